From an optimization exercise on the open Yosys and OpenROAD flow, aimed at small area, a short achievable clock period and few clock cycles; shortcuts taken in it are not production practice. In this exercise RTL edits were held to simulation tests only and were not proved equivalent to the original. The runs stand in the order in which they began. Some may have run side by side, so a run need not build on the results above it, and the first need not be the original design. The series may have gaps, and a smaller design here may also do less where the tests do not look.

<file path="flow/design.v">
package kcc_pkg;
	localparam int MAX_VERTICES_DEF = 64;
	localparam int MAX_CLIQUE_DEF   = 16;
	localparam int CFG_DW = 7;
	localparam int CFG_IW = 2;
	localparam logic [CFG_IW-1:0] CFG_VERTEX_COUNT = 2'd0;
	localparam logic [CFG_IW-1:0] CFG_CLIQUE_SIZE  = 2'd1;
	localparam logic [CFG_IW-1:0] CFG_START_OFFSET = 2'd2;
	localparam logic [CFG_IW-1:0] CFG_START_STRIDE = 2'd3;
	localparam logic [1:0] MODE_CLEAR = 2'd0;
	localparam logic [1:0] MODE_EDGE  = 2'd1;
	localparam logic [1:0] MODE_COUNT = 2'd2;
	typedef struct packed {
		logic [1:0] mode;
		logic [5:0] first_vertex;
		logic [5:0] second_vertex;
	} in_word_t;
	typedef struct packed {
		logic [31:0] clique_count;
		logic        saturated;
	} out_word_t;
	typedef enum logic [3:0] {
		S_IDLE,
		S_EDGE_RA,
		S_EDGE_WA,
		S_EDGE_WB,
		S_CINIT,
		S_START,
		S_ROOT,
		S_STEP,
		S_EXPAND,
		S_ADD,
		S_NEXT,
		S_DONE
	} state_t;
	typedef struct packed {
		logic load_in;
		logic clear_rows;
		logic edge_rd_a;
		logic edge_wr_a;
		logic edge_wr_b;
		logic count_init;
		logic start_read;
		logic root_load;
		logic step_push;
		logic expand;
		logic chunk_clr;
		logic add_chunk;
		logic add_one;
		logic level_pop;
		logic next_start;
		logic out_load;
	} cmd_t;
	typedef struct packed {
		logic edge_ok;
		logic k_valid;
		logic k_is_one;
		logic start_ok;
		logic at_max;
		logic leaf;
		logic cur_empty;
		logic depth_zero;
		logic chunk_last;
		logic last_start;
		logic out_free;
	} sts_t;
endpackage
module kcc_ctrl (
	input  logic          clk,
	input  logic          arst_n,
	input  logic          in_valid,
	input  logic [1:0]    in_mode,
	output logic          in_stall,
	input  kcc_pkg::sts_t sts,
	output kcc_pkg::cmd_t cmd
);
	kcc_pkg::state_t state_q, state_d;
	always_ff @(posedge clk or negedge arst_n) begin
		if (!arst_n) begin
			state_q <= kcc_pkg::S_IDLE;
		end else begin
			state_q <= state_d;
		end
	end
	assign in_stall = (state_q != kcc_pkg::S_IDLE);
	always_comb begin
		state_d = state_q;
		cmd     = '0;
		case (state_q)
			kcc_pkg::S_IDLE: begin
				if (in_valid) begin
					cmd.load_in = 1'b1;
					case (in_mode)
						kcc_pkg::MODE_CLEAR: cmd.clear_rows = 1'b1;
						kcc_pkg::MODE_EDGE:  state_d = kcc_pkg::S_EDGE_RA;
						kcc_pkg::MODE_COUNT: state_d = kcc_pkg::S_CINIT;
						default: ;
					endcase
				end
			end
			kcc_pkg::S_EDGE_RA: begin
				if (sts.edge_ok) begin
					cmd.edge_rd_a = 1'b1;
					state_d = kcc_pkg::S_EDGE_WA;
				end else begin
					state_d = kcc_pkg::S_IDLE;
				end
			end
			kcc_pkg::S_EDGE_WA: begin
				cmd.edge_wr_a = 1'b1;
				state_d = kcc_pkg::S_EDGE_WB;
			end
			kcc_pkg::S_EDGE_WB: begin
				cmd.edge_wr_b = 1'b1;
				state_d = kcc_pkg::S_IDLE;
			end
			kcc_pkg::S_CINIT: begin
				cmd.count_init = 1'b1;
				state_d = sts.k_valid ? kcc_pkg::S_START : kcc_pkg::S_DONE;
			end
			kcc_pkg::S_START: begin
				if (!sts.start_ok) begin
					state_d = kcc_pkg::S_DONE;
				end else if (sts.k_is_one) begin
					cmd.add_one = 1'b1;
					state_d = kcc_pkg::S_NEXT;
				end else begin
					cmd.start_read = 1'b1;
					state_d = kcc_pkg::S_ROOT;
				end
			end
			kcc_pkg::S_ROOT: begin
				cmd.root_load = 1'b1;
				state_d = kcc_pkg::S_STEP;
			end
			kcc_pkg::S_STEP: begin
				if (sts.at_max) begin
					state_d = kcc_pkg::S_DONE;
				end else if (sts.leaf) begin
					cmd.chunk_clr = 1'b1;
					state_d = kcc_pkg::S_ADD;
				end else if (sts.cur_empty) begin
					if (sts.depth_zero) begin
						state_d = kcc_pkg::S_NEXT;
					end else begin
						cmd.level_pop = 1'b1;
					end
				end else begin
					cmd.step_push = 1'b1;
					state_d = kcc_pkg::S_EXPAND;
				end
			end
			kcc_pkg::S_EXPAND: begin
				cmd.expand = 1'b1;
				state_d = kcc_pkg::S_STEP;
			end
			kcc_pkg::S_ADD: begin
				cmd.add_chunk = 1'b1;
				if (sts.chunk_last) begin
					if (sts.depth_zero) begin
						state_d = kcc_pkg::S_NEXT;
					end else begin
						cmd.level_pop = 1'b1;
						state_d = kcc_pkg::S_STEP;
					end
				end
			end
			kcc_pkg::S_NEXT: begin
				if (sts.last_start) begin
					state_d = kcc_pkg::S_DONE;
				end else begin
					cmd.next_start = 1'b1;
					state_d = kcc_pkg::S_START;
				end
			end
			kcc_pkg::S_DONE: begin
				if (sts.out_free) begin
					cmd.out_load = 1'b1;
					state_d = kcc_pkg::S_IDLE;
				end
			end
			default: state_d = kcc_pkg::S_IDLE;
		endcase
	end
endmodule
module kcc_datapath #(
	parameter int MAX_VERTICES = kcc_pkg::MAX_VERTICES_DEF,
	parameter int MAX_CLIQUE   = kcc_pkg::MAX_CLIQUE_DEF
) (
	input  logic                       clk,
	input  logic                       arst_n,
	input  kcc_pkg::in_word_t          in_word,
	input  logic                       cfg_we,
	input  logic [kcc_pkg::CFG_IW-1:0] cfg_index,
	input  logic [kcc_pkg::CFG_DW-1:0] cfg_data,
	output logic                       out_valid,
	input  logic                       out_stall,
	output kcc_pkg::out_word_t         out_word,
	input  kcc_pkg::cmd_t              cmd,
	output kcc_pkg::sts_t              sts
);
	localparam int VW   = $clog2(MAX_VERTICES);
	localparam int CW   = $clog2(MAX_VERTICES + 1);
	localparam int SVW  = ((CW > 7) ? CW : 7) + 1;
	localparam int DW   = (MAX_CLIQUE > 2) ? $clog2(MAX_CLIQUE) : 1;
	localparam int KW   = ((DW > 5) ? DW : 5) + 1;
	localparam int NCH  = (MAX_VERTICES + 7) / 8;
	localparam int CHW  = (NCH > 1) ? $clog2(NCH) : 1;
	localparam int PADW = NCH * 8;
	logic [6:0] vc_q;
	logic [4:0] k_q;
	logic [5:0] off_q;
	logic [6:0] stride_q;
	always_ff @(posedge clk or negedge arst_n) begin
		if (!arst_n) begin
			vc_q     <= 7'd64;
			k_q      <= 5'd3;
			off_q    <= 6'd0;
			stride_q <= 7'd1;
		end else if (cfg_we) begin
			case (cfg_index)
				kcc_pkg::CFG_VERTEX_COUNT: vc_q     <= cfg_data[6:0];
				kcc_pkg::CFG_CLIQUE_SIZE:  k_q      <= cfg_data[4:0];
				kcc_pkg::CFG_START_OFFSET: off_q    <= cfg_data[5:0];
				kcc_pkg::CFG_START_STRIDE: stride_q <= cfg_data[6:0];
				default: ;
			endcase
		end
	end
	logic [SVW-1:0] nv;
	always_comb begin
		nv = (SVW'(vc_q) > SVW'(MAX_VERTICES)) ? SVW'(MAX_VERTICES) : SVW'(vc_q);
	end
	logic [5:0] a_q, b_q;
	always_ff @(posedge clk) begin
		if (cmd.load_in) begin
			a_q <= in_word.first_vertex;
			b_q <= in_word.second_vertex;
		end
	end
	logic [VW-1:0] a_idx, b_idx;
	assign a_idx = VW'(a_q);
	assign b_idx = VW'(b_q);
	logic [SVW-1:0]          sv_q;
	logic [MAX_VERTICES-1:0] cur_q;
	logic [DW-1:0]           depth_q;
	logic [CHW-1:0]          chunk_q;
	logic [31:0]             count_q;
	logic [MAX_VERTICES-1:0] stack_q [MAX_CLIQUE];
	logic [VW-1:0] low_idx;
	always_comb begin
		low_idx = '0;
		for (int i = MAX_VERTICES - 1; i >= 0; i--) begin
			if (cur_q[i]) low_idx = VW'(i);
		end
	end
	logic [MAX_VERTICES-1:0] adj_mem [MAX_VERTICES];
	logic [MAX_VERTICES-1:0] row_valid_q;
	logic [MAX_VERTICES-1:0] rd_data_q;
	logic                    rd_valid_q;
	logic [MAX_VERTICES-1:0] row_data;
	logic                    rd_en, wr_en;
	logic [VW-1:0]           rd_addr, wr_addr;
	logic [MAX_VERTICES-1:0] wr_data;
	assign row_data = rd_valid_q ? rd_data_q : '0;
	always_comb begin
		rd_en   = cmd.edge_rd_a | cmd.edge_wr_a | cmd.start_read | cmd.step_push;
		rd_addr = low_idx;
		if (cmd.edge_rd_a) rd_addr = a_idx;
		else if (cmd.edge_wr_a) rd_addr = b_idx;
		else if (cmd.start_read) rd_addr = sv_q[VW-1:0];
		wr_en   = cmd.edge_wr_a | cmd.edge_wr_b;
		wr_addr = cmd.edge_wr_a ? a_idx : b_idx;
		wr_data = row_data | (cmd.edge_wr_a ? (MAX_VERTICES'(1) << b_idx)
			: (MAX_VERTICES'(1) << a_idx));
	end
	always_ff @(posedge clk) begin
		if (wr_en) adj_mem[wr_addr] <= wr_data;
		if (rd_en) rd_data_q <= adj_mem[rd_addr];
	end
	always_ff @(posedge clk or negedge arst_n) begin
		if (!arst_n) begin
			row_valid_q <= '0;
			rd_valid_q  <= 1'b0;
		end else begin
			if (cmd.clear_rows) row_valid_q <= '0;
			else if (wr_en) row_valid_q[wr_addr] <= 1'b1;
			if (rd_en) rd_valid_q <= row_valid_q[rd_addr];
		end
	end
	logic [MAX_VERTICES-1:0] root_mask;
	always_comb begin
		for (int i = 0; i < MAX_VERTICES; i++) begin
			root_mask[i] = (SVW'(i) > sv_q) && (SVW'(i) < nv);
		end
	end
	logic [PADW-1:0] cur_pad;
	logic [7:0]      chunk;
	logic [3:0]      chunk_pop;
	assign cur_pad = PADW'(cur_q);
	assign chunk   = cur_pad[chunk_q*8 +: 8];
	always_comb begin
		chunk_pop = '0;
		for (int i = 0; i < 8; i++) begin
			chunk_pop = chunk_pop + 4'(chunk[i]);
		end
	end
	logic [3:0]  addend;
	logic [32:0] sum;
	assign addend = cmd.add_one ? 4'd1 : chunk_pop;
	assign sum    = {1'b0, count_q} + 33'(addend);
	logic at_max;
	assign at_max = (count_q == 32'hFFFF_FFFF);
	always_ff @(posedge clk) begin
		if (cmd.count_init) begin
			sv_q    <= SVW'(off_q);
			depth_q <= '0;
		end else if (cmd.next_start) begin
			sv_q <= sv_q + SVW'(stride_q);
		end
		if (cmd.root_load) begin
			cur_q   <= row_data & root_mask;
			depth_q <= '0;
		end else if (cmd.step_push) begin
			cur_q            <= cur_q & ~(MAX_VERTICES'(1) << low_idx);
			stack_q[depth_q] <= cur_q & ~(MAX_VERTICES'(1) << low_idx);
		end else if (cmd.expand) begin
			cur_q   <= cur_q & row_data;
			depth_q <= depth_q + 1'b1;
		end else if (cmd.level_pop) begin
			cur_q   <= stack_q[depth_q - 1'b1];
			depth_q <= depth_q - 1'b1;
		end
		if (cmd.chunk_clr) chunk_q <= '0;
		else if (cmd.add_chunk) chunk_q <= chunk_q + 1'b1;
	end
	always_ff @(posedge clk or negedge arst_n) begin
		if (!arst_n) begin
			count_q <= '0;
		end else if (cmd.count_init) begin
			count_q <= '0;
		end else if (cmd.add_chunk || cmd.add_one) begin
			count_q <= sum[32] ? 32'hFFFF_FFFF : sum[31:0];
		end
	end
	logic               out_valid_q;
	kcc_pkg::out_word_t out_q;
	always_ff @(posedge clk or negedge arst_n) begin
		if (!arst_n) begin
			out_valid_q <= 1'b0;
		end else if (cmd.out_load) begin
			out_valid_q <= 1'b1;
		end else if (!out_stall) begin
			out_valid_q <= 1'b0;
		end
	end
	always_ff @(posedge clk) begin
		if (cmd.out_load) begin
			out_q.clique_count <= count_q;
			out_q.saturated    <= at_max;
		end
	end
	assign out_valid = out_valid_q;
	assign out_word  = out_q;
	always_comb begin
		sts.edge_ok    = (SVW'(a_q) < nv) && (SVW'(b_q) < nv);
		sts.k_valid    = (k_q != 5'd0) && (KW'(k_q) <= KW'(MAX_CLIQUE));
		sts.k_is_one   = (k_q == 5'd1);
		sts.start_ok   = (sv_q < nv);
		sts.at_max     = at_max;
		sts.leaf       = (KW'(depth_q) + KW'(2)) == KW'(k_q);
		sts.cur_empty  = (cur_q == '0);
		sts.depth_zero = (depth_q == '0);
		sts.chunk_last = (chunk_q == CHW'(NCH - 1));
		sts.last_start = (stride_q == 7'd0) || at_max;
		sts.out_free   = !out_valid_q || !out_stall;
	end
endmodule
module k_clique_counter #(
	parameter int MAX_VERTICES = kcc_pkg::MAX_VERTICES_DEF,
	parameter int MAX_CLIQUE   = kcc_pkg::MAX_CLIQUE_DEF
) (
	input  logic                       clk,
	input  logic                       arst_n,
	input  logic                       in_valid,
	output logic                       in_stall,
	input  logic [13:0]                in_word,
	output logic                       out_valid,
	input  logic                       out_stall,
	output logic [32:0]                out_word,
	input  logic                       cfg_we,
	input  logic [1:0]                 cfg_index,
	input  logic [6:0]                 cfg_data
);
	kcc_pkg::cmd_t      cmd;
	kcc_pkg::sts_t      sts;
	kcc_pkg::in_word_t  in_word_s;
	kcc_pkg::out_word_t out_word_s;
	assign in_word_s = in_word;
	assign out_word  = out_word_s;
	kcc_ctrl u_ctrl (
		.clk      (clk),
		.arst_n   (arst_n),
		.in_valid (in_valid),
		.in_mode  (in_word_s.mode),
		.in_stall (in_stall),
		.sts      (sts),
		.cmd      (cmd)
	);
	kcc_datapath #(
		.MAX_VERTICES (MAX_VERTICES),
		.MAX_CLIQUE   (MAX_CLIQUE)
	) u_dp (
		.clk       (clk),
		.arst_n    (arst_n),
		.in_word   (in_word_s),
		.cfg_we    (cfg_we),
		.cfg_index (cfg_index),
		.cfg_data  (cfg_data),
		.out_valid (out_valid),
		.out_stall (out_stall),
		.out_word  (out_word_s),
		.cmd       (cmd),
		.sts       (sts)
	);
endmodule
</file>
<file path="flow/config.mk">
export PLATFORM = sky130hd
export DESIGN_NAME = k_clique_counter
export DESIGN_NICKNAME = k_clique_counter
export VERILOG_FILES = /design/flow/design.v
export SDC_FILE = /design/flow/constraint.sdc
export NUM_CORES = 4
export LEC_CHECK = 0
export CAP_MARGIN = 20
export CORE_MARGIN = 2
export CORE_UTILIZATION = 40
export SLEW_MARGIN = 20
</file>
<file path="flow/run.sh">
#!/bin/bash
# synth_recipe.tcl (not shown) runs the flow's synth.tcl, then flattens the netlist and writes it again
# the make line also repeats each setting of config.mk as NAME=value (left out here)
make -C /OpenROAD-flow-scripts/flow DESIGN_CONFIG=/design/flow/config.mk WORK_HOME=/design/flow/orfs CLKGATE_MAP_FILE= SYNTH_SCRIPT=/design/flow/synth_recipe.tcl finish
</file>
<file path="flow/constraint.sdc">
create_clock -name core_clock -period 8.0 [get_ports {clk}]
set_input_delay 1.6000 -clock core_clock [delete_from_list [all_inputs] [get_ports {clk}]]
set_output_delay 1.6000 -clock core_clock [all_outputs]
set_load 0.01 [all_outputs]
</file>
==> results of run 1 <==
synthesized netlist by cell type, types with 45 or more instances:
library cell	n
nand3_1	925
a2111oi_0	191
edfxtp_1	5299
o2111ai_1	84
a32oi_1	67
a31oi_1	350
o21ai_0	361
nor2_1	322
nand4_1	74
a211oi_1	1010
o211ai_1	152
dfrtp_1	123
and2_1	84
or3_1	79
mux2i_1	551
mux4_2	398
nor4_1	99
o22ai_1	69
a32o_1	65
clkbuf_1	867
and3_1	146
nand2_1	1906
inv_1	495
a21oi_1	408
nor3_1	55
buf_1	108
a311oi_1	137
a221oi_1	67
o21a_1	63
o21ai_1	92
ha_1	45
buf_2	153
area by class of cell:
class | count | area, um2 | area share [%]
antenna | 49 | 122.6 | 0.04801
clock buffer | 710 | 15110 | 5.915
clock inverter | 301 | 2675 | 1.047
inverter | 495 | 1858 | 0.7275
multi-input combinational | 8095 | 57350 | 22.45
sequential | 5435 | 162500 | 63.62
tap | 7479 | 9358 | 3.664
timing repair buffer | 589 | 6435 | 2.520
registers in the layout, indices dropped and copies added, names as in the netlist, 7 cells and up:
register	cells
u_dp.row_valid_q	64
u_dp.cur_q	64
u_dp.stride_q	7
u_dp.count_q	32
u_dp.stack_q	1024
u_dp.sv_q	8
u_dp.rd_data_q	64
u_dp.out_q	33
u_dp.vc_q	7
u_dp.adj_mem	4096
stage by stage:
step / area [um2] / setup TNS (ns) / utilization (%)
2_1_floorplan: 224400 / -260.38 / -
3_3_place_gp: 237400 / 0 / 42.40
3_5_place_dp: 237500 / 0 / 42.42
4_1_cts: 255300 / 0 / 45.60
5_1_grt: 255400 / 0 / 45.62
6_report: 255400 / 0 / 45.62
routing by layer:
layer	wire [um]	vias up	part of all wire, %	global-route usage [%]
met5	89	-	0.012	0
met4	30270	12	4.2	9.908
met3	80460	1324	11	4.932
met2	322300	8644	44	36.96
met1	293300	73970	40	35.40
li1	-	59800	-	-
path summary, 6_finish.rpt:
kind	startpoint	to	slack [ns]	cells after the start
worst max-delay path	u_dp.chunk_q[0]	u_dp.count_q[31]	0.74	22
worst min-delay path	arst_n	u_dp.off_q[4]	0.49	1
worst max register to register	u_dp.chunk_q[0]	u_dp.count_q[31]	0.74	22
worst min register to register	u_dp.row_valid_q[5]	u_dp.row_valid_q[5]	0.49	2
max in group asynchronous	arst_n	u_dp.rd_valid_q	6.22	2
min in group core_clock	u_dp.row_valid_q[5]	u_dp.row_valid_q[5]	0.49	2
worst max-delay path: stages (launching register included):
cell	delay (ns)
dfxtp_1	0.68
mux4_2	0.59
mux2_2	0.29
ha_1	0.32
fa_1	0.52
fa_1	0.57
fa_1	0.48
inv_1	0.09
fa_1	0.43
or2_2	0.35
inv_1	0.08
ha_1	0.13
a21o_1	0.12
a21oi_1	0.11
o21bai_1	0.20
nor4b_1	0.53
or3b_2	0.59
or3_1	0.37
nor2_1	0.21
a21oi_1	0.11
nor2_1	0.10
nor2_1	0.05
a211oi_1	0.23
cells by family after synthesis:
logic type	after synthesis	synth area share (%)
other	1	0.001671
adders and majority gates	51	0.3045
xor gates and xnor gates	25	0.09758
buffers and inverters	1665	2.946
AOI/OAI and AO/OA	3240	10.08
DFF	5435	72.41
muxes	983	6.623
and+or+nand+nor	3780	7.539
==> metrics.md, run 1 <==
| Metric | Value |
|---|---|
| Gr usage total | `around 25%` |
| Die ar. | `about 0.57 mm2` |
| Post-synth EDFFs | `~5.3k` |
| Synth warn | `2` |
| Hold Crit Class | `input port to async pin` |
| Post-synthesis async set-or-reset flop share | `roughly 2.3%` |
| Most frequent cells in the layout | `edfxtp_1, nand2_1, a211oi_1, nand3_1, clkbuf_16` |
| H-tree depth | `6` |
| Register bit total from synthesis | `5435` |
| Slew HR | `around an eighth` |
| Post-CTS resize count | `0` |
| Cell Rows | `between 200 and 300` |
| I/O Buffers | `slightly above 60` |
| Crit path required time | `~9.0 ns` |
| Largest net degree at the start of global routing | `147` |
| DRT Wirelength | `between 700000 and 800000 um` |
| Fmax | `between 100 and 150 MHz` |
| Most common cell after layout, fill and taps aside | `edfxtp_1` |
| Top cell type's share of synthesized area | `between 70% and 80%` |
| Actual transition at the worst max-transition pin | `between 1 and 1.5 ns` |
| Clk sink count | `about 5.4k` |
| IO Count | `63` |
| DR DRC count | `0` |
| Slew Limit Fails | `0` |
| Initial antenna violation count | `between 40 and 50` |
| Area contributors post-synth | `edfxtp_1, mux4_2, a211oi_1` |
| Hold Buf Count CTS | `0` |
| Crit path DAT | `8.26 ns` |
| Setup violators final | `0` |
| Dpl ws | `just over 0.8 ns` |
| Avg Cell Area, Syn | `14.78 um2` |
| Worst hold margin | `a little under 0.5 ns` |
| Core Area | `0.5598 mm2` |
| Num CTS Buffers | `about 570` |
| Postcts setup bufs | `0` |
| Fillers | `48.31k` |
| Clk buf depth | `4` |
| GRT overflow | `0` |
| Vias in the first global route | `roughly 140k` |
| Mapped Area | `approximately 0.22 mm2` |
| Post-DP HPWL | `around 400000 um` |
| Clock latency (worst-skew pair) | `roughly 1.1 ns` |
| Post-synthesis sequential area ratio | `between 70% and 80%` |
| Height of the die | `about 750 um` |
| CP max FO | `10` |
| Slack of the critical path | `roughly 0.74 ns` |
| Post-route clock period utilization | `between 90% and 100%` |
| Post-DRT Antenna Nets | `0` |
| Maxcap violations | `0` |
| Crit path time final | `roughly 7.3 ns` |
| WS Path Type | `flop to flop` |
| Die W | `753.0 um` |
| Worst setup SP type | `flop` |
| Initial DRC count | `around 22k` |
| Avg WL per Cell | `approximately 31 um` |
| First-pass GRT wire length | `1024000 um` |
| Yosys top cell by area | `edfxtp_1` |
| DR vias | `about 140k` |
| Hold Vio Cnt, Final | `0` |
| Setup crit end kind | `flop` |
| Distinct cells, synth | `84` |
| TritonRoute pass-1 iters | `9` |
| Inst Count DP | `22.09k` |
| Synth Flop Type | `edfxtp_1` |
| Synth-to-layout area growth | `13.82%` |
| Avg Vias per Cell | `around 6.2` |
| CTS tree | `built` |
| Non-filler cells, final | `between 20k and 25k` |
| Ratio of cells with drive above 1 in the final layout | `around an eighth` |
| Worst Skew | `0.1182 ns` |
| GP Congestion | `between 0.9 and 1` |
| Starting Density | `about two fifths` |
| Final layout net count | `~15k` |
| RSZ-0062 raised after global routing | `no` |
| Status | `finished clean` |
| Gate Count Post-Synth | `between 15k and 20k` |
| Clk slew on worst S/H paths | `0.06 ns` |
| CTS Root Buffer Type | `clkbuf_16` |
Testbench counts, summed over its fixed seeds: cycles 985,253.
Power of run 1 is not shown: the default activity estimate is doubtful for this run.
==> run 2: changes to the inputs <==
==> flow/design.v (replaced) <==
package kcc_pkg;
	localparam int MAX_VERTICES_DEF = 64;
	localparam int MAX_CLIQUE_DEF   = 16;
	localparam logic [1:0] MODE_CLEAR = 2'd0;
	localparam logic [1:0] MODE_EDGE  = 2'd1;
	localparam logic [1:0] MODE_COUNT = 2'd2;
endpackage
module k_clique_counter (
	input  logic        clk,
	input  logic        arst_n,
	input  logic        in_valid,
	output logic        in_stall,
	input  logic [13:0] in_word,
	output logic        out_valid,
	input  logic        out_stall,
	output logic [32:0] out_word,
	input  logic        cfg_we,
	input  logic [1:0]  cfg_index,
	input  logic [6:0]  cfg_data
);
	localparam logic [1:0] PH_IDLE   = 2'd0;
	localparam logic [1:0] PH_SEARCH = 2'd1;
	localparam logic [1:0] PH_FIN1   = 2'd2;
	localparam logic [1:0] PH_FIN2   = 2'd3;
	function automatic logic [4:0] therm5_64(input logic [63:0] x);
		logic [319:0] t;
		logic [4:0]   a, b, c;
		for (int i = 0; i < 64; i++) t[5*i +: 5] = {4'b0000, x[i]};
		for (int w = 32; w >= 1; w = w / 2) begin
			for (int i = 0; i < w; i++) begin
				a = t[10*i +: 5];
				b = t[10*i+5 +: 5];
				c[0] = a[0] | b[0];
				c[1] = a[1] | b[1] | (a[0] & b[0]);
				c[2] = a[2] | b[2] | (a[1] & b[0]) | (a[0] & b[1]);
				c[3] = a[3] | b[3] | (a[2] & b[0]) | (a[1] & b[1]) | (a[0] & b[2]);
				c[4] = a[4] | b[4] | (a[3] & b[0]) | (a[2] & b[1]) | (a[1] & b[2]) | (a[0] & b[3]);
				t[5*i +: 5] = c;
			end
		end
		therm5_64 = t[4:0];
	endfunction
	function automatic logic [2:0] therm3_64(input logic [63:0] x);
		logic [191:0] t;
		logic [2:0]   a, b, c;
		for (int i = 0; i < 64; i++) t[3*i +: 3] = {2'b00, x[i]};
		for (int w = 32; w >= 1; w = w / 2) begin
			for (int i = 0; i < w; i++) begin
				a = t[6*i +: 3];
				b = t[6*i+3 +: 3];
				c[0] = a[0] | b[0];
				c[1] = a[1] | b[1] | (a[0] & b[0]);
				c[2] = a[2] | b[2] | (a[1] & b[0]) | (a[0] & b[1]);
				t[3*i +: 3] = c;
			end
		end
		therm3_64 = t[2:0];
	endfunction
	function automatic logic [47:0] pop4x16(input logic [63:0] x);
		for (int i = 0; i < 16; i++)
			pop4x16[3*i +: 3] = {2'b00, x[4*i]} + {2'b00, x[4*i+1]} + {2'b00, x[4*i+2]} + {2'b00, x[4*i+3]};
	endfunction
	function automatic logic [63:0] lowest64(input logic [63:0] x);
		logic [63:0] p;
		p = x;
		for (int s = 1; s < 64; s = s * 2) p = p | (p << s);
		lowest64 = x & ~(p << 1);
	endfunction
	logic [6:0] vc_q;
	logic [4:0] k_q;
	logic [5:0] off_q;
	logic [6:0] stride_q;
	always_ff @(posedge clk or negedge arst_n) begin
		if (!arst_n) begin
			vc_q     <= 7'd64;
			k_q      <= 5'd3;
			off_q    <= 6'd0;
			stride_q <= 7'd1;
		end else if (cfg_we) begin
			case (cfg_index)
				2'd0: vc_q     <= cfg_data[6:0];
				2'd1: k_q      <= cfg_data[4:0];
				2'd2: off_q    <= cfg_data[5:0];
				2'd3: stride_q <= cfg_data[6:0];
				default: ;
			endcase
		end
	end
	logic [6:0] nv;
	assign nv = (vc_q > 7'd64) ? 7'd64 : vc_q;
	logic [63:0] vmask;
	always_comb begin
		for (int j = 0; j < 64; j++) vmask[j] = (7'(j) < nv);
	end
	logic        in_stall_q;
	logic [13:0] word_q;
	logic        wv_q;
	logic        clr_pend_q;
	logic        accept;
	assign accept   = in_valid & ~in_stall_q;
	assign in_stall = in_stall_q;
	always_ff @(posedge clk) word_q <= in_word;
	always_ff @(posedge clk or negedge arst_n) begin
		if (!arst_n) begin
			wv_q       <= 1'b0;
			clr_pend_q <= 1'b1;
		end else begin
			wv_q       <= accept;
			clr_pend_q <= 1'b0;
		end
	end
	logic [1:0] w_mode;
	logic [5:0] w_a, w_b, w_lo, w_hi;
	logic       w_edge, w_clr, w_count;
	assign w_mode  = word_q[13:12];
	assign w_a     = word_q[11:6];
	assign w_b     = word_q[5:0];
	assign w_lo    = (w_a < w_b) ? w_a : w_b;
	assign w_hi    = (w_a < w_b) ? w_b : w_a;
	assign w_edge  = wv_q & (w_mode == 2'd1) & ({1'b0, w_a} < nv) & ({1'b0, w_b} < nv);
	assign w_clr   = clr_pend_q | (wv_q & (w_mode == 2'd0));
	assign w_count = wv_q & (w_mode == 2'd2);
	logic [63:0] wrow, wcol;
	always_comb begin
		for (int i = 0; i < 64; i++) begin
			wrow[i] = w_edge & (w_lo == 6'(i));
			wcol[i] = (w_hi == 6'(i));
		end
	end
	logic [63:0] adj [64];
	for (genvar r = 0; r < 64; r++) begin : g_row
		for (genvar c = 0; c < 64; c++) begin : g_col
			if (c > r) begin : g_bit
				logic q;
				always_ff @(posedge clk) q <= (q & ~w_clr) | (wrow[r] & wcol[c]);
				assign adj[r][c] = q;
			end else begin : g_zero
				assign adj[r][c] = 1'b0;
			end
		end
	end
	logic [1:0]  phase_q;
	logic [1:0]  fin_q;
	logic [63:0] cur_f, cur_b;
	logic [3:0]  t_f, t_b;
	logic [15:0] alive_f, alive_b;
	logic [3:0]  lvl_f [64];
	logic [3:0]  lvl_b [64];
	logic        act_f, act_b;
	logic [63:0] nxt_q;
	logic [5:0]  nsv_q;
	logic        nsv_ok_q;
	logic [47:0] g_q;
	logic [19:0] h_q;
	logic [6:0]  pc_q;
	logic [31:0] count_q;
	logic        out_valid_q;
	logic [32:0] out_q;
	logic searching;
	assign searching = (phase_q == PH_SEARCH);
	logic [63:0] oh_f, rem_f, rd, opnd;
	always_comb begin
		oh_f  = lowest64(cur_f);
		rem_f = cur_f & ~oh_f;
		for (int c = 0; c < 64; c++) begin
			rd[c] = 1'b0;
			for (int r = 0; r < c; r++) rd[c] = rd[c] | (oh_f[r] & adj[r][c]);
		end
		opnd = (t_f == 4'd0) ? vmask : rem_f;
	end
	always_ff @(posedge clk) nxt_q <= opnd & rd;
	logic [63:0] oh_b, rem_b;
	logic [4:0]  need;        
	logic [4:0]  th_cur;
	logic [2:0]  th_nxt;
	logic        viable, tae, push_ok, leafpar, k_one, push, op, stay;
	assign oh_b   = lowest64(cur_b);
	assign rem_b  = cur_b & ~oh_b;
	assign need   = k_q - {1'b0, t_b};
	assign th_cur = th_q;
	assign th_nxt = therm3_64(nxt_q);
	assign k_one  = (k_q == 5'd1);
	always_comb begin
		case (need)
			5'd0, 5'd1: viable = 1'b1;
			5'd2:       viable = th_cur[1];
			5'd3:       viable = th_cur[2];
			default:    viable = th_cur[3];
		endcase
		case (need)
			5'd0:       tae = 1'b1;
			5'd1:       tae = th_cur[1];
			5'd2:       tae = th_cur[2];
			5'd3:       tae = th_cur[3];
			default:    tae = th_cur[4];
		endcase
		case (need)
			5'd0, 5'd1, 5'd2: push_ok = th_nxt[0];
			5'd3:             push_ok = th_nxt[1];
			default:          push_ok = th_nxt[2];
		endcase
		if (t_b == 4'd0) begin
			viable = 1'b1;
			tae    = 1'b0;
		end
	end
	assign leafpar = k_one | (need == 5'd2);
	assign op      = searching & act_b & viable;
	assign push    = op & ~leafpar & push_ok;
	assign stay    = op & ~push & tae;
	logic [3:0]  ptgt_f, ptgt_q;
	logic        any_alive_q, popl, grab;
	logic [63:0] recon_f, recon_q;
	logic [4:0]  th_q;
	always_comb begin
		ptgt_f = 4'd0;
		for (int i = 1; i < 16; i++) if (alive_f[i]) ptgt_f = 4'(i);
		for (int j = 0; j < 64; j++) recon_f[j] = (lvl_f[j] >= ptgt_f);
	end
	always_ff @(posedge clk) begin
		ptgt_q      <= ptgt_f;
		any_alive_q <= |alive_f;
		recon_q     <= recon_f;
		th_q        <= therm5_64(cur_f);
	end
	logic [3:0]  ptgt;
	logic        any_alive;
	logic [63:0] recon;
	assign ptgt      = ptgt_q;
	assign any_alive = any_alive_q;
	assign recon     = recon_q;
	assign popl = act_b & ~push & ~stay & any_alive;
	assign grab = ~push & ~stay & ~popl;     
	logic [7:0]  nsv_sum;
	logic [63:0] nsv_oh;
	logic        k_ok;
	assign nsv_sum = {2'b0, nsv_q} + {1'b0, stride_q};
	assign k_ok    = (k_q != 5'd0) && (k_q <= 5'd16);
	always_comb begin
		for (int j = 0; j < 64; j++) nsv_oh[j] = (nsv_q == 6'(j));
	end
	logic sat, done;
	assign sat  = (count_q == 32'hFFFF_FFFF);
	assign done = searching & ((~act_f & ~act_b & ~nsv_ok_q) | sat);
	always_ff @(posedge clk or negedge arst_n) begin
		if (!arst_n) begin
			phase_q <= PH_IDLE;
			fin_q   <= 2'd0;
		end else begin
			case (phase_q)
				PH_IDLE:   if (w_count) phase_q <= k_ok ? PH_SEARCH : PH_FIN1;
				PH_SEARCH: if (done) phase_q <= PH_FIN1;
				PH_FIN1:   if (fin_q == 2'd2) phase_q <= PH_FIN2;
				PH_FIN2:   if (!out_valid_q) phase_q <= PH_IDLE;
				default:   phase_q <= PH_IDLE;
			endcase
			fin_q <= (phase_q == PH_FIN1) ? fin_q + 2'd1 : 2'd0;
		end
	end
	always_ff @(posedge clk) begin
		cur_b   <= cur_f;
		t_b     <= t_f;
		alive_b <= alive_f;
		act_b   <= act_f;
		for (int j = 0; j < 64; j++) lvl_b[j] <= lvl_f[j];
		if (phase_q == PH_IDLE) begin
			act_f    <= 1'b0;
			act_b    <= 1'b0;
			nsv_q    <= off_q;
			nsv_ok_q <= ({1'b0, off_q} < nv);
		end else if (push) begin
			cur_f   <= nxt_q;
			t_f     <= t_b + 4'd1;
			alive_f <= alive_b;
			if (t_b != 4'd0) alive_f[t_b] <= tae;
			act_f   <= 1'b1;
		end else if (stay) begin
			cur_f   <= rem_b;
			t_f     <= t_b;
			alive_f <= alive_b;
			act_f   <= 1'b1;
		end else if (popl) begin
			cur_f   <= recon;
			t_f     <= ptgt;
			for (int i = 0; i < 16; i++) alive_f[i] <= alive_b[i] & (4'(i) < ptgt);
			act_f   <= 1'b1;
		end else begin
			cur_f   <= nsv_oh;
			t_f     <= 4'd0;
			alive_f <= '0;
			act_f   <= searching & nsv_ok_q;
			if (searching & nsv_ok_q) begin
				nsv_q    <= nsv_sum[5:0];
				nsv_ok_q <= (stride_q != 7'd0) && ({1'b0, nsv_sum} < {1'b0, nv});
			end
		end
		for (int j = 0; j < 64; j++) begin
			if (op & (t_b == 4'd0)) lvl_f[j] <= 4'd0;
			else if (op & oh_b[j]) lvl_f[j] <= t_b - 4'd1;
			else if (push & rem_b[j]) lvl_f[j] <= t_b;
			else lvl_f[j] <= lvl_b[j];
		end
	end
	logic [32:0] sum;
	logic [31:0] sum_sat;
	assign sum     = {1'b0, count_q} + {26'b0, pc_q};
	assign sum_sat = sum[32] ? 32'hFFFF_FFFF : sum[31:0];
	always_ff @(posedge clk) begin
		g_q <= (op & leafpar) ? pop4x16(k_one ? oh_b : nxt_q) : '0;
		for (int i = 0; i < 4; i++)
			h_q[5*i +: 5] <= {2'b0, g_q[12*i +: 3]} + {2'b0, g_q[12*i+3 +: 3]}
				+ {2'b0, g_q[12*i+6 +: 3]} + {2'b0, g_q[12*i+9 +: 3]};
		if (phase_q == PH_IDLE) begin
			pc_q    <= '0;
			count_q <= '0;
		end else begin
			pc_q    <= {2'b0, h_q[4:0]} + {2'b0, h_q[9:5]} + {2'b0, h_q[14:10]} + {2'b0, h_q[19:15]};
			count_q <= sum_sat;
		end
	end
	logic out_load;
	assign out_load = (phase_q == PH_FIN2) & ~out_valid_q;
	always_ff @(posedge clk or negedge arst_n) begin
		if (!arst_n) begin
			out_valid_q <= 1'b0;
			in_stall_q  <= 1'b0;
		end else begin
			out_valid_q <= out_load | (out_valid_q & out_stall);
			if (in_stall_q) in_stall_q <= ~out_load;
			else in_stall_q <= in_valid & (in_word[13:12] == 2'd2);
		end
	end
	always_ff @(posedge clk) begin
		if (out_load) out_q <= {sum_sat, (sum_sat == 32'hFFFF_FFFF)};
	end
	assign out_valid = out_valid_q;
	assign out_word  = out_q;
endmodule
--- a/flow/config.mk
+++ b/flow/config.mk
@@ -9,3 +9,4 @@
 export CORE_MARGIN = 2
 export CORE_UTILIZATION = 40
+export SETUP_SLACK_MARGIN = 4
 export SLEW_MARGIN = 20
==> metrics.md, run 2 <==
| Metric | Value |
|---|---|
| Fillers | `27.88k (-42%)` |
| Synth-to-layout area growth | `18.65%` |
| Starting Density | `40.26% (+0.18 points)` |
| Most frequent cell after synthesis | `dfxtp_1` |
| First-pass GRT wire length | `737300 um (-28%)` |
| Synth Flop Type | `dfxtp_1` |
| Setup crit end kind | `flop` |
| Hold Crit Class | `flop to flop` |
| Post-synthesis async set-or-reset flop share | `1.090% (-1.2 points)` |
| Clk buf depth | `4 (unchanged)` |
| Fmax | `239.8 MHz (+74%)` |
| Die ar. | `0.3128 mm2 (-45%)` |
| Num CTS Buffers | `324 (-43%)` |
| DR vias | `110.0k (-24%)` |
| Post-route clock period utilization | `52.13% (-39 points)` |
| RR Startpoint | `cur_f[5]` |
| Largest net degree at the start of global routing | `233 (+59%)` |
| I/O Buffers | `62 (unchanged)` |
| Post-synthesis simple-gate area fraction | `10.10% (+2.6 points)` |
| Most common cell after layout, fill and taps aside | `dfxtp_1` |
| Max reg flops | `2016 (-51%)` |
| Distinct cells, synth | `98 (+17%)` |
| WS Path Type | `flop to flop` |
| Clk slew on worst S/H paths | `0.07 ns (about the same)` |
| TritonRoute pass-1 iters | `9 (unchanged)` |
| Final layout net count | `12.57k (-18%)` |
| Multiplexer share of the synthesized area | `1.314% (-5.3 points)` |
| Xor/xnor share of the synthesized area | `0.1988% (+0.10 points)` |
| Slew Limit Fails | `0 (unchanged)` |
| Setup violators final | `0 (unchanged)` |
| Avg WL per Cell | `31.83 um (+1.4%)` |
| Post-synthesis adder-cell area fraction | `4.827% (+4.5 points)` |
| Post-DRT Antenna Nets | `0 (unchanged)` |
| Vias in the first global route | `101.8k (-25%)` |
| Crit path time final | `4.170 ns (-3.091 ns)` |
| Top cell type's share of synthesized area | `46.60% (-24 points)` |
| Non-filler cells, final | `16.50k (-29%)` |
| Die W | `559.3 um (-26%)` |
| Register bit total from synthesis | `3028 (-44%)` |
| CTS Root Buffer Type | `clkbuf_16` |
| R2r worst-path depth | `13 (-41%)` |
| H-tree depth | `5 (-1)` |
| Mapped Area | `0.1233 mm2 (-45%)` |
| Ratio of cells with drive above 1 in the final layout | `14.96% (+2.2 points)` |
| Yosys top cell by area | `dfxtp_1` |
| Height of the die | `559.3 um (-26%)` |
| IO Count | `63 (unchanged)` |
| Core Area | `0.3063 mm2 (-45%)` |
| Post-synth top cells | `dfxtp_1, a22o_1, clkbuf_1, nand2_1, o21ai_0` |
| CTS tree | `built` |
| Sum Neg Setup Slack | `0 ns (unchanged)` |
| Gr usage total | `31.36% (+6.7 points)` |
| Avg Cell Area, Syn | `10.09 um2 (-32%)` |
| Compound-gate portion of the synthesized area | `28.93% (+19 points)` |
| Post-synth EDFFs | `124 (-98%)` |
| Actual transition at the worst max-transition pin | `1.274 ns (-0.01963 ns)` |
| Post-DP HPWL | `315200 um (-20%)` |
| Crit path required time | `8.81 ns (-0.19 ns)` |
| GP Congestion | `0.9812 (+5.5%)` |
| Worst Skew | `0.07540 ns (-0.04279 ns)` |
| Crit path DAT | `4.98 ns (-3.28 ns)` |
| CP Launch Point | `cur_f[5]` |
| Worst setup SP type | `flop` |
| Main combinational cell family by area after synthesis | `compound AO/OA/AOI/OAI gates` |
| Gate Count Post-Synth | `12.22k (-19%)` |
| CP max FO | `10 (unchanged)` |
| DR DRC count | `0 (unchanged)` |
| Status | `finished clean` |
| GRT overflow | `0 (unchanged)` |
| Worst setup path endpoint | `nxt_q[47]` |
| R2R setup slack | `3.83 ns (+3.09 ns)` |
| Initial antenna violation count | `22 (-46%)` |
| Area contributors post-synth | `dfxtp_1, a22o_1, ha_1` |
| RSZ-0062 raised after global routing | `yes` |
| Hold Vio Cnt, Final | `0 (unchanged)` |
| Most frequent cells in the layout | `dfxtp_1, a22o_1, nand2_1, o21ai_0, a21oi_1` |
| Top reg by flops | `g_row.g_col.g_bit.q` |
| R2R Path End | `nxt_q[47]` |
| Inst Count DP | `15.51k (-30%)` |
| Initial DRC count | `17.06k (-23%)` |
| Slew HR | `15.08% (+2.0 points)` |
| Cell Rows | `203 (-26%)` |
| Synth warn | `4 (+2)` |
| Biggest regs | `g_row.g_col.g_bit.q x2016, lvl_b x256, lvl_f x256` |
| Maxcap violations | `0 (unchanged)` |
| DRT Wirelength | `525100 um (-28%)` |
| Avg Vias per Cell | `6.665 (+7.4%)` |
| Post-synthesis sequential area ratio | `50.30% (-22 points)` |
| Clk sink count | `3028 (-44%)` |
| Clock latency (worst-skew pair) | `0.98 ns (-0.14 ns)` |
==> run 2: changes by cell type in the layout (fill, tap and decap cells not counted), moves of 398 or more <==
cell,delta
a211oi_1,-931
a22o_1,+2046
a22oi_1,+414
dfxtp_1,+2817
edfxtp_1,-5175
mux2i_1,-454
mux4_2,-398
nand2_1,-1238
nand3_1,-667
==> run 2: layout make-up <==
class,instances,area [um2],area share (%)
multi-input cells,7844,59400,40.59
clock buffers,462,9447,6.455
clock inverters,126,1530,1.046
flip-flops and latches,3028,62110,42.45
well taps,4100,5130,3.506
repair buffers,733,7943,5.428
diodes,11,27.53,0.01881
inverters,192,744.5,0.5087
==> run 2: cells by family (layout without fill, tap and decap cells) <==
kind of cell	count (synthesis)	count (layout)
other	1	12
AND/OR/NAND/NOR	2520	2551
multiplexers	156	156
XOR/XNOR	28	28
adder cells (fa/ha/maj)	451	451
flip-flops	3028	3028
AO/OA/AOI/OAI	4657	4657
buffers and inverters	1379	1513
==> run 2: worst min path at each step <==
stage | endpoint | cells past startpoint | start
after CTS | lvl_b[21][0] | 0 | lvl_f[21][0]
after global placement | lvl_b[52][0] | 0 | lvl_f[52][0]
after floorplan | lvl_b[0][0] | 0 | lvl_f[0][0]
after global routing | lvl_b[19][0] | 0 | lvl_f[19][0]
after detailed placement | lvl_b[34][0] | 0 | lvl_f[34][0]
final | lvl_b[21][0] | 0 | lvl_f[21][0]
==> run 2: per-layer routing <==
layer,part of all wire (%),global-route usage (%),vias to the layer above
li1,-,-,46560
met1,41,43.66,54560
met5,0.053,0,-
met3,12,7.480,1441
met4,5.9,15.68,14
met2,41,45.02,7385
==> run 2: through the flow <==
stage	setup slack, ns	hold WS, ns	utilization [%]	instance area [um2]
2_1_floorplan	3.824	0.3308	-	123400
3_3_place_gp	2.353	0.3332	41.73	127800
3_5_place_dp	2.347	0.3377	41.80	128100
4_1_cts	3.698	0.2994	46.95	143800
5_1_grt	3.839	0.3213	47.77	146300
6_report	3.830	0.3078	47.77	146300
==> run 2: worst max-delay path, stage by stage (launching register included) <==
cell and delay, ns:
edfxtp_1 0.47, buf_4 0.22, nor4_4 0.42, nand4_1 0.20, buf_6 0.21, nor4b_4 0.71
buf_4 0.23, buf_6 0.14, buf_8 0.18, a221oi_2 0.10, nand4_1 0.41, a221oi_2 0.12
nand4_1 0.21, o31a_1 0.38
==> run 2: repair_timing <==
action / 4_1_cts / 5_1_grt
pin swaps: 122 / 125
endpoints found under the setup margin: 2474 / 1713
hold buffers: 0 / 0
setup buffers: 213 / 107
resized for setup: 503 / 269
gates cloned: 47 / 21
Testbench counts for the RTL of run 2, summed over its fixed seeds: cycles 93,942.
Power of run 2 is not shown: the default activity estimate is doubtful for this run.
==> run 3: changes to the inputs <==
--- a/flow/design.v
+++ b/flow/design.v
@@ -41,19 +41,20 @@
 		therm5_64 = t[4:0];
 	endfunction
-	function automatic logic [2:0] therm3_64(input logic [63:0] x);
-		logic [191:0] t;
-		logic [2:0]   a, b, c;
-		for (int i = 0; i < 64; i++) t[3*i +: 3] = {2'b00, x[i]};
+	function automatic logic [3:0] therm4_64(input logic [63:0] x);
+		logic [255:0] t;
+		logic [3:0]   a, b, c;
+		for (int i = 0; i < 64; i++) t[4*i +: 4] = {3'b000, x[i]};
 		for (int w = 32; w >= 1; w = w / 2) begin
 			for (int i = 0; i < w; i++) begin
-				a = t[6*i +: 3];
-				b = t[6*i+3 +: 3];
+				a = t[8*i +: 4];
+				b = t[8*i+4 +: 4];
 				c[0] = a[0] | b[0];
 				c[1] = a[1] | b[1] | (a[0] & b[0]);
 				c[2] = a[2] | b[2] | (a[1] & b[0]) | (a[0] & b[1]);
-				t[3*i +: 3] = c;
+				c[3] = a[3] | b[3] | (a[2] & b[0]) | (a[1] & b[1]) | (a[0] & b[2]);
+				t[4*i +: 4] = c;
 			end
 		end
-		therm3_64 = t[2:0];
+		therm4_64 = t[3:0];
 	endfunction
 	function automatic logic [47:0] pop4x16(input logic [63:0] x);
@@ -61,4 +62,21 @@
 			pop4x16[3*i +: 3] = {2'b00, x[4*i]} + {2'b00, x[4*i+1]} + {2'b00, x[4*i+2]} + {2'b00, x[4*i+3]};
 	endfunction
+	function automatic logic [3:0] msb16(input logic [15:0] x);
+		logic [7:0] a1;
+		logic [3:0] a2;
+		logic [1:0] a3;
+		for (int i = 0; i < 8; i++) a1[i] = x[2*i] | x[2*i+1];
+		for (int i = 0; i < 4; i++) a2[i] = a1[2*i] | a1[2*i+1];
+		for (int i = 0; i < 2; i++) a3[i] = a2[2*i] | a2[2*i+1];
+		msb16[3] = a3[1];
+		msb16[2] = a3[1] ? a2[3] : a2[1];
+		case (msb16[3:2])
+			2'd0: msb16[1] = a1[1];
+			2'd1: msb16[1] = a1[3];
+			2'd2: msb16[1] = a1[5];
+			default: msb16[1] = a1[7];
+		endcase
+		msb16[0] = x[{msb16[3:1], 1'b1}];
+	endfunction
 	function automatic logic [63:0] lowest64(input logic [63:0] x);
 		logic [63:0] p;
@@ -96,5 +114,6 @@
 	logic [13:0] word_q;
 	logic        wv_q;
-	logic        clr_pend_q;
+	logic        e_clr_q, e_ok_q;
+	logic [5:0]  e_lo_q, e_hi_q;
 	logic        accept;
 	assign accept   = in_valid & ~in_stall_q;
@@ -104,8 +123,10 @@
 		if (!arst_n) begin
 			wv_q       <= 1'b0;
-			clr_pend_q <= 1'b1;
+			e_clr_q    <= 1'b1;
+			e_ok_q     <= 1'b0;
 		end else begin
 			wv_q       <= accept;
-			clr_pend_q <= 1'b0;
+			e_clr_q    <= w_clr;
+			e_ok_q     <= w_edge;
 		end
 	end
@@ -119,11 +140,15 @@
 	assign w_hi    = (w_a < w_b) ? w_b : w_a;
 	assign w_edge  = wv_q & (w_mode == 2'd1) & ({1'b0, w_a} < nv) & ({1'b0, w_b} < nv);
-	assign w_clr   = clr_pend_q | (wv_q & (w_mode == 2'd0));
+	assign w_clr   = wv_q & (w_mode == 2'd0);
+	always_ff @(posedge clk) begin
+		e_lo_q <= w_lo;
+		e_hi_q <= w_hi;
+	end
 	assign w_count = wv_q & (w_mode == 2'd2);
 	logic [63:0] wrow, wcol;
 	always_comb begin
 		for (int i = 0; i < 64; i++) begin
-			wrow[i] = w_edge & (w_lo == 6'(i));
-			wcol[i] = (w_hi == 6'(i));
+			wrow[i] = e_ok_q & (e_lo_q == 6'(i));
+			wcol[i] = (e_hi_q == 6'(i));
 		end
 	end
@@ -133,5 +158,5 @@
 			if (c > r) begin : g_bit
 				logic q;
-				always_ff @(posedge clk) q <= (q & ~w_clr) | (wrow[r] & wcol[c]);
+				always_ff @(posedge clk) q <= (q & ~e_clr_q) | (wrow[r] & wcol[c]);
 				assign adj[r][c] = q;
 			end else begin : g_zero
@@ -169,65 +194,67 @@
 		opnd = (t_f == 4'd0) ? vmask : rem_f;
 	end
-	always_ff @(posedge clk) nxt_q <= opnd & rd;
-	logic [63:0] oh_b, rem_b;
-	logic [4:0]  need;        
-	logic [4:0]  th_cur;
-	logic [2:0]  th_nxt;
-	logic        viable, tae, push_ok, leafpar, k_one, push, op, stay;
-	assign oh_b   = lowest64(cur_b);
-	assign rem_b  = cur_b & ~oh_b;
-	assign need   = k_q - {1'b0, t_b};
-	assign th_cur = th_q;
-	assign th_nxt = therm3_64(nxt_q);
+	always_ff @(posedge clk) nxt_q <= (k_q == 5'd1) ? oh_f : (opnd & rd);
+	logic [4:0]  need_f;        
+	logic [4:0]  th_f;
+	logic        viable_f, tae_f, leafpar_f, k_one;
+	logic [3:0]  psel_f;        
+	assign need_f = k_q - {1'b0, t_f};
+	assign th_f   = therm5_64(cur_f);
 	assign k_one  = (k_q == 5'd1);
 	always_comb begin
-		case (need)
-			5'd0, 5'd1: viable = 1'b1;
-			5'd2:       viable = th_cur[1];
-			5'd3:       viable = th_cur[2];
-			default:    viable = th_cur[3];
+		case (need_f)
+			5'd0, 5'd1: viable_f = 1'b1;
+			5'd2:       viable_f = th_f[1];
+			5'd3:       viable_f = th_f[2];
+			default:    viable_f = th_f[3];
 		endcase
-		case (need)
-			5'd0:       tae = 1'b1;
-			5'd1:       tae = th_cur[1];
-			5'd2:       tae = th_cur[2];
-			5'd3:       tae = th_cur[3];
-			default:    tae = th_cur[4];
+		case (need_f)
+			5'd0:       tae_f = 1'b1;
+			5'd1:       tae_f = th_f[1];
+			5'd2:       tae_f = th_f[2];
+			5'd3:       tae_f = th_f[3];
+			default:    tae_f = th_f[4];
 		endcase
-		case (need)
-			5'd0, 5'd1, 5'd2: push_ok = th_nxt[0];
-			5'd3:             push_ok = th_nxt[1];
-			default:          push_ok = th_nxt[2];
+		case (need_f)
+			5'd0, 5'd1, 5'd2: psel_f = 4'b0001;
+			5'd3:             psel_f = 4'b0010;
+			5'd4:             psel_f = 4'b0100;
+			default:          psel_f = 4'b1000;
 		endcase
-		if (t_b == 4'd0) begin
-			viable = 1'b1;
-			tae    = 1'b0;
+		if (t_f == 4'd0) begin
+			viable_f = 1'b1;
+			tae_f    = 1'b0;
 		end
+		leafpar_f = k_one | (need_f == 5'd2);
 	end
-	assign leafpar = k_one | (need == 5'd2);
-	assign op      = searching & act_b & viable;
-	assign push    = op & ~leafpar & push_ok;
-	assign stay    = op & ~push & tae;
-	logic [3:0]  ptgt_f, ptgt_q;
-	logic        any_alive_q, popl, grab;
-	logic [63:0] recon_f, recon_q;
-	logic [4:0]  th_q;
+	logic [3:0]  ptgt_f;
+	logic [63:0] recon_f;
 	always_comb begin
-		ptgt_f = 4'd0;
-		for (int i = 1; i < 16; i++) if (alive_f[i]) ptgt_f = 4'(i);
+		ptgt_f = msb16(alive_f);
 		for (int j = 0; j < 64; j++) recon_f[j] = (lvl_f[j] >= ptgt_f);
 	end
+	logic [3:0]  ptgt, psel;
+	logic        any_alive, viable, tae, leafpar, t0;
+	logic [63:0] recon;
 	always_ff @(posedge clk) begin
-		ptgt_q      <= ptgt_f;
-		any_alive_q <= |alive_f;
-		recon_q     <= recon_f;
-		th_q        <= therm5_64(cur_f);
+		ptgt      <= ptgt_f;
+		any_alive <= |alive_f;
+		recon     <= recon_f;
+		viable    <= viable_f;
+		tae       <= tae_f;
+		leafpar   <= leafpar_f;
+		psel      <= psel_f;
+		t0        <= (t_f == 4'd0);
 	end
-	logic [3:0]  ptgt;
-	logic        any_alive;
-	logic [63:0] recon;
-	assign ptgt      = ptgt_q;
-	assign any_alive = any_alive_q;
-	assign recon     = recon_q;
+	logic [63:0] oh_b, rem_b;
+	logic [3:0]  th_nxt;
+	logic        push_ok, push, op, stay, popl, grab;
+	assign oh_b    = lowest64(cur_b);
+	assign rem_b   = cur_b & ~oh_b;
+	assign th_nxt  = therm4_64(nxt_q);
+	assign push_ok = |(th_nxt & psel);
+	assign op      = searching & act_b & viable;
+	assign push    = op & ~leafpar & push_ok;
+	assign stay    = op & ~push & tae;
 	assign popl = act_b & ~push & ~stay & any_alive;
 	assign grab = ~push & ~stay & ~popl;     
@@ -273,5 +300,5 @@
 			t_f     <= t_b + 4'd1;
 			alive_f <= alive_b;
-			if (t_b != 4'd0) alive_f[t_b] <= tae;
+			if (!t0) alive_f[t_b] <= tae;
 			act_f   <= 1'b1;
 		end else if (stay) begin
@@ -296,5 +323,5 @@
 		end
 		for (int j = 0; j < 64; j++) begin
-			if (op & (t_b == 4'd0)) lvl_f[j] <= 4'd0;
+			if (op & t0) lvl_f[j] <= 4'd0;
 			else if (op & oh_b[j]) lvl_f[j] <= t_b - 4'd1;
 			else if (push & rem_b[j]) lvl_f[j] <= t_b;
@@ -307,5 +334,5 @@
 	assign sum_sat = sum[32] ? 32'hFFFF_FFFF : sum[31:0];
 	always_ff @(posedge clk) begin
-		g_q <= (op & leafpar) ? pop4x16(k_one ? oh_b : nxt_q) : '0;
+		g_q <= (op & leafpar) ? pop4x16(nxt_q) : '0;
 		for (int i = 0; i < 4; i++)
 			h_q[5*i +: 5] <= {2'b0, g_q[12*i +: 3]} + {2'b0, g_q[12*i+3 +: 3]}
--- a/flow/config.mk
+++ b/flow/config.mk
@@ -9,4 +9,4 @@
 export CORE_MARGIN = 2
 export CORE_UTILIZATION = 40
-export SETUP_SLACK_MARGIN = 4
+export SETUP_SLACK_MARGIN = 4.5
 export SLEW_MARGIN = 20
==> metrics.md, run 3 <==
| Metric | Value |
|---|---|
| Post-DP HPWL | `285100 um (-9.6%)` |
| Height of the die | `565.2 um (+1.1%)` |
| Hold Buf Count CTS | `0 (unchanged)` |
| Area contributors post-synth | `dfxtp_1, o22ai_1, inv_1` |
| Ratio of cells with drive above 1 in the final layout | `18.46% (+3.5 points)` |
| Avg WL per Cell | `28.26 um (-11%)` |
| Core Area | `0.3142 mm2 (+2.6%)` |
| Setup violators final | `0 (unchanged)` |
| Register bit total from synthesis | `3046 (+0.59%)` |
| Placed inst area | `0.1303 mm2 (+1.7%)` |
| Compound-gate portion of the synthesized area | `23.96% (-5.0 points)` |
| Worst setup SP type | `flop` |
| DRT Wirelength | `527400 um (+0.45%)` |
| Post-synth EDFFs | `124 (unchanged)` |
| DR DRC count | `0 (unchanged)` |
| Post-synth top cells | `dfxtp_1, inv_1, o22ai_1, clkbuf_1, nand2_1` |
| Largest net degree at the start of global routing | `231 (-0.86%)` |
| Slew HR | `7.388% (-7.7 points)` |
| Top reg by flops | `g_row.g_col.g_bit.q` |
| Clk slew on worst S/H paths | `0.06 ns (about the same)` |
| Avg Vias per Cell | `6.147 (-7.8%)` |
| Most frequent CP cell | `buf_12` |
| Crit path required time | `8.66 ns (-0.15 ns)` |
| CP cell instances | `inv_4, ha_4, nor3b_4, nand4_1, or2_1, o31ai_2, or3b_1, o21a_1, a31oi_4, a21o_4, buf_12, buf_12, buf_16, nor2_4, a222oi_1` |
| Synth-to-layout area growth | `24.20%` |
| CP max FO | `6 (-4)` |
| Mapped Area | `0.1260 mm2 (+2.1%)` |
| Top cell type's share of synthesized area | `45.90% (-0.70 points)` |
| Xor/xnor share of the synthesized area | `0.2295% (+0.031 points)` |
| Clock latency (worst-skew pair) | `0.92 ns (-0.06 ns)` |
| Gr usage total | `30.54% (-0.81 points)` |
| Critical-path top delay cell | `dfxtp_4` |
| Distinct cells, synth | `107 (+9.2%)` |
| Crit path DAT | `4.66 ns (-0.32 ns)` |
| Synth Flop Type | `dfxtp_1` |
| Gate Count Post-Synth | `14.08k (+15%)` |
| Num CTS Buffers | `315 (-2.8%)` |
| RSZ-0062 raised after global routing | `yes` |
| H-tree depth | `5 (unchanged)` |
| Top delay family on crit path | `simple AND/OR/NAND/NOR gates` |
| I/O Buffers | `62 (unchanged)` |
| Post-synthesis sequential area ratio | `49.54% (-0.76 points)` |
| Worst Skew | `0.08204 ns (+0.006643 ns)` |
| Crit path buffers/inverters | `4 (-1)` |
| Die ar. | `0.3194 mm2 (+2.1%)` |
| IO Count | `63 (unchanged)` |
| GRT overflow | `0 (unchanged)` |
| Most frequent cells in the layout | `dfxtp_1, inv_1, o22ai_1, nand2_1, buf_4` |
| Post-synthesis simple-gate area fraction | `9.905% (-0.19 points)` |
| Dpl ws | `2.836 ns (+0.4890 ns)` |
| Vias in the first global route | `103.0k (+1.2%)` |
| GP Congestion | `1.007 (+2.6%)` |
| Cell Rows | `206 (+1.5%)` |
| Yosys top cell by area | `dfxtp_1` |
| First-pass GRT wire length | `727300 um (-1.3%)` |
| CTS tree | `built` |
| Fillers | `28.81k (+3.4%)` |
| Starting Density | `40.09% (-0.17 points)` |
| Hold Crit Class | `flop to flop` |
| Die W | `565.2 um (+1.1%)` |
| Main combinational cell family by area after synthesis | `compound AO/OA/AOI/OAI gates` |
| Initial DRC count | `16.46k (-3.5%)` |
| Final Cell Area | `0.1564 mm2 (+6.9%)` |
| Setup crit end kind | `flop` |
| Max reg flops | `2016 (unchanged)` |
| Most common cell after layout, fill and taps aside | `dfxtp_1` |
| Post-synthesis adder-cell area fraction | `4.901% (+0.074 points)` |
| Multiplexer share of the synthesized area | `1.197% (-0.12 points)` |
| Status | `finished clean` |
| Slack of the critical path | `3.994 ns (+0.1640 ns)` |
| Crit path largest cell delay | `0.38 ns (-0.33 ns)` |
| Hold Vio Cnt, Final | `0 (unchanged)` |
| DR vias | `114.7k (+4.3%)` |
| Fmax | `249.6 MHz (+4.1%)` |
| CTS Root Buffer Type | `clkbuf_16` |
| WS Path Type | `flop to flop` |
| Post-route clock period utilization | `50.08% (-2.1 points)` |
| Sum Neg Setup Slack | `0 ns (unchanged)` |
| Clk buf depth | `4 (unchanged)` |
| Most frequent cell after synthesis | `dfxtp_1` |
| Post-DRT Antenna Nets | `0 (unchanged)` |
| Biggest regs | `g_row.g_col.g_bit.q x2016, lvl_b x256, lvl_f x256` |
| Post-synthesis async set-or-reset flop share | `1.116% (+0.026 points)` |
| Synth warn | `4 (unchanged)` |
| Crit path time final | `4.006 ns (-0.1640 ns)` |
| Maxcap violations | `0 (unchanged)` |
| Clk sink count | `3046 (+0.59%)` |
| Actual transition at the worst max-transition pin | `1.375 ns (+0.1008 ns)` |
| Slew Limit Fails | `0 (unchanged)` |
| Final core occ | `49.79% (+2.0 points)` |
| Final layout net count | `14.73k (+17%)` |
| TritonRoute pass-1 iters | `9 (unchanged)` |
| Initial antenna violation count | `30 (+36%)` |
| Avg Cell Area, Syn | `8.945 um2 (-11%)` |
==> run 3: cell types whose count changed in the layout (fill, tap and decap cells not counted), moves of 94 or more <==
cell / change
nor2_1: -108
a22o_1: -1938
o21ai_1: +190
o21ai_0: -282
o22ai_1: +1979
inv_1: +2067
a21oi_2: +94
a21oi_1: -128
==> run 3: per-stage QoR <==
step	hold slack, ns	cells
2_1_floorplan	0.3308	14080
3_3_place_gp	0.3334	17410
3_5_place_dp	0.3360	17420
4_1_cts	0.3295	18360
5_1_grt	0.3427	18650
6_report	0.3304	18660
==> run 3: cell families (layout without fill, tap and decap cells) <==
logic type               after synthesis  after routing
other                                  0             12
adder cells (fa/ha/maj)              465            465
XOR/XNOR                              33             33
AO/OA/AOI/OAI                       4548           4553
flip-flops                          3046           3046
multiplexers                         146            146
buffers and inverters               3405           3801
AND/OR/NAND/NOR                     2439           2445
==> run 3: worst paths after layout <==
| check | from | endpoint | slack [ns] | cells past startpoint |
|---|---|---|---|---|
| worst min register to register | lvl_f[36][2] | lvl_b[36][2] | 0.33 | 0 |
| worst max-delay path | nxt_q[48] | t_f[2] | 3.99 | 15 |
| worst max register to register | nxt_q[48] | t_f[2] | 3.99 | 15 |
| min in group asynchronous | arst_n | in_stall_q | 0.76 | 1 |
| worst min-delay path | lvl_f[36][2] | lvl_b[36][2] | 0.33 | 0 |
| max in group asynchronous | arst_n | off_q[0] | 6.68 | 1 |
==> run 3: repair_timing <==
| item | 4_1_cts | 5_1_grt |
|---|---|---|
| setup endpoints to repair | 467 | 461 |
| resized for setup | 911 | 993 |
| pin swaps | 296 | 588 |
| gates cloned | 54 | 43 |
| setup buffers | 337 | 241 |
==> run 3: cell type report <==
cell class | count | area [um2] | share of cell area (%)
Multi-Input combinational cell | 7642 | 58350 | 37.30
Inverter | 2283 | 8591 | 5.491
Sequential cell | 3046 | 62450 | 39.92
Timing Repair Buffer | 961 | 11290 | 7.215
Clock buffer | 446 | 9188 | 5.873
Tap cell | 4160 | 5205 | 3.327
Antenna cell | 12 | 30.03 | 0.01919
Clock inverter | 111 | 1346 | 0.8606
==> run 3: worst reg2reg max path: stages (launching register included) <==
cell and delay [ns]:
dfxtp_4 0.38, inv_4 0.08, ha_4 0.14, nor3b_4 0.25, nand4_1 0.31, or2_1 0.35, o31ai_2 0.28, or3b_1 0.37
o21a_1 0.21, a31oi_4 0.26, a21o_4 0.24, buf_12 0.12, buf_12 0.15, buf_16 0.18, nor2_4 0.11, a222oi_1 0.34
==> run 3: metal layers <==
| layer | GRT usage (%) | wire [um] |
|---|---|---|
| met1 | 41.12 | 207700 |
| met2 | 46.05 | 223700 |
| met5 | 0 | 234 |
| met3 | 5.766 | 58800 |
| met4 | 16.74 | 36940 |
Testbench counts for the RTL of run 3, summed over its fixed seeds: cycles 92,106.
Power of run 3 is not shown: the default activity estimate is doubtful for this run.
==> run 4: changes to the inputs <==
--- a/flow/design.v
+++ b/flow/design.v
@@ -291,10 +291,5 @@
 		act_b   <= act_f;
 		for (int j = 0; j < 64; j++) lvl_b[j] <= lvl_f[j];
-		if (phase_q == PH_IDLE) begin
-			act_f    <= 1'b0;
-			act_b    <= 1'b0;
-			nsv_q    <= off_q;
-			nsv_ok_q <= ({1'b0, off_q} < nv);
-		end else if (push) begin
+		if (push) begin
 			cur_f   <= nxt_q;
 			t_f     <= t_b + 4'd1;
@@ -322,4 +317,10 @@
 			end
 		end
+		if (phase_q == PH_IDLE) begin
+			act_f    <= 1'b0;
+			act_b    <= 1'b0;
+			nsv_q    <= off_q;
+			nsv_ok_q <= ({1'b0, off_q} < nv);
+		end
 		for (int j = 0; j < 64; j++) begin
 			if (op & t0) lvl_f[j] <= 4'd0;
--- a/flow/config.mk
+++ b/flow/config.mk
@@ -9,4 +9,4 @@
 export CORE_MARGIN = 2
 export CORE_UTILIZATION = 40
-export SETUP_SLACK_MARGIN = 4.5
+export SETUP_SLACK_MARGIN = 4
 export SLEW_MARGIN = 20
==> metrics.md, run 4 <==
| Metric | Value |
|---|---|
| Status | `finished clean` |
| Hold endpoint | `lvl_b[27][0]` |
| Final Cell Area | `0.1445 mm2 (-7.7%)` |
| Gr usage total | `28.86% (-1.7 points)` |
| Crit path time final | `4.047 ns (+0.04089 ns)` |
| DRT Wirelength | `480300 um (-8.9%)` |
| Critical-path top delay cell | `o41ai_1` |
| Post-synthesis async set-or-reset flop share | `1.116% (unchanged)` |
| Worst hold margin | `0.3303 ns (-0.0001020 ns)` |
| Actual transition at the worst max-transition pin | `1.336 ns (-0.03910 ns)` |
| Synth Flop Type | `dfxtp_1` |
| DR vias | `108.5k (-5.4%)` |
| Initial antenna violation count | `12 (-60%)` |
| Area contributors post-synth | `dfxtp_1, o22ai_1, inv_1` |
| Biggest regs | `g_row.g_col.g_bit.q x2016, lvl_b x256, lvl_f x256` |
| Slew Limit Fails | `0 (unchanged)` |
| Die ar. | `0.3176 mm2 (-0.56%)` |
| R2r worst-path depth | `13 (-2)` |
| Most frequent CP cell | `buf_4` |
| Most frequent cell after synthesis | `dfxtp_1` |
| Clock latency (worst-skew pair) | `0.94 ns (+0.02 ns)` |
| Area used by multi-input combinational logic | `0.05330 mm2 (-8.6%)` |
| Core Area | `0.3116 mm2 (-0.81%)` |
| DR DRC count | `0 (unchanged)` |
| Gate Count Post-Synth | `14.11k (+0.20%)` |
| CTS Root Buffer Type | `clkbuf_16` |
| Sum Neg Setup Slack | `0 ns (unchanged)` |
| Post-DRT Antenna Nets | `0 (unchanged)` |
| Post-synthesis simple-gate area fraction | `9.844% (-0.060 points)` |
| Crit path DAT | `4.78 ns (+0.12 ns)` |
| Register bit total from synthesis | `3046 (unchanged)` |
| Fillers | `30.06k (+4.3%)` |
| Synth-to-layout area growth | `15.34%` |
| Register area | `0.06166 mm2 (-1.3%)` |
| Slew HR | `10.63% (+3.2 points)` |
| Setup violators final | `0 (unchanged)` |
| IO Count | `63 (unchanged)` |
| Post-synthesis adder-cell area fraction | `4.905% (about the same)` |
| Hold Vio Cnt, Final | `0 (unchanged)` |
| Worst Skew | `0.07328 ns (-0.008763 ns)` |
| Cell Rows | `205 (-0.49%)` |
| Yosys top cell by area | `dfxtp_1` |
| Avg Vias per Cell | `5.959 (-3.1%)` |
| Synth warn | `4 (unchanged)` |
| Fmax | `247.1 MHz (-1.0%)` |
| TritonRoute pass-1 iters | `10 (+1)` |
| Post-DP HPWL | `288500 um (+1.2%)` |
| CTS tree | `built` |
| Worst hold start | `lvl_f[27][0]` |
| Clk slew on worst S/H paths | `0.06 ns (about the same)` |
| WHS Path Cells | `0 (unchanged)` |
| Crit path largest cell delay | `0.49 ns (+0.11 ns)` |
| Starting Density | `40.19% (+0.099 points)` |
| Multiplexer share of the synthesized area | `1.433% (+0.24 points)` |
| H-tree depth | `5 (unchanged)` |
| GRT overflow | `0 (unchanged)` |
| Most common cell after layout, fill and taps aside | `dfxtp_1` |
| CP max FO | `19 (+13)` |
| Main combinational cell family by area after synthesis | `compound AO/OA/AOI/OAI gates` |
| CP Launch Point | `cur_f[0]` |
| Xor/xnor share of the synthesized area | `0.1888% (-0.041 points)` |
| Compound-gate portion of the synthesized area | `24.07% (+0.10 points)` |
| Avg WL per Cell | `26.38 um (-6.7%)` |
| Vias in the first global route | `100.0k (-3.0%)` |
| Distinct cells, synth | `100 (-6.5%)` |
| Placed inst area | `0.1298 mm2 (-0.37%)` |
| Avg Cell Area, Syn | `8.876 um2 (-0.76%)` |
| Max reg flops | `2016 (unchanged)` |
| Post-synth EDFFs | `40 (-68%)` |
| First-pass GRT wire length | `692600 um (-4.8%)` |
| Post-synthesis sequential area ratio | `49.15% (-0.39 points)` |
| Final layout net count | `14.29k (-3.0%)` |
| Height of the die | `563.6 um (-0.28%)` |
| Post-route clock period utilization | `50.59% (+0.51 points)` |
| Clk sink count | `3046 (unchanged)` |
| Top cell type's share of synthesized area | `47.50% (+1.6 points)` |
| RR Startpoint | `cur_f[0]` |
| Clk buf depth | `4 (unchanged)` |
| Mapped Area | `0.1252 mm2 (-0.57%)` |
| R2R Path End | `nxt_q[58]` |
| Num CTS Buffers | `322 (+2.2%)` |
| Hold Crit Class | `flop to flop` |
| RSZ-0062 raised after global routing | `yes` |
| Ratio of cells with drive above 1 in the final layout | `11.15% (-7.3 points)` |
| Die W | `563.6 um (-0.28%)` |
| WS Path Type | `flop to flop` |
| Top reg by flops | `g_row.g_col.g_bit.q` |
| Worst setup SP type | `flop` |
| I/O Buffers | `62 (unchanged)` |
| Initial DRC count | `13.94k (-15%)` |
| Largest net degree at the start of global routing | `210 (-9.1%)` |
| Maxcap violations | `0 (unchanged)` |
| Setup crit end kind | `flop` |
| Crit path required time | `8.73 ns (+0.07 ns)` |
| GP Congestion | `0.9778 (-2.9%)` |
| R2R setup slack | `3.95 ns (-0.04 ns)` |
| Hold Buf Count CTS | `0 (unchanged)` |
| Post-synth top cells | `dfxtp_1, inv_1, o22ai_1, clkbuf_1, nand2_1` |
| CP cell instances | `nor4_2, buf_4, nand4_1, buf_12, nor4_1, buf_4, and2_2, buf_6, a222oi_1, nand2_1, a221oi_1, and4_1, o41ai_1` |
| Most frequent cells in the layout | `dfxtp_1, inv_1, o22ai_1, nand2_1, a21oi_1` |
==> run 4: cell count changes in the layout (fill, tap and decap cells not counted), sizes merged, moves of 29 or more <==
cell / previous run / this run
nand4: 134 / 182
dfxtp: 2888 / 2972
a211oi: 130 / 71
o21ai: 593 / 515
nand3: 311 / 268
inv: 2289 / 2337
a221oi: 232 / 186
a21oi: 456 / 517
and3: 163 / 129
a222oi: 171 / 209
edfxtp: 124 / 40
nor3: 145 / 116
buf: 853 / 443
==> run 4: repair_timing <==
item                                    4_1_cts  5_1_grt
endpoints found under the setup margin      439      379
setup buffers                                91       63
pin swaps                                    57       86
cloned                                        9        7
resized for setup                           319      258
hold endpoints to repair                      0        0
==> run 4: metrics by stage <==
step | setup slack, ns | util, % | instances
global route | 3.862 | 46.35 | 18200
CTS | 3.924 | 45.77 | 18120
floorplan | 1.102 | - | 14110
detailed placement | 2.252 | 41.64 | 17460
finish | 3.953 | 46.35 | 18210
global placement | 1.938 | 41.63 | 17460
==> run 4: worst max-delay path by stage <==
| stage | end |
|---|---|
| floorplan | recon[0] |
| global placement | nxt_q[43] |
| detailed placement | nsv_q[5] |
| CTS | alive_f[15] |
| global route | nxt_q[53] |
| finish | nxt_q[58] |
==> run 4: area by class of cell <==
| cell class | instances | share of cell area, % |
|---|---|---|
| multi-input cells | 7600 | 36.90 |
| inverters | 2330 | 6.059 |
| well taps | 4140 | 3.586 |
| clock inverters | 83 | 0.6730 |
| flip-flops and latches | 3046 | 42.69 |
| clock buffers | 484 | 6.693 |
| repair buffers | 514 | 3.391 |
| diodes | 8 | 0.01386 |
==> run 4: routing by layer <==
| layer | wire (um) | track usage, % |
|---|---|---|
| met5 | 42 | 0 |
| met4 | 27430 | 14.27 |
| met3 | 43910 | 4.739 |
| met2 | 207900 | 44.10 |
| met1 | 201000 | 39.39 |
==> run 4: critical path, delay by kind of cell (launching register included) <==
kind | cells | cell delay, ns
flip-flops | 1 | 0.38
AO/OA/AOI/OAI | 3 | 0.75
buffers and inverters | 4 | 1.03
AND/OR/NAND/NOR | 6 | 1.69
==> run 4: cells by family after synthesis <==
| family | count (synthesis) |
|---|---|
| AOI/OAI and AO/OA | 4529 |
| buffers and inverters | 3467 |
| DFF | 3046 |
| and+or+nand+nor | 2406 |
| adders and majority gates | 462 |
| muxes | 173 |
| xor gates and xnor gates | 27 |
Testbench counts for the RTL of run 4, summed over its fixed seeds: cycles 92,106.
Power of run 4 is not shown: the default activity estimate is doubtful for this run.
==> run 5: changes to the inputs <==
--- a/flow/design.v
+++ b/flow/design.v
@@ -58,4 +58,26 @@
 		therm4_64 = t[3:0];
 	endfunction
+	function automatic logic [2:0] therm3_64(input logic [63:0] x);
+		logic [191:0] t;
+		logic [2:0]   a, b, c;
+		for (int i = 0; i < 64; i++) t[3*i +: 3] = {2'b00, x[i]};
+		for (int w = 32; w >= 1; w = w / 2) begin
+			for (int i = 0; i < w; i++) begin
+				a = t[6*i +: 3];
+				b = t[6*i+3 +: 3];
+				c[0] = a[0] | b[0];
+				c[1] = a[1] | b[1] | (a[0] & b[0]);
+				c[2] = a[2] | b[2] | (a[1] & b[0]) | (a[0] & b[1]);
+				t[3*i +: 3] = c;
+			end
+		end
+		therm3_64 = t[2:0];
+	endfunction
+	function automatic logic [7:0] lowest8(input logic [7:0] x);
+		logic [7:0] p;
+		p = x;
+		for (int s = 1; s < 8; s = s * 2) p = p | (p << s);
+		lowest8 = x & ~(p << 1);
+	endfunction
 	function automatic logic [47:0] pop4x16(input logic [63:0] x);
 		for (int i = 0; i < 16; i++)
@@ -146,9 +168,9 @@
 	end
 	assign w_count = wv_q & (w_mode == 2'd2);
-	logic [63:0] wrow, wcol;
+	logic [63:0] wrow_n, wcol_n;
 	always_comb begin
 		for (int i = 0; i < 64; i++) begin
-			wrow[i] = e_ok_q & (e_lo_q == 6'(i));
-			wcol[i] = (e_hi_q == 6'(i));
+			wrow_n[i] = ~(e_ok_q & (e_lo_q == 6'(i)));
+			wcol_n[i] = ~(e_hi_q == 6'(i));
 		end
 	end
@@ -157,7 +179,7 @@
 		for (genvar c = 0; c < 64; c++) begin : g_col
 			if (c > r) begin : g_bit
-				logic q;
-				always_ff @(posedge clk) q <= (q & ~e_clr_q) | (wrow[r] & wcol[c]);
-				assign adj[r][c] = q;
+				logic qn;
+				always_ff @(posedge clk) qn <= (qn | e_clr_q) & (wrow_n[r] | wcol_n[c]);
+				assign adj[r][c] = ~qn;
 			end else begin : g_zero
 				assign adj[r][c] = 1'b0;
@@ -170,4 +192,6 @@
 	logic [3:0]  t_f, t_b;
 	logic [15:0] alive_f, alive_b;
+	logic [3:0]  ptgt_f, ptgt_b;    
+	logic        anyal_f, anyal_b;  
 	logic [3:0]  lvl_f [64];
 	logic [3:0]  lvl_b [64];
@@ -184,11 +208,25 @@
 	logic searching;
 	assign searching = (phase_q == PH_SEARCH);
-	logic [63:0] oh_f, rem_f, rd, opnd;
+	logic [63:0]  oh_f, rem_f, rd, opnd, loh;
+	logic [7:0]   gany, gfirst;
+	logic [511:0] grd;
 	always_comb begin
-		oh_f  = lowest64(cur_f);
+		for (int g = 0; g < 8; g++) begin
+			loh[8*g +: 8] = lowest8(cur_f[8*g +: 8]);
+			gany[g]       = |cur_f[8*g +: 8];
+		end
+		gfirst = lowest8(gany);
+		for (int r = 0; r < 64; r++) oh_f[r] = loh[r] & gfirst[r/8];
 		rem_f = cur_f & ~oh_f;
+		for (int g = 0; g < 8; g++) begin
+			for (int c = 0; c < 64; c++) begin
+				grd[64*g + c] = 1'b0;
+				for (int r = 8*g; r < 8*g + 8; r++)
+					if (r < c) grd[64*g + c] = grd[64*g + c] | (loh[r] & adj[r][c]);
+			end
+		end
 		for (int c = 0; c < 64; c++) begin
 			rd[c] = 1'b0;
-			for (int r = 0; r < c; r++) rd[c] = rd[c] | (oh_f[r] & adj[r][c]);
+			for (int g = 0; g < 8; g++) rd[c] = rd[c] | (gfirst[g] & grd[64*g + c]);
 		end
 		opnd = (t_f == 4'd0) ? vmask : rem_f;
@@ -198,5 +236,5 @@
 	logic [4:0]  th_f;
 	logic        viable_f, tae_f, leafpar_f, k_one;
-	logic [3:0]  psel_f;        
+	logic [2:0]  psel_f;        
 	assign need_f = k_q - {1'b0, t_f};
 	assign th_f   = therm5_64(cur_f);
@@ -217,8 +255,7 @@
 		endcase
 		case (need_f)
-			5'd0, 5'd1, 5'd2: psel_f = 4'b0001;
-			5'd3:             psel_f = 4'b0010;
-			5'd4:             psel_f = 4'b0100;
-			default:          psel_f = 4'b1000;
+			5'd0, 5'd1, 5'd2: psel_f = 3'b001;
+			5'd3:             psel_f = 3'b010;
+			default:          psel_f = 3'b100;
 		endcase
 		if (t_f == 4'd0) begin
@@ -228,16 +265,15 @@
 		leafpar_f = k_one | (need_f == 5'd2);
 	end
-	logic [3:0]  ptgt_f;
 	logic [63:0] recon_f;
 	always_comb begin
-		ptgt_f = msb16(alive_f);
 		for (int j = 0; j < 64; j++) recon_f[j] = (lvl_f[j] >= ptgt_f);
 	end
-	logic [3:0]  ptgt, psel;
+	logic [3:0]  ptgt;
+	logic [2:0]  psel;
 	logic        any_alive, viable, tae, leafpar, t0;
+	assign ptgt      = ptgt_b;
+	assign any_alive = anyal_b;
 	logic [63:0] recon;
 	always_ff @(posedge clk) begin
-		ptgt      <= ptgt_f;
-		any_alive <= |alive_f;
 		recon     <= recon_f;
 		viable    <= viable_f;
@@ -248,9 +284,9 @@
 	end
 	logic [63:0] oh_b, rem_b;
-	logic [3:0]  th_nxt;
+	logic [2:0]  th_nxt;
 	logic        push_ok, push, op, stay, popl, grab;
 	assign oh_b    = lowest64(cur_b);
 	assign rem_b   = cur_b & ~oh_b;
-	assign th_nxt  = therm4_64(nxt_q);
+	assign th_nxt  = therm3_64(nxt_q);
 	assign push_ok = |(th_nxt & psel);
 	assign op      = searching & act_b & viable;
@@ -285,8 +321,14 @@
 		end
 	end
+	logic [15:0] alive_below;
+	always_comb begin
+		for (int i = 0; i < 16; i++) alive_below[i] = alive_b[i] & (4'(i) < ptgt);
+	end
 	always_ff @(posedge clk) begin
 		cur_b   <= cur_f;
 		t_b     <= t_f;
 		alive_b <= alive_f;
+		ptgt_b  <= ptgt_f;
+		anyal_b <= anyal_f;
 		act_b   <= act_f;
 		for (int j = 0; j < 64; j++) lvl_b[j] <= lvl_f[j];
@@ -296,4 +338,6 @@
 			alive_f <= alive_b;
 			if (!t0) alive_f[t_b] <= tae;
+			ptgt_f  <= (tae & ~t0) ? t_b : ptgt_b;
+			anyal_f <= anyal_b | (tae & ~t0);
 			act_f   <= 1'b1;
 		end else if (stay) begin
@@ -301,9 +345,13 @@
 			t_f     <= t_b;
 			alive_f <= alive_b;
+			ptgt_f  <= ptgt_b;
+			anyal_f <= anyal_b;
 			act_f   <= 1'b1;
 		end else if (popl) begin
 			cur_f   <= recon;
 			t_f     <= ptgt;
-			for (int i = 0; i < 16; i++) alive_f[i] <= alive_b[i] & (4'(i) < ptgt);
+			alive_f <= alive_below;
+			ptgt_f  <= msb16(alive_below);
+			anyal_f <= |alive_below;
 			act_f   <= 1'b1;
 		end else begin
@@ -311,4 +359,6 @@
 			t_f     <= 4'd0;
 			alive_f <= '0;
+			ptgt_f  <= 4'd0;
+			anyal_f <= 1'b0;
 			act_f   <= searching & nsv_ok_q;
 			if (searching & nsv_ok_q) begin
--- a/flow/config.mk
+++ b/flow/config.mk
@@ -9,4 +9,6 @@
 export CORE_MARGIN = 2
 export CORE_UTILIZATION = 40
-export SETUP_SLACK_MARGIN = 4
+export CTS_CLUSTER_DIAMETER = 70
+export CTS_CLUSTER_SIZE = 20
+export SETUP_SLACK_MARGIN = 4.2
 export SLEW_MARGIN = 20
==> metrics.md, run 5 <==
| Metric | Value |
|---|---|
| Die ar. | `0.3138 mm2 (-1.2%)` |
| Slew HR | `10.31% (-0.32 points)` |
| Post-DRT Antenna Nets | `0 (unchanged)` |
| RR Startpoint | `nxt_q[44]` |
| GP Congestion | `0.9804 (+0.27%)` |
| Max reg flops | `2016 (unchanged)` |
| CTS tree | `built` |
| Clk buf depth | `4 (unchanged)` |
| Fmax | `242.8 MHz (-1.7%)` |
| Busiest grt layer | `met2` |
| Gr usage total | `28.31% (-0.54 points)` |
| GRT overflow | `0 (unchanged)` |
| Crit path time final | `4.118 ns (+0.07094 ns)` |
| Area contributors post-synth | `dfxtp_1, a21oi_1, nor2_1` |
| Status | `finished clean` |
| Ratio of cells with drive above 1 in the final layout | `8.816% (-2.3 points)` |
| Hold Crit Class | `flop to flop` |
| Slew Limit Fails | `0 (unchanged)` |
| Vias in the first global route | `98.67k (-1.3%)` |
| Clk sink count | `3048 (+0.066%)` |
| Post-synth EDFFs | `40 (unchanged)` |
| Avg Cell Area, Syn | `8.571 um2 (-3.4%)` |
| CP cell instances | `inv_2, ha_4, or3b_4, a211o_1, a2111oi_4, nand4b_1, or3_4, a221o_1, nor4_4, buf_6, o21ai_4, buf_8, buf_16, and4_4, a31oi_1, a21oi_1` |
| Fillers | `30.23k (+0.56%)` |
| Synth warn | `4 (unchanged)` |
| R2R setup slack | `3.88 ns (-0.07 ns)` |
| Largest net degree at the start of global routing | `236 (+12%)` |
| Sum Neg Setup Slack | `0 ns (unchanged)` |
| Post-DP HPWL | `293300 um (+1.7%)` |
| I/O Buffers | `62 (unchanged)` |
| Hold Vio Cnt, Final | `0 (unchanged)` |
| Setup crit end kind | `flop` |
| Met3 Use GR | `4.618% (-0.12 points)` |
| Starting Density | `40.13% (-0.054 points)` |
| Mapped Area | `0.1237 mm2 (-1.2%)` |
| Clock latency (worst-skew pair) | `0.94 ns (about the same)` |
| WS Path Type | `flop to flop` |
| Gate Count Post-Synth | `14.44k (+2.3%)` |
| WHS Path Cells | `0 (unchanged)` |
| IO Count | `63 (unchanged)` |
| Cell Rows | `204 (-0.49%)` |
| Die W | `560.2 um (-0.59%)` |
| Post-synth top cells | `dfxtp_1, nor2_1, a21oi_1, clkbuf_1, o21ai_0` |
| Synth Flop Type | `dfxtp_1` |
| TritonRoute pass-1 iters | `8 (-2)` |
| CP Launch Point | `nxt_q[44]` |
| Crit path required time | `8.72 ns (about the same)` |
| CTS Root Buffer Type | `clkbuf_16` |
| Worst setup path endpoint | `lvl_f[21][0]` |
| Crit path DAT | `4.84 ns (+0.06 ns)` |
| Avg WL per Cell | `25.86 um (-2.0%)` |
| Post-synthesis async set-or-reset flop share | `1.115% (about the same)` |
| Placed inst area | `0.1282 mm2 (-1.2%)` |
| Avg Vias per Cell | `6.023 (+1.1%)` |
| Worst setup SP type | `flop` |
| DR vias | `109.0k (+0.52%)` |
| Top reg by flops | `g_row.g_col.g_bit.qn` |
| Num CTS Buffers | `192 (-40%)` |
| Post-route clock period utilization | `51.48% (+0.89 points)` |
| Initial DRC count | `13.14k (-5.7%)` |
| Initial antenna violation count | `21 (+9)` |
| Most frequent cell after synthesis | `dfxtp_1` |
| Met2 Use GR | `43.62% (-0.48 points)` |
| Clk slew on worst S/H paths | `0.08 ns (+0.02 ns)` |
| Most common cell after layout, fill and taps aside | `dfxtp_1` |
| CP max FO | `7 (-12)` |
| Post-synthesis sequential area ratio | `49.77% (+0.63 points)` |
| Register bit total from synthesis | `3048 (+0.066%)` |
| Register area | `0.06165 mm2 (about the same)` |
| R2r worst-path depth | `16 (+3)` |
| Most frequent cells in the layout | `dfxtp_1, nor2_1, a21oi_1, o21ai_0, nand2_1` |
| Worst Skew | `0.1037 ns (+0.03038 ns)` |
| Final Cell Area | `0.1380 mm2 (-4.5%)` |
| Met1 usage | `38.79% (-0.59 points)` |
| Synth-to-layout area growth | `11.51%` |
| DR DRC count | `0 (unchanged)` |
| Final layout net count | `14.39k (+0.70%)` |
| RSZ-0062 raised after global routing | `yes` |
| Height of the die | `560.2 um (-0.59%)` |
| Biggest regs | `g_row.g_col.g_bit.qn x2016, lvl_b x256, lvl_f x256` |
| Critical-path top delay cell | `a2111oi_4` |
| Core Area | `0.3083 mm2 (-1.1%)` |
| Setup violators final | `0 (unchanged)` |
| H-tree depth | `4 (-1)` |
| Area used by multi-input combinational logic | `0.06016 mm2 (+13%)` |
| Distinct cells, synth | `92 (-8.0%)` |
| First-pass GRT wire length | `678000 um (-2.1%)` |
| DRT Wirelength | `468100 um (-2.5%)` |
| Maxcap violations | `0 (unchanged)` |
| Top cell type's share of synthesized area | `48.11% (+0.61 points)` |
| R2R Path End | `lvl_f[21][0]` |
| Crit path largest cell delay | `0.41 ns (-0.08 ns)` |
| Yosys top cell by area | `dfxtp_1` |
| Actual transition at the worst max-transition pin | `1.345 ns (+0.009797 ns)` |
==> run 5: cell count changes after synthesis, sizes merged, moves of 168 or more <==
cell and delta:
inv -2053, o21ai +383, o221ai +197, a221oi -168, a222oi -206, a21oi +1672
o22a +290, nor2 +2092, o22ai -1493, nor3 +231, a22oi -299
==> run 5: worst max-delay path, delay by kind of cell (launching register included) <==
kind	cells	cell delay [ns]
AOI/OAI and AO/OA	6	1.51
and+or+nand+nor	5	1.37
buffers and inverters	4	0.61
DFF	1	0.34
adders and majority gates	1	0.13
==> run 5: cells by family (layout without fill, tap and decap cells) <==
group                    count (synthesis)  in the layout  share of synthesized area [%]
AO/OA/AOI/OAI                         4826           4828                          23.28
XOR/XNOR                                32             32                         0.2265
adder cells (fa/ha/maj)                479            479                          5.102
buffers and inverters                 1428            961                          4.391
flip-flops                            3048           3048                          49.77
multiplexers                           184            184                          1.528
other                                    0              9                              0
AND/OR/NAND/NOR                       4441           4442                          15.70
==> run 5: area by class of cell <==
cell class,count,share of cell area [%]
tap,4120,3.736
clock inverter,37,0.3328
timing repair buffer,426,3.251
sequential,3048,44.68
inverter,281,0.7671
antenna,9,0.01632
clock buffer,217,3.623
multi-input combinational,9965,43.60
==> run 5: how the worst min path moves through the flow <==
stage / from / to / slack (ns)
after floorplan: alive_f[0] / alive_b[0] / 0.31
after global placement: alive_f[1] / alive_b[1] / 0.31
after detailed placement: alive_f[12] / alive_b[12] / 0.31
after CTS: lvl_f[9][0] / lvl_b[9][0] / 0.33
after global routing: alive_f[3] / alive_b[3] / 0.34
final: alive_f[13] / alive_b[13] / 0.33
==> run 5: what timing repair did <==
| action | in CTS | in global routing |
|---|---|---|
| endpoints found under the setup margin | 392 | 383 |
| pin swaps | 160 | 102 |
| gates cloned | 27 | 2 |
| resized for setup | 478 | 236 |
| hold buffers | 0 | 0 |
| setup buffers | 40 | 29 |
==> run 5: through the flow <==
step | hold slack (ns) | worst slack [ns] | instances | utilization, %
after floorplan | 0.3096 | 4.250 | 14440 | -
after global placement | 0.3105 | 2.960 | 17740 | 41.57
after detailed placement | 0.3121 | 3.032 | 17740 | 41.58
after CTS | 0.3297 | 3.843 | 18060 | 44.32
after global routing | 0.3384 | 3.760 | 18100 | 44.75
final | 0.3323 | 3.882 | 18100 | 44.75
==> run 5: routing by layer <==
| layer | vias to the layer above | share of wire [%] | routed length, um |
|---|---|---|---|
| li1 | 50000 | - | - |
| met1 | 53080 | 42 | 197700 |
| met2 | 4918 | 44 | 205400 |
| met3 | 1034 | 8.8 | 40980 |
| met4 | 14 | 5.1 | 23970 |
| met5 | - | 0.017 | 80 |
Testbench counts for the RTL of run 5, summed over its fixed seeds: cycles 93,942.
Power of run 5 is not shown: the default activity estimate is doubtful for this run.
==> run 6: changes to the inputs <==
--- a/flow/design.v
+++ b/flow/design.v
@@ -58,19 +58,15 @@
 		therm4_64 = t[3:0];
 	endfunction
-	function automatic logic [2:0] therm3_64(input logic [63:0] x);
-		logic [191:0] t;
-		logic [2:0]   a, b, c;
-		for (int i = 0; i < 64; i++) t[3*i +: 3] = {2'b00, x[i]};
+	function automatic logic ge2_64(input logic [63:0] x);
+		logic [63:0] a, t;
+		a = x;
+		t = '0;
 		for (int w = 32; w >= 1; w = w / 2) begin
 			for (int i = 0; i < w; i++) begin
-				a = t[6*i +: 3];
-				b = t[6*i+3 +: 3];
-				c[0] = a[0] | b[0];
-				c[1] = a[1] | b[1] | (a[0] & b[0]);
-				c[2] = a[2] | b[2] | (a[1] & b[0]) | (a[0] & b[1]);
-				t[3*i +: 3] = c;
+				t[i] = t[2*i] | t[2*i+1] | (a[2*i] & a[2*i+1]);
+				a[i] = a[2*i] | a[2*i+1];
 			end
 		end
-		therm3_64 = t[2:0];
+		ge2_64 = t[0];
 	endfunction
 	function automatic logic [7:0] lowest8(input logic [7:0] x);
@@ -236,5 +232,4 @@
 	logic [4:0]  th_f;
 	logic        viable_f, tae_f, leafpar_f, k_one;
-	logic [2:0]  psel_f;        
 	assign need_f = k_q - {1'b0, t_f};
 	assign th_f   = therm5_64(cur_f);
@@ -254,9 +249,4 @@
 			default:    tae_f = th_f[4];
 		endcase
-		case (need_f)
-			5'd0, 5'd1, 5'd2: psel_f = 3'b001;
-			5'd3:             psel_f = 3'b010;
-			default:          psel_f = 3'b100;
-		endcase
 		if (t_f == 4'd0) begin
 			viable_f = 1'b1;
@@ -270,5 +260,4 @@
 	end
 	logic [3:0]  ptgt;
-	logic [2:0]  psel;
 	logic        any_alive, viable, tae, leafpar, t0;
 	assign ptgt      = ptgt_b;
@@ -280,14 +269,11 @@
 		tae       <= tae_f;
 		leafpar   <= leafpar_f;
-		psel      <= psel_f;
 		t0        <= (t_f == 4'd0);
 	end
 	logic [63:0] oh_b, rem_b;
-	logic [2:0]  th_nxt;
 	logic        push_ok, push, op, stay, popl, grab;
 	assign oh_b    = lowest64(cur_b);
 	assign rem_b   = cur_b & ~oh_b;
-	assign th_nxt  = therm3_64(nxt_q);
-	assign push_ok = |(th_nxt & psel);
+	assign push_ok = ge2_64(nxt_q);
 	assign op      = searching & act_b & viable;
 	assign push    = op & ~leafpar & push_ok;
--- a/flow/config.mk
+++ b/flow/config.mk
@@ -11,4 +11,4 @@
 export CTS_CLUSTER_DIAMETER = 70
 export CTS_CLUSTER_SIZE = 20
-export SETUP_SLACK_MARGIN = 4.2
+export SETUP_SLACK_MARGIN = 4.3
 export SLEW_MARGIN = 20
==> metrics.md, run 6 <==
| Metric | Value |
|---|---|
| Status | `finished clean` |
| Hold endpoint | `lvl_b[40][0]` |
| Crit path DAT | `4.55 ns (-0.29 ns)` |
| Post-synthesis async set-or-reset flop share | `1.117% (about the same)` |
| DR vias | `106.7k (-2.2%)` |
| Top delay family on crit path | `simple AND/OR/NAND/NOR gates` |
| Final core occ | `43.91% (-0.85 points)` |
| Post-synthesis adder-cell area fraction | `5.034% (-0.068 points)` |
| Register area | `0.06160 mm2 (about the same)` |
| Post-synth top cells | `dfxtp_1, nor2_1, a21oi_1, clkbuf_1, nand2_1` |
| Yosys top cell by area | `dfxtp_1` |
| I/O Buffers | `62 (unchanged)` |
| Sum Neg Setup Slack | `0 ns (unchanged)` |
| WL met3 | `41040 um (+0.14%)` |
| Worst hold margin | `0.3177 ns (-0.01457 ns)` |
| Core Area | `0.3058 mm2 (-0.82%)` |
| Final layout net count | `14.11k (-2.0%)` |
| Die ar. | `0.3116 mm2 (-0.72%)` |
| Synth-to-layout area growth | `9.289%` |
| Fillers | `30.29k (+0.22%)` |
| Gate Count Post-Synth | `14.22k (-1.5%)` |
| Actual transition at the worst max-transition pin | `1.193 ns (-0.1527 ns)` |
| Hold Buf Count CTS | `0 (unchanged)` |
| H-tree depth | `4 (unchanged)` |
| Starting Density | `40.17% (about the same)` |
| Maxcap violations | `0 (unchanged)` |
| Multiplexer share of the synthesized area | `1.080% (-0.45 points)` |
| Fmax | `258.0 MHz (+6.2%)` |
| Ratio of cells with drive above 1 in the final layout | `7.155% (-1.7 points)` |
| Largest net degree at the start of global routing | `206 (-13%)` |
| Post-synthesis simple-gate area fraction | `16.09% (+0.40 points)` |
| Clk sink count | `3045 (-0.098%)` |
| Initial DRC count | `13.91k (+5.8%)` |
| CTS tree | `built` |
| Vias in the first global route | `97.02k (-1.7%)` |
| Met2 wire len | `198200 um (-3.5%)` |
| Height of the die | `558.2 um (-0.36%)` |
| Clock latency (worst-skew pair) | `0.94 ns (about the same)` |
| Synth Flop Type | `dfxtp_1` |
| Clk slew on worst S/H paths | `0.09 ns (about the same)` |
| Main combinational cell family by area after synthesis | `compound AO/OA/AOI/OAI gates` |
| Xor/xnor share of the synthesized area | `0.2210% (-0.0055 points)` |
| Worst Skew | `0.09313 ns (-0.01053 ns)` |
| Post-DRT Antenna Nets | `0 (unchanged)` |
| R2R setup slack | `4.12 ns (+0.24 ns)` |
| DR DRC count | `0 (unchanged)` |
| Cell Rows | `203 (-0.49%)` |
| Avg WL per Cell | `25.59 um (-1.0%)` |
| CP max FO | `13 (+6)` |
| Post-DP HPWL | `288000 um (-1.8%)` |
| Area contributors post-synth | `dfxtp_1, a21oi_1, nor2_1` |
| Slew Limit Fails | `0 (unchanged)` |
| WS Path Type | `flop to flop` |
| Hold Vio Cnt, Final | `0 (unchanged)` |
| Die W | `558.2 um (-0.36%)` |
| CTS Root Buffer Type | `clkbuf_16` |
| Clk buf depth | `4 (unchanged)` |
| Post-route clock period utilization | `48.45% (-3.0 points)` |
| Crit path required time | `8.67 ns (-0.05 ns)` |
| WHS Path Cells | `0 (unchanged)` |
| Most frequent cell after synthesis | `dfxtp_1` |
| RR Startpoint | `cur_f[49]` |
| DRT Wirelength | `455700 um (-2.7%)` |
| Avg Vias per Cell | `5.992 (-0.52%)` |
| Hold Crit Class | `flop to flop` |
| Num CTS Buffers | `190 (-1.0%)` |
| Gr usage total | `27.97% (-0.34 points)` |
| GP Congestion | `0.9771 (-0.34%)` |
| Crit path largest cell delay | `0.61 ns (+0.20 ns)` |
| Area used by multi-input combinational logic | `0.05765 mm2 (-4.2%)` |
| Post-synth EDFFs | `40 (unchanged)` |
| Top reg by flops | `g_row.g_col.g_bit.qn` |
| Most frequent cells in the layout | `dfxtp_1, nor2_1, a21oi_1, nand2_1, o21ai_0` |
| Critical-path top delay cell | `or4_1` |
| Max reg flops | `2016 (unchanged)` |
| IO Count | `63 (unchanged)` |
| Setup crit end kind | `flop` |
| First-pass GRT wire length | `661200 um (-2.5%)` |
| Most frequent CP cell | `o21ai_0` |
| Compound-gate portion of the synthesized area | `23.14% (-0.15 points)` |
| Most common cell after layout, fill and taps aside | `dfxtp_1` |
| M1 WL | `192400 um (-2.7%)` |
| TritonRoute pass-1 iters | `8 (unchanged)` |
| Register bit total from synthesis | `3045 (-0.098%)` |
| Post-synthesis sequential area ratio | `50.09% (+0.31 points)` |
| R2R Path End | `nxt_q[55]` |
| Worst setup SP type | `flop` |
| RSZ-0062 raised after global routing | `yes` |
| Initial antenna violation count | `25 (+19%)` |
| Crit path time final | `3.876 ns (-0.2419 ns)` |
| Worst hold start | `lvl_f[40][0]` |
| Synth warn | `4 (unchanged)` |
| Avg Cell Area, Syn | `8.638 um2 (+0.78%)` |
| Highest routed metal layer | `met5` |
| GRT overflow | `0 (unchanged)` |
| Distinct cells, synth | `107 (+16%)` |
| R2r worst-path depth | `9 (-7)` |
| Slew HR | `20.06% (+9.7 points)` |
| Setup violators final | `0 (unchanged)` |
| Mapped Area | `0.1229 mm2 (-0.72%)` |
| Top cell type's share of synthesized area | `48.41% (+0.30 points)` |
| Crit path buffers/inverters | `0 (-4)` |
| Biggest regs | `g_row.g_col.g_bit.qn x2016, lvl_b x256, lvl_f x256` |
| CP cell instances | `nand2b_1, o22ai_1, o21ai_0, o21ai_0, nor3_1, o21ai_0, or4_1, nand3_1, o31ai_1` |
## run 6: cell count changes after synthesis, sizes merged, moves of 27 or more
cell | previous run | this run
buf | 102 | 129
inv | 276 | 244
a21oi | 2189 | 2059
o21ai | 898 | 731
a311oi | 10 | 68
nor3 | 347 | 265
a31oi | 67 | 127
nor2 | 2467 | 2561
o22ai | 578 | 535
a211oi | 78 | 165
o22a | 294 | 355
mux2i | 145 | 83
a221o | 46 | 2
## run 6: worst register-to-register path, cell delays in order (launching register included)
cell	delay, ns
dfxtp_2	0.58
nand2b_1	0.61
o22ai_1	0.14
o21ai_0	0.55
o21ai_0	0.18
nor3_1	0.51
o21ai_0	0.22
or4_1	0.61
nand3_1	0.13
o31ai_1	0.16
## run 6: logic make-up (layout without fill, tap and decap cells)
kind of cell / after synthesis / in the layout
and+or+nand+nor: 4486 / 4489
muxes: 127 / 127
other: 0 / 9
xor gates and xnor gates: 31 / 31
adders and majority gates: 466 / 466
AOI/OAI and AO/OA: 4664 / 4666
buffers and inverters: 1403 / 872
DFF: 3045 / 3045
## run 6: worst max-delay path by stage
stage,slack (ns),start,endpoint,cells past startpoint
2_1_floorplan,4.85,nxt_q[20],nsv_ok_q,11
3_3_place_gp,3.21,cur_f[6],nxt_q[45],6
3_5_place_dp,3.52,nxt_q[52],cur_f[20],12
4_1_cts,4.23,cur_f[16],nxt_q[41],10
5_1_grt,4.24,nxt_q[20],lvl_f[52][0],14
6_report,4.12,cur_f[49],nxt_q[55],9
## run 6: metal layers
layer	track usage, %	vias up
met5	0	-
met4	13.50	20
met3	4.755	1061
met2	42.92	4822
met1	38.04	51660
li1	-	49120
## run 6: area by class of cell
cell class,instances,share of cell area (%)
flip-flops and latches,3045,45.88
clock inverters,39,0.3793
repair buffers,364,2.539
well taps,4100,3.821
inverters,249,0.6989
multi-input cells,9779,42.94
clock buffers,220,3.726
diodes,9,0.01677
## run 6: what timing repair did
| action | 4_1_cts | 5_1_grt |
|---|---|---|
| cloned | 4 | 4 |
| resized for setup | 144 | 109 |
| setup buffers | 21 | 25 |
| setup endpoints to repair | 337 | 273 |
| pin swaps | 8 | 12 |
## run 6: metrics by stage
stage	setup WS (ns)	instances	area (um2)
5_1_grt	4.242	17800	134200
2_1_floorplan	4.847	14220	122900
3_5_place_dp	3.519	17480	127100
6_report	4.124	17810	134300
3_3_place_gp	3.214	17480	127000
4_1_cts	4.232	17770	133500
Testbench counts for the RTL of run 6, summed over its fixed seeds: cycles 97,432.
Power of run 6 is not shown: the default activity estimate is doubtful for this run.
==> run 7: changes to the inputs <==
--- a/flow/config.mk
+++ b/flow/config.mk
@@ -11,4 +11,4 @@
 export CTS_CLUSTER_DIAMETER = 70
 export CTS_CLUSTER_SIZE = 20
-export SETUP_SLACK_MARGIN = 4.3
+export SETUP_SLACK_MARGIN = 4.0
 export SLEW_MARGIN = 20
==> metrics.md, run 7 <==
| Metric | Value |
|---|---|
| CTS tree | `built` |
| Largest net degree at the start of global routing | `206 (unchanged)` |
| TritonRoute pass-1 iters | `7 (-1)` |
| Num CTS Buffers | `190 (unchanged)` |
| Xor/xnor share of the synthesized area | `0.2210% (unchanged)` |
| Status | `finished clean` |
| Final layout net count | `14.06k (-0.30%)` |
| Most frequent cells in the layout | `dfxtp_1, nor2_1, a21oi_1, nand2_1, o21ai_0` |
| Crit path largest cell delay | `0.70 ns (+0.09 ns)` |
| Height of the die | `558.2 um (unchanged)` |
| Compound-gate portion of the synthesized area | `23.14% (unchanged)` |
| Synth-to-layout area growth | `8.475%` |
| Final core occ | `43.58% (-0.33 points)` |
| Register bit total from synthesis | `3045 (unchanged)` |
| Crit path DAT | `4.81 ns (+0.26 ns)` |
| DR DRC count | `0 (unchanged)` |
| Area contributors post-synth | `dfxtp_1, a21oi_1, nor2_1` |
| Met2 Use GR | `42.80% (-0.12 points)` |
| First-pass GRT wire length | `658900 um (-0.35%)` |
| Mapped Area | `0.1229 mm2 (unchanged)` |
| R2R setup slack | `3.88 ns (-0.24 ns)` |
| DR vias | `106.1k (-0.56%)` |
| RSZ-0062 raised after global routing | `no` |
| Cell Rows | `203 (unchanged)` |
| Most frequent cell after synthesis | `dfxtp_1` |
| Slew Limit Fails | `0 (unchanged)` |
| Synth warn | `4 (unchanged)` |
| Biggest regs | `g_row.g_col.g_bit.qn x2016, lvl_b x256, lvl_f x256` |
| CTS Root Buffer Type | `clkbuf_16` |
| Distinct cells, synth | `107 (unchanged)` |
| Initial antenna violation count | `25 (unchanged)` |
| Most common cell after layout, fill and taps aside | `dfxtp_1` |
| Post-synthesis simple-gate area fraction | `16.09% (unchanged)` |
| R2R Path End | `nxt_q[42]` |
| Initial DRC count | `13.59k (-2.3%)` |
| Clk sink count | `3045 (unchanged)` |
| Max reg flops | `2016 (unchanged)` |
| Core Area | `0.3058 mm2 (unchanged)` |
| CP Launch Point | `cur_f[10]` |
| Clock latency (worst-skew pair) | `0.94 ns (about the same)` |
| Busiest grt layer | `met2` |
| Avg Cell Area, Syn | `8.638 um2 (unchanged)` |
| WS Path Type | `flop to flop` |
| Post-route clock period utilization | `51.44% (+3.0 points)` |
| GP Congestion | `0.9771 (unchanged)` |
| Crit path time final | `4.115 ns (+0.2391 ns)` |
| Die ar. | `0.3116 mm2 (unchanged)` |
| Avg WL per Cell | `25.44 um (-0.61%)` |
| I/O Buffers | `62 (unchanged)` |
| Main combinational cell family by area after synthesis | `compound AO/OA/AOI/OAI gates` |
| Worst Skew | `0.08485 ns (-0.008274 ns)` |
| Worst setup SP type | `flop` |
| Post-DP HPWL | `288000 um (unchanged)` |
| CP cell instances | `nor4_4, buf_4, nand4b_1, buf_4, o221ai_1, nor3_1, o22ai_1, o311ai_1, o21ai_1` |
| Setup violators final | `0 (unchanged)` |
| Worst hold margin | `0.3224 ns (+0.004711 ns)` |
| Actual transition at the worst max-transition pin | `1.210 ns (+0.01692 ns)` |
| Vias in the first global route | `96.85k (-0.18%)` |
| Critical-path top delay cell | `o311ai_1` |
| Met1 usage | `37.93% (-0.11 points)` |
| Post-DRT Antenna Nets | `0 (unchanged)` |
| Inst Count DP | `17.48k (unchanged)` |
| Worst setup path endpoint | `nxt_q[42]` |
| Multiplexer share of the synthesized area | `1.080% (unchanged)` |
| GRT overflow | `0 (unchanged)` |
| CP max FO | `28 (+15)` |
| Post-synthesis async set-or-reset flop share | `1.117% (unchanged)` |
| Maxcap violations | `0 (unchanged)` |
| Post-synth EDFFs | `40 (unchanged)` |
| Die W | `558.2 um (unchanged)` |
| Yosys top cell by area | `dfxtp_1` |
| Fmax | `243.0 MHz (-5.8%)` |
| Met3 Use GR | `4.633% (-0.12 points)` |
| Slew HR | `18.92% (-1.1 points)` |
| Most frequent CP cell | `buf_4` |
| Hold Crit Class | `flop to flop` |
| Starting Density | `40.17% (unchanged)` |
| Post-synth top cells | `dfxtp_1, nor2_1, a21oi_1, clkbuf_1, nand2_1` |
| Clk slew on worst S/H paths | `0.08 ns (about the same)` |
| Non-filler cells, final | `17.77k (-0.22%)` |
| Gr usage total | `27.85% (-0.13 points)` |
| Hold Vio Cnt, Final | `0 (unchanged)` |
| Gate Count Post-Synth | `14.22k (unchanged)` |
| Top cell type's share of synthesized area | `48.41% (unchanged)` |
| Top reg by flops | `g_row.g_col.g_bit.qn` |
| Avg Vias per Cell | `5.972 (-0.34%)` |
| Sum Neg Setup Slack | `0 ns (unchanged)` |
| H-tree depth | `4 (unchanged)` |
| R2r worst-path depth | `9 (unchanged)` |
| Synth Flop Type | `dfxtp_1` |
| RR Startpoint | `cur_f[10]` |
| Setup crit end kind | `flop` |
| Clk buf depth | `4 (unchanged)` |
| Crit path required time | `8.69 ns (+0.02 ns)` |
| Hold Buf Count CTS | `0 (unchanged)` |
| DRT Wirelength | `451900 um (-0.83%)` |
| Ratio of cells with drive above 1 in the final layout | `6.313% (-0.84 points)` |
| Post-synthesis sequential area ratio | `50.09% (unchanged)` |
| IO Count | `63 (unchanged)` |
| Post-synthesis adder-cell area fraction | `5.034% (unchanged)` |
## run 7: cell count changes in the layout (fill, tap and decap cells not counted), sizes merged
cell	before	now
bufbuf	1	0
nand2b	202	201
clkbuf	222	220
nand3	150	149
diode	9	11
buf	300	263
## run 7: critical path: cells and delay by family, from the launching register on
family                 cells  cell delay [ns]
AO/OA/AOI/OAI              4             1.56
AND/OR/NAND/NOR            3             0.84
buffers and inverters      2             0.74
flip-flops                 1             0.69
## run 7: worst min-delay path by stage
| stage | from | to | slack, ns | cells past startpoint |
|---|---|---|---|---|
| 5_1_grt | lvl_f[40][0] | lvl_b[40][0] | 0.33 | 0 |
| 3_5_place_dp | alive_f[7] | alive_b[7] | 0.31 | 0 |
| 4_1_cts | lvl_f[40][0] | lvl_b[40][0] | 0.32 | 0 |
| 6_report | lvl_f[40][0] | lvl_b[40][0] | 0.32 | 0 |
| 2_1_floorplan | alive_f[0] | alive_b[0] | 0.31 | 0 |
| 3_3_place_gp | alive_f[7] | alive_b[7] | 0.31 | 0 |
## run 7: cell families (layout without fill, tap and decap cells)
| group | Yosys count | count (layout) |
|---|---|---|
| AO/OA/AOI/OAI | 4664 | 4666 |
| AND/OR/NAND/NOR | 4486 | 4487 |
| flip-flops | 3045 | 3045 |
| buffers and inverters | 1403 | 832 |
| adder cells (fa/ha/maj) | 466 | 466 |
| multiplexers | 127 | 127 |
| XOR/XNOR | 31 | 31 |
| other | 0 | 11 |
## run 7: layer usage
| metal | vias to the layer above | part of all wire (%) | routed length (um) |
|---|---|---|---|
| li1 | 49020 | - | - |
| met1 | 51230 | 42 | 191700 |
| met2 | 4757 | 44 | 196600 |
| met3 | 1071 | 8.8 | 39730 |
| met4 | 12 | 5.3 | 23800 |
| met5 | - | 0.018 | 80 |
## run 7: area by class of cell
| class | count | area, um2 |
|---|---|---|
| Antenna cell | 11 | 27.53 |
| Timing Repair Buffer | 324 | 2879 |
| Clock buffer | 220 | 5002 |
| Inverter | 249 | 938.4 |
| Tap cell | 4100 | 5130 |
| Sequential cell | 3045 | 61590 |
| Clock inverter | 39 | 509.2 |
| Multi-Input combinational cell | 9777 | 57190 |
| Fill cell | 30360 | 172500 |
## run 7: through the flow
stage | area, um2 | setup WS [ns]
2_1_floorplan | 122900 | 4.847
3_3_place_gp | 127000 | 3.214
3_5_place_dp | 127100 | 3.519
4_1_cts | 132900 | 3.875
5_1_grt | 133200 | 3.958
6_report | 133300 | 3.885
## run 7: repair_timing
item / CTS / global route
setup endpoints to repair: 307 / 260
resized for setup: 52 / 65
cloned: 2 / 1
setup buffers: 4 / 5
pin swaps: 2 / 6
Power of run 7 is not shown: the default activity estimate is doubtful for this run.

-- port drivers added, routing unchanged --
No port has a modelled driver above. Below, the same layouts with a new extraction and two added sets of constraints. Step 1, drivers: a clkbuf_16 drives clk and a buf_2 each remaining input, both assumed. Step 2 moves the port delays by t, midway between the first and last clock arrival at a register: inputs arrive t later, outputs are due t later. That takes back most of the time a late clock gives input paths. a / b / c = ideal / step 1 / step 2; a / b = the first two.
run	t (ns)	setup slack, ns	clock arrival spread, ns
run 1	1.190	0.738 / 0.738 / 0.738	0.122 / 0.122
run 2	1.045	3.830 / 3.830 / 3.830	0.078 / 0.078
run 3	0.991	3.994 / 3.994 / 3.994	0.092 / 0.091
run 4	0.994	3.953 / 3.953 / 3.953	0.094 / 0.093
run 5	0.992	3.882 / 3.882 / 3.882	0.109 / 0.109
run 6	1.002	4.124 / 4.124 / 4.124	0.098 / 0.098
run 7	1.000	3.885 / 3.885 / 3.885	0.093 / 0.093
After both steps setup and hold are still met in every run listed.
